Context: an optimization exercise on an open-source flow, tuned for small area and a short achievable clock period. The choices shown serve that exercise and are no tape-out recipe. At most, simulation tests tie the RTL to the original design; equivalence was not proved. Order is by start time. A run may have started before the one above it ended, and the first run may already hold edits. The series may have gaps, and a smaller design here may also do less where the tests do not look. Only the layout flow was run in runs 3 to 6; the RTL was not checked for function there. The clock port is modelled as an ideal driver, which makes a skipped or thinned clock tree look cheaper than it is; a real chip needs a root buffer or a tree. No activity file was given, so power comes from the tool's default toggle rates.

==> design.v <==
package pc_bus_pkg;
    typedef enum logic {
        BUS_READ  = 1'b0,                         
        BUS_WRITE = 1'b1                          
    } bus_op_e;
    typedef struct packed {
        logic                       valid;        
        bus_op_e                    op;           
        logic [4-1:0]   slot;         
        logic [8-1:0]    reg_idx;      
        logic [8-1:0]   wdata;        
    } bus_req_t;                                  
    typedef struct packed {
        logic stall;                              
        logic ack;                                
    } slot_resp_t;
endpackage
package pc_map_pkg;
    typedef logic [4-1:0] slot_idx_t;    
    typedef logic [8-1:0]  reg_idx_t;     
    typedef logic [16-1:0]   periph_id_t;   
    typedef struct packed {
        slot_idx_t slot;
        reg_idx_t  reg_idx;
    } addr_map_t;
    typedef enum logic [1:0] {
        REG_ID_LO   = 2'd0,                       
        REG_ID_HI   = 2'd1,                       
        REG_SCRATCH = 2'd2,                       
        REG_NONE    = 2'd3                        
    } reg_sel_e;
    function automatic periph_id_t slot_id(slot_idx_t idx);
        case (idx)
            4'h0:    slot_id = 16'h002f;
            4'h1:    slot_id = 16'h0024;
            4'h2:    slot_id = 16'h001b;
            4'h3:    slot_id = 16'h001a;
            4'h4:    slot_id = 16'h001d;
            4'h5:    slot_id = 16'h0029;
            4'h6:    slot_id = 16'h0008;
            4'h7:    slot_id = 16'h001e;
            4'h8:    slot_id = 16'h0026;
            default: slot_id = 16'h0000;             
        endcase
    endfunction
    function automatic reg_sel_e reg_class(reg_idx_t idx);
        if (idx == 0)                reg_class = pc_map_pkg::REG_ID_LO;
        else if (idx == 1)           reg_class = pc_map_pkg::REG_ID_HI;
        else if (idx < 8) reg_class = pc_map_pkg::REG_SCRATCH;
        else                         reg_class = pc_map_pkg::REG_NONE;
    endfunction
endpackage
`timescale 1ns/1ps
module apb_bus_bridge (
    input  logic                      clk,
    input  logic                      arst_n,
    input  logic                      psel,
    input  logic                      penable,
    input  logic                      pwrite,
    input  logic [12-1:0]  paddr,
    input  logic [8-1:0]  pwdata,
    output logic [8-1:0]  prdata,
    output logic                      pready,
    output logic                      pslverr,
    output pc_bus_pkg::bus_req_t      req,
    output logic [8-1:0]  chain_head,
    input  logic                      done,
    input  logic                      err,
    input  logic [8-1:0]  rdata
);
    typedef enum logic [1:0] {
        IDLE,                                     
        ACCESS,                                   
        RESPOND                                   
    } state_e;
    state_e                     state;
    logic                       valid_q;          
    pc_bus_pkg::bus_op_e        op_q;             
    pc_map_pkg::addr_map_t      addr_q;           
    logic [8-1:0]   wdata_q;          
    logic                       setup;            
    assign setup = psel && !penable;
    always_ff @(posedge clk or negedge arst_n) begin
        if (!arst_n) begin
            state   <= IDLE;
            valid_q <= 1'b0;
            pready  <= 1'b0;
            pslverr <= 1'b0;
        end else begin
            pready  <= 1'b0;                      
            pslverr <= 1'b0;
            case (state)
                IDLE: begin
                    if (setup) begin
                        valid_q <= 1'b1;          
                        state   <= ACCESS;
                    end
                end
                ACCESS: begin
                    if (done) begin
                        valid_q <= 1'b0;          
                        pready  <= 1'b1;
                        pslverr <= err;
                        state   <= RESPOND;
                    end
                end
                RESPOND: state <= IDLE;           
                default: state <= IDLE;
            endcase
        end
    end
    always_ff @(posedge clk) begin
        if (state == IDLE && setup) begin
            op_q    <= pwrite ? pc_bus_pkg::BUS_WRITE : pc_bus_pkg::BUS_READ;
            addr_q  <= pc_map_pkg::addr_map_t'(paddr);  
            wdata_q <= pwdata;
        end
    end
    always_ff @(posedge clk) begin
        if (state == ACCESS && done) begin
            if (op_q == pc_bus_pkg::BUS_READ && !err)
                prdata <= rdata;
            else
                prdata <= '0;
        end
    end
    always_comb begin
        req.valid   = valid_q;
        req.op      = op_q;
        req.slot    = addr_q.slot;
        req.reg_idx = addr_q.reg_idx;
        req.wdata   = wdata_q;
    end
    assign chain_head = wdata_q;                  
endmodule
`timescale 1ns/1ps
module periph_slot #(
    parameter int SLOT_INDEX = 0                  
) (
    input  logic                      clk,
    input  logic                      arst_n,
    input  pc_bus_pkg::bus_req_t      req,
    input  logic [8-1:0]  chain_in,   
    output logic [8-1:0]  chain_out,  
    output pc_bus_pkg::slot_resp_t    resp
);
    localparam pc_map_pkg::slot_idx_t  MY_SLOT  = pc_map_pkg::slot_idx_t'(SLOT_INDEX);
    localparam pc_map_pkg::periph_id_t MY_ID    = pc_map_pkg::slot_id(MY_SLOT);
    localparam int                     CNT_BITS = $clog2(2 + 2);
    localparam int                     SCR_BITS = $clog2((8 - 2));
    logic [8-1:0] scratch [(8 - 2)];  
    logic [CNT_BITS-1:0]      cnt;                
    logic                     served;             
    pc_map_pkg::reg_sel_e     cls;                
    logic [SCR_BITS-1:0]      scr_idx;            
    logic                     hit;                
    logic [8-1:0] rd_val;             
    assign cls     = pc_map_pkg::reg_class(req.reg_idx);
    assign scr_idx = SCR_BITS'(req.reg_idx - 2);
    assign hit     = req.valid && (req.slot == MY_SLOT) &&
                     (cls != pc_map_pkg::REG_NONE) && !served;
    assign resp.stall = hit && (cnt != CNT_BITS'(2));
    assign resp.ack   = hit && (cnt == CNT_BITS'(2));
    always_ff @(posedge clk or negedge arst_n) begin
        if (!arst_n) begin
            cnt    <= '0;
            served <= 1'b0;
            for (int i = 0; i < (8 - 2); i++)
                scratch[i] <= '0;
        end else begin
            if (!req.valid) begin                 
                cnt    <= '0;
                served <= 1'b0;
            end else if (hit) begin
                if (resp.ack)
                    served <= 1'b1;
                else
                    cnt <= cnt + 1'b1;
            end
            if (resp.ack && req.op == pc_bus_pkg::BUS_WRITE &&
                cls == pc_map_pkg::REG_SCRATCH)
                scratch[scr_idx] <= req.wdata;
        end
    end
    always_comb begin
        case (cls)
            pc_map_pkg::REG_ID_LO:   rd_val = MY_ID[7:0];
            pc_map_pkg::REG_ID_HI:   rd_val = MY_ID[15:8];
            pc_map_pkg::REG_SCRATCH: rd_val = scratch[scr_idx];
            default:                 rd_val = '0;
        endcase
    end
    assign chain_out = (resp.ack && req.op == pc_bus_pkg::BUS_READ) ? rd_val : chain_in;
endmodule
`timescale 1ns/1ps
module bus_return (
    input  logic                                         clk,
    input  logic                                         arst_n,
    input  logic                                         req_valid,
    input  logic [9-1:0]                     resp_stall,
    input  logic [9-1:0]                     resp_ack,
    input  logic [8-1:0]                     chain_tail,
    output logic                                         done,
    output logic                                         err,
    output logic [8-1:0]                     rdata
);
    logic any_stall;                              
    logic any_ack;                                
    logic answered;                               
    always_comb begin
        any_stall = 1'b0;
        any_ack   = 1'b0;
        for (int i = 0; i < 9; i++) begin
            any_stall |= resp_stall[i];
            any_ack   |= resp_ack[i];
        end
    end
    always_ff @(posedge clk or negedge arst_n) begin
        if (!arst_n) begin
            done     <= 1'b0;
            err      <= 1'b0;
            answered <= 1'b0;
        end else begin
            done <= 1'b0;                         
            if (!req_valid) begin
                answered <= 1'b0;
            end else if (!answered) begin
                if (any_ack) begin
                    done     <= 1'b1;
                    err      <= 1'b0;
                    answered <= 1'b1;
                end else if (!any_stall) begin
                    done     <= 1'b1;             
                    err      <= 1'b1;
                    answered <= 1'b1;
                end
            end
        end
    end
    always_ff @(posedge clk) begin
        if (req_valid && !answered && any_ack)
            rdata <= chain_tail;
    end
endmodule
`timescale 1ns/1ps
module pccore_top (
    input  logic                      clk,
    input  logic                      arst_n,
    input  logic                      psel,
    input  logic                      penable,
    input  logic                      pwrite,
    input  logic [12-1:0]  paddr,
    input  logic [8-1:0]  pwdata,
    output logic [8-1:0]  prdata,
    output logic                      pready,
    output logic                      pslverr
);
    pc_bus_pkg::bus_req_t                       req;         
    logic [9-1:0] resp_stall;         
    logic [9-1:0] resp_ack;           
    logic [8-1:0] chain [9+1];       
    logic                     done;               
    logic                     err;                
    logic [8-1:0] rdata;              
    apb_bus_bridge bridge_i (
        .clk        (clk),
        .arst_n     (arst_n),
        .psel       (psel),
        .penable    (penable),
        .pwrite     (pwrite),
        .paddr      (paddr),
        .pwdata     (pwdata),
        .prdata     (prdata),
        .pready     (pready),
        .pslverr    (pslverr),
        .req        (req),
        .chain_head (chain[9]),
        .done       (done),
        .err        (err),
        .rdata      (rdata)
    );
    for (genvar k = 0; k < 9; k++) begin : g_slot
        pc_bus_pkg::slot_resp_t resp;             
        periph_slot #(
            .SLOT_INDEX (k)
        ) slot_i (
            .clk        (clk),
            .arst_n     (arst_n),
            .req        (req),
            .chain_in   (chain[k+1]),
            .chain_out  (chain[k]),
            .resp       (resp)
        );
        assign resp_stall[k] = resp.stall;
        assign resp_ack[k]   = resp.ack;
    end
    bus_return return_i (
        .clk        (clk),
        .arst_n     (arst_n),
        .req_valid  (req.valid),
        .resp_stall (resp_stall),
        .resp_ack   (resp_ack),
        .chain_tail (chain[0]),
        .done       (done),
        .err        (err),
        .rdata      (rdata)
    );
endmodule
==> run.sh <==
#!/bin/bash
# synth_recipe.tcl (not shown) runs the flow's synth.tcl, then flattens the netlist and writes it again
# the make line also repeats each setting of config.mk as NAME=value (left out here)
make -C /OpenROAD-flow-scripts/flow DESIGN_CONFIG=/design/flow/config.mk WORK_HOME=/design/flow/orfs CLKGATE_MAP_FILE= SYNTH_SCRIPT=/design/flow/synth_recipe.tcl finish
==> config.mk <==
export PLATFORM = sky130hd
export DESIGN_NAME = pccore_top
export DESIGN_NICKNAME = pccore_top
export VERILOG_FILES = /design/flow/design.v
export SDC_FILE = /design/flow/constraint.sdc
export NUM_CORES = 4
export LEC_CHECK = 0
export CAP_MARGIN = 20
export CORE_MARGIN = 2
export CORE_UTILIZATION = 40
export SLEW_MARGIN = 20
==> constraint.sdc <==
create_clock -name core_clock -period 5.0 [get_ports {clk}]
set_input_delay 1.0000 -clock core_clock [delete_from_list [all_inputs] [get_ports {clk}]]
set_output_delay 1.0000 -clock core_clock [all_outputs]
set_load 0.01 [all_outputs]
==> metrics.md, run 1 <==
| Metric | Value |
|---|---|
| Ratio of cells with drive above 1 in the final layout | 0.3231 |
| Post-synth ARST share | 0.9266 |
| Syn_nets | 1,928 |
| Wire per inst | ~26 microns |
| Number of synthesized register bits | 504 |
| Cell area after synthesis | between 0.02 and 0.025 sq mm |
| FF-to-FF Start | bridge_i.addr_q[3]$_DFFE_PP_ |
| Post-Route WL | just under 70,000 microns |
| Die Height | around 250 microns |
| Slowest cell delay on critical path | 0.69 ns |
| R2R depth | 7 |
| IO Pins | 35 |
| Global-route wire length before repair | approximately 110,000 microns |
| Vias | 16,480 |
| Tot Pwr | 9.288 mW |
| Clk root buf | clkbuf_16 |
| CP required | 5.49 ns |
| Post-CTS Setup Bufs | 0 |
| CTS tree | done |
| Largest net degree at the start of global routing | 112 |
| Total CTS buffers | 53 |
| FP Rows | 88 |
| Ys flop type | dfrtp_1 |
| Syn avg cell area | 12.43 sq um |
| Slew headroom | 0.3524 |
| Initial drt markers | 1,739 |
| Antenna cells | 0 |
| Max Fclk | 250.0 MHz |
| Most frequent cell on the critical path | nand2_1 |
| Antenna viol nets, final | 0 |
| CP bufs+invs | 0 |
| R2R setup slack | 1.0 ns |
| GP Congestion | 0.9116 |
| Die footprint | about 0.061 sq mm |
| Initial antenna violation count | 0 |
| Area Overhead vs Synth | 12.54% |
| Cells after Synth | approximately 1,900 |
| Setup TNS | 0 ns |
| Starting Density | 0.4060 |
| Critical path launch point type | flop |
| Crit path max-delay cell type | nand2_1 |
| Measured slew at the worst slew-check pin | 0.9714 ns |
| Core footprint | 0.05792 sq mm |
| HP Class | in2async |
| Final hold violation count | 0 |
| Final min period | 4.001 ns |
| Ys Warns | 22 |
| Number of flops mapped to enable cells by yosys | 37 |
| Vias in the first global route | 16,630 |
| Top Family by Delay on Critical Path | simple AND/OR/NAND/NOR gates |
| Yosys cell types | 73 |
| Clk buf depth | 3 |
| Crit path DAT | 4.49 ns |
| Crit path cell chain | nor4_1, nand2_1, or3_1, nor3_1, nand2_1, nor3_2, mux2_2 |
| Later-pin clock latency in the skew report | 0.62 ns |
| Max-slew violations | 0 |
| Fin crit share | 0.8001 |
| VDD IR max | 0.0002978 V |
| Max-cap viol count | 0 |
| GR Overflow Total | 0 |
| RSZ-0062 raised after global routing | false |
| Clock Sinks | 504 |
| Worst clock skew | 0.03051 ns |
| Vias per cell | 6.134 |
| Post_cts resized | 0 |
| CTS Hold Bufs | 0 |
| # fillers | 5,255 |
| Port Buffers | 34 |
| GRT Util Overall | 0.2319 |
| Leak | 12.28 nW |
| Worst reg2reg endpoint | g_slot[1].slot_i.scratch[5][2]$_DFFE_PN0P_ |
| Register area share after synthesis | 0.5442 |
| DIE WIDTH | 246.5 microns |
| Hpwl dp | between 40,000 and 50,000 microns |
| Setup Viol. Count Final | 0 |
| Final nets | 1,918 |
| Crit-path max FO | 25 |
| Crit. End Element | flop |
| DR pass1 iterations | 9 |
| CTS H-tree depth | 2 |
| P per Cell Area | 351.0 mW/mm^2 |
| Outcome | finished clean |
| DRC | 0 |
| Worst-path clk slew | approximately 0.060 ns |
| Setup CP Type | reg2reg |
how the worst max path moves through the flow:
stage	from	end	slack [ns]	depth (start not counted)
floorplan	bridge_i.addr_q[1]$_DFFE_PP_	return_i.rdata[2]$_DFFE_PP_	1.11	14
global placement	bridge_i.addr_q[3]$_DFFE_PP_	g_slot[1].slot_i.scratch[1][2]$_DFFE_PN0P_	1.09	8
detailed placement	bridge_i.addr_q[3]$_DFFE_PP_	g_slot[1].slot_i.scratch[1][4]$_DFFE_PN0P_	1.05	8
CTS	bridge_i.addr_q[3]$_DFFE_PP_	g_slot[1].slot_i.scratch[1][0]$_DFFE_PN0P_	1.05	8
global route	bridge_i.addr_q[7]$_DFFE_PP_	g_slot[1].slot_i.scratch[1][5]$_DFFE_PN0P_	0.63	8
finish	bridge_i.addr_q[3]$_DFFE_PP_	g_slot[1].slot_i.scratch[5][2]$_DFFE_PN0P_	1.0	7
kinds of logic (layout without fill, tap and decap cells):
family                     Yosys count  after routing  synth area share
AOI/OAI and AO/OA                  347            347            0.1021
xor gates and xnor gates             5              5          0.001862
adders and majority gates           11             11          0.005853
buffers and inverters              165            195           0.02708
DFF                                504            504            0.5442
muxes                              517            517            0.2449
and+or+nand+nor                    343            343           0.07401
synth_stat cells (all sizes together) (6+ instances only):
master,n,area [sq um]
a22o,23,201.4
mux2,466,5248
a211oi,20,150.1
nand2,97,364.1
a21oi,58,290.3
a22oi,31,232.7
o221ai,6,52.55
and2,14,87.58
o2111ai,10,87.58
dfrtp,467,11690
edfxtp,37,1111
o21a,6,45.04
nor2,91,354.1
ha,11,137.6
inv,19,71.32
o21ai,83,415.4
a31oi,7,43.79
a221oi,25,219.0
o22ai,7,43.79
nor4,16,130.1
buf,35,148.9
mux2i,51,510.5
or4,6,48.80
o211ai,18,135.1
nor3b,6,56.31
nand2b,6,37.54
or3,16,100.1
nand3,28,140.1
a222oi,17,170.2
clkbuf,110,412.9
nor3,32,181.4
through the flow:
step	instances	instance area (sq um)	hold slack, ns	utilization	setup slack [ns]
after global routing	2687	26460	0.5044	0.4569	0.6292
after CTS	2687	26460	0.4858	0.4569	1.047
after detailed placement	2592	24690	0.4788	0.4263	1.052
after global placement	2592	24690	0.4608	0.4263	1.092
final	2687	26460	0.4655	0.4569	0.9994
after floorplan	1892	23520	0.4442	-	1.107
power breakdown:
group	total [mW]	internal [mW]	switching [mW]
logic	0.983	0.235	0.748
clock network	4.07	2.41	1.66
registers	4.23	4.18	0.0477
total	9.29	6.83	2.46
layer usage:
metal,share of wire,vias to the layer above,track usage
met5,0,-,0
met4,0.034,0,0.07938
met1,0.44,8705,0.3258
li1,-,7006,-
met2,0.46,637,0.3651
met3,0.066,134,0.03595
sequential cells by signal, summed over array words and instances, names as in the netlist, 2 cells and up:
signal / count
bridge_i.wdata_q: 8
bridge_i.state: 2
g_slot.slot_i.scratch: 432
bridge_i.prdata: 8
g_slot.slot_i.cnt: 18
bridge_i.addr_q: 12
return_i.rdata: 8
g_slot.slot_i.served: 9
cells in the final DEF, fill, tap and decap left out, types with 16 or more instances in the layout:
cell               n
a211oi_1          20
a21oi_1           58
a221oi_1          25
a222oi_1          17
a22o_1            23
a22oi_1           31
buf_4             43
clkbuf_16         55
clkdlybuf4s50_1   33
dfrtp_1          467
edfxtp_1          37
inv_1             19
mux2_2           466
mux2i_1           51
nand2_1           97
nand3_1           28
nor2_1            84
nor3_1            28
o211ai_1          18
o21ai_0           83
or3_1             16
final cells by class:
cell class	count	area (sq um)	share of cell area
Clock inverter	16	210.2	0.007943
Sequential cell	504	12800	0.4836
Inverter	20	75.07	0.002837
Tap cell	765	957.2	0.03617
Multi-Input combinational cell	1223	10130	0.3828
Clock buffer	79	1567	0.05919
Timing Repair Buffer	80	728.2	0.02752
==> inputs of run 2 (changes only) <==
==> design.v (replaced) <==
`timescale 1ns/1ps
module pccore_top (
    input  logic                      clk,
    input  logic                      arst_n,
    input  logic                      psel,
    input  logic                      penable,
    input  logic                      pwrite,
    input  logic [12-1:0]  paddr,
    input  logic [8-1:0]  pwdata,
    output logic [8-1:0]  prdata,
    output logic                      pready,
    output logic                      pslverr
);
    localparam int NS = 9;
    localparam int NB = (8 - 2);          
    logic [2:0] cnt;
    logic       setup;
    logic       map_q;                            
    assign setup = psel && !penable;
    always_ff @(posedge clk or negedge arst_n) begin
        if (!arst_n) begin
            cnt     <= 3'd0;
            pready  <= 1'b0;
            pslverr <= 1'b0;
        end else begin
            case (cnt)
                3'd0, 3'd6: cnt <= setup ? 3'd1 : 3'd0;
                3'd3:       cnt <= map_q ? 3'd4 : 3'd0;
                3'd7:       cnt <= 3'd0;
                default:    cnt <= cnt + 3'd1;
            endcase
            pready  <= (cnt == 3'd4 && map_q) || (cnt == 3'd2 && !map_q);
            pslverr <= cnt == 3'd2 && !map_q;
        end
    end
    logic [3:0]               slot_q;
    logic [2:0]               reg_q;
    logic                     wr_q;
    logic [8-1:0] wd_q;
    always_ff @(posedge clk) begin
        slot_q <= paddr[11:8];
        reg_q  <= paddr[2:0];
        wr_q   <= pwrite;
        wd_q   <= pwdata;
        map_q  <= (paddr[11:8] < 4'(NS)) && (paddr[7:3] == 5'd0);
    end
    logic [2:0] ph;
    always_ff @(posedge clk or negedge arst_n) begin
        if (!arst_n) ph <= 3'd0;
        else         ph <= {ph[1:0], ~ph[2]};
    end
    logic [2:0] code;
    assign code = {reg_q[2] & (reg_q[1] | ~reg_q[0]),
                   reg_q[1] & (reg_q[2] |  reg_q[0]),
                   reg_q[0]};
    logic eq0;                                    
    logic eq2;                                    
    assign eq0 = code == ph;
    assign eq2 = code == {ph[0], ~ph[2], ~ph[1]};
    logic scr;                                    
    logic wr_ok;                                  
    logic rd_ok;                                  
    logic id_rd;                                  
    assign scr   = map_q && (reg_q[2:1] != 2'd0);
    assign wr_ok = wr_q && scr && (cnt != 3'd0) && (cnt != 3'd7);
    assign rd_ok = !wr_q && scr && (cnt != 3'd0) && (cnt <= 3'd4);
    assign id_rd = !wr_q && map_q && (reg_q == 3'd0) && (cnt == 3'd1);
    logic [8-1:0] ring [NS][NB];
    logic [NS-1:0]            valid;
    logic [8-1:0] rd_or [NS+1];
    assign rd_or[0] = '0;
    for (genvar s = 0; s < NS; s++) begin : g_ring
        logic hit;
        logic wsel;
        logic sel0;
        logic sel2;
        assign hit  = slot_q == 4'(s);
        assign wsel = wr_ok && hit && eq0;
        assign sel0 = rd_ok && hit && eq0 && valid[s];
        assign sel2 = rd_ok && hit && eq2 && valid[s];
        always_ff @(posedge clk) begin
            for (int k = 0; k < NB - 1; k++)
                ring[s][k] <= ring[s][k+1];
            ring[s][NB-1] <= wsel ? wd_q : (valid[s] ? ring[s][0] : '0);
        end
        always_ff @(posedge clk or negedge arst_n) begin
            if (!arst_n)                        valid[s] <= 1'b0;
            else if (wr_ok && hit && cnt == 3'd6) valid[s] <= 1'b1;
        end
        assign rd_or[s+1] = rd_or[s] | ({8{sel0}} & ring[s][0])
                                     | ({8{sel2}} & ring[s][2]);
    end
    logic [7:0] id_lo;
    always_comb begin
        case (slot_q)
            4'h0:    id_lo = 8'h2f;
            4'h1:    id_lo = 8'h24;
            4'h2:    id_lo = 8'h1b;
            4'h3:    id_lo = 8'h1a;
            4'h4:    id_lo = 8'h1d;
            4'h5:    id_lo = 8'h29;
            4'h6:    id_lo = 8'h08;
            4'h7:    id_lo = 8'h1e;
            4'h8:    id_lo = 8'h26;
            default: id_lo = 8'h00;
        endcase
    end
    always_ff @(posedge clk) begin
        prdata <= ((cnt == 3'd1) ? 8'h00 : prdata) | rd_or[NS] |
                  ({8{id_rd}} & id_lo);
    end
endmodule
==> run 2 against run 1 <==
Compared with the run above: non-clock buffer count is 33 lower; critical path type unchanged; maximum frequency is 37% higher; largest power group unchanged; cell count down 44%; count of clock-buffer cells in the layout is 14 lower; highest routed layer unchanged; design area decreased by 40%.
==> metrics.md, run 2 <==
| Metric | Value |
|---|---|
| R2R depth | 5 (was 7) |
| Ys Warns | 3 (was 22) |
| CP Capture Point | ring[5][4]$_DFF_P_ (was g_slot[1].slot_i.scratch[5][2]$_DFFE_PN0P_) |
| Crit path cell chain | and4bb_2, a211oi_2, o21ai_4, nand3_2, mux2_2 (was nor4_1, nand2_1, or3_1, nor3_1, nand2_1, nor3_2, mux2_2) |
| Top cells by count, synth | dfxtp_1 (463), nand3_1 (57), and2_1 (49) (was dfrtp_1 (467), mux2_2 (466), clkbuf_1 (110)) |
| Fin crit share | 0.5855 (was 0.8001) |
| Syn avg cell area | 13.76 sq um (was 12.43 sq um) |
| P per Cell Area | 500.2 mW/mm^2 (was 351.0 mW/mm^2) |
| Vias | 7,419 (was 16,480) |
| Clk root buf | clkbuf_16 (unchanged) |
| Worst clock skew | 0.01682 ns (was 0.03051 ns) |
| Setup TNS | 0 ns (unchanged) |
| Measured slew at the worst slew-check pin | 1.080 ns (was 0.9714 ns) |
| Post-synth ARST share | 0.03542 (was 0.9266) |
| Final WS setup | 2.073 ns (was 0.9994 ns) |
| Vias per cell | 4.946 (was 6.134) |
| Most flop-heavy register | ring (was g_slot.slot_i.scratch) |
| Largest net degree at the start of global routing | 36 (was 112) |
| Area Overhead vs Synth | 18.58% (was 12.54%) |
| Final min period | 2.927 ns (was 4.001 ns) |
| # fillers | 2,880 (was 5,255) |
| VDD IR max | 0.0003666 V (was 0.0002978 V) |
| R2R setup slack | 2.07 ns (was 1.0 ns) |
| Ratio of cells with drive above 1 in the final layout | 0.1560 (was 0.3231) |
| Top Registers | ring: 432 flops, valid: 9 flops (was g_slot.slot_i.scratch: 432 flops, g_slot.slot_i.cnt: 18 flops, bridge_i.addr_q: 12 flops) |
| Largest register FFs | 432 (unchanged) |
| Main area contributors after synthesis | dfxtp_1 (69%), mux2_2 (3.4%), dfrtp_1 (3.2%) (was dfrtp_1 (50%), mux2_2 (22%), edfxtp_1 (4.7%)) |
| Max Fclk | 341.6 MHz (was 250.0 MHz) |
| Clock Sinks | 480 (was 504) |
| Total CTS buffers | 47 (was 53) |
| GRT Util Overall | 0.1815 (was 0.2319) |
| DR pass1 iterations | 5 (was 9) |
| Pre-CTS setup slack | 2.114 ns (was 1.052 ns) |
| Most frequent cells in the layout | dfxtp_1 (463), nand3_1 (57), and2_1 (49) (was dfrtp_1 (467), mux2_2 (466), nand2_1 (97)) |
| Crit path DAT | 3.35 ns (was 4.49 ns) |
| Ys flop type | dfxtp_1 (was dfrtp_1) |
| Vias in the first global route | 7,421 (was 16,630) |
| Antenna cells | 0 (unchanged) |
| DRC | 0 (unchanged) |
| Cells after Synth | 972 (was 1,892) |
| Slew headroom | 0.2741 (was 0.3524) |
| DIE WIDTH | 186.9 microns (was 246.5 microns) |
| Cell area after synthesis | 0.01338 sq mm (was 0.02352 sq mm) |
| Outcome | finished clean (unchanged) |
| Global-route wire length before repair | 47,620 microns (was 106,800 microns) |
| Die footprint | 0.03493 sq mm (was 0.06074 sq mm) |
| IO Pins | 35 (unchanged) |
| Yosys cell types | 72 (was 73) |
| Clk buf depth | 3 (unchanged) |
| Final hold violation count | 0 (unchanged) |
| Crit-path max FO | 22 (was 25) |
| Setup Viol. Count Final | 0 (unchanged) |
| Port Buffers | 34 (unchanged) |
| Worst-path clk slew | 0.06 ns (about the same) |
| Post-Route WL | 31,790 microns (was 69,530 microns) |
| Post-CTS Setup Bufs | 0 (unchanged) |
| Max-cap viol count | 0 (unchanged) |
| Post_cts resized | 0 (unchanged) |
| FF-to-FF Start | ph[0]$_DFF_PN0_ (was bridge_i.addr_q[3]$_DFFE_PP_) |
| Core footprint | 0.03270 sq mm (was 0.05792 sq mm) |
| CTS Hold Bufs | 0 (unchanged) |
| CTS H-tree depth | 2 (unchanged) |
| Number of flops mapped to enable cells by yosys | 0 (was 37) |
| Final nets | 1,059 (was 1,918) |
| Most common cell after layout, fill and taps aside | dfxtp_1 (was dfrtp_1) |
| Tot Pwr | 7.936 mW (was 9.288 mW) |
| Most common cell in the netlist | dfxtp_1 (was dfrtp_1) |
| CTS tree | done (unchanged) |
| Share of the synthesized area in the top cell type | 0.6928 (was 0.4970) |
| GP Congestion | 0.8345 (was 0.9116) |
| Initial antenna violation count | 0 (unchanged) |
| Yosys top cell by area | dfxtp_1 (was dfrtp_1) |
| Register area share after synthesis | 0.7246 (was 0.5442) |
| Leak | 6.533 nW (was 12.28 nW) |
| Wire per inst | 21.19 microns (was 25.88 microns) |
| Die Height | 186.9 microns (was 246.5 microns) |
| Worst reg2reg endpoint | ring[5][4]$_DFF_P_ (was g_slot[1].slot_i.scratch[5][2]$_DFFE_PN0P_) |
| Crit. End Element | flop (unchanged) |
| Initial drt markers | 661 (was 1,739) |
| Starting Density | 0.4091 (was 0.4060) |
| Number of synthesized register bits | 480 (was 504) |
| Critical path launch point type | flop (unchanged) |
| Crit. Startpoint | ph[0]$_DFF_PN0_ (was bridge_i.addr_q[3]$_DFFE_PP_) |
| RSZ-0062 raised after global routing | false (unchanged) |
| Crit path max-delay cell type | o21ai_4 (was nand2_1) |
| Syn_nets | 1,008 (was 1,928) |
| Slowest cell delay on critical path | 0.79 ns (was 0.69 ns) |
| Antenna viol nets, final | 0 (unchanged) |
| Max-slew violations | 0 (unchanged) |
| GR Overflow Total | 0 (unchanged) |
| CP required | 5.42 ns (was 5.49 ns) |
| HP Class | reg2reg (was in2async) |
| Later-pin clock latency in the skew report | 0.54 ns (was 0.62 ns) |
| Hpwl dp | 20,430 microns (was 44,060 microns) |
| Setup CP Type | reg2reg (unchanged) |
| FP Rows | 66 (was 88) |
[run 2: layer usage]
| layer | global-route usage | vias to the layer above | wire [microns] |
|---|---|---|---|
| met5 | 0 | - | 0 |
| met2 | 0.2698 | 288 | 13760 |
| met4 | 0.06960 | 0 | 1143 |
| met1 | 0.2569 | 3575 | 14640 |
| met3 | 0.04184 | 69 | 2247 |
| li1 | - | 3487 | - |
[run 2: how the worst min path moves through the flow]
stage | start | end | slack (ns) | cells past startpoint
after floorplan | ring[1][0]$_DFF_P_ | ring[0][0]$_DFF_P_ | 0.31 | 0
after global placement | ring[37][6]$_DFF_P_ | ring[36][6]$_DFF_P_ | 0.31 | 0
after detailed placement | ring[13][1]$_DFF_P_ | ring[12][1]$_DFF_P_ | 0.31 | 0
after CTS | ring[27][4]$_DFF_P_ | ring[26][4]$_DFF_P_ | 0.31 | 0
after global routing | ring[27][4]$_DFF_P_ | ring[26][4]$_DFF_P_ | 0.32 | 0
final | ring[27][4]$_DFF_P_ | ring[26][4]$_DFF_P_ | 0.32 | 0
[run 2: area by class of cell]
class | instances | area, sq um | area share
inverters | 18 | 67.56 | 0.004259
clock buffers | 65 | 1354 | 0.08533
flip-flops and latches | 480 | 9694 | 0.6110
clock inverters | 19 | 356.6 | 0.02248
repair buffers | 47 | 437.9 | 0.02760
multi-input cells | 429 | 3402 | 0.2144
well taps | 442 | 553.0 | 0.03486
[run 2: per-stage QoR]
step / cells / hold slack, ns / util / instance area (sq um)
3_5_place_dp: 1416 / 0.3121 / 0.4329 / 14150
6_report: 1500 / 0.3161 / 0.4852 / 15870
3_3_place_gp: 1416 / 0.3096 / 0.4326 / 14150
2_1_floorplan: 972 / 0.3096 / - / 13380
4_1_cts: 1500 / 0.3139 / 0.4852 / 15870
5_1_grt: 1500 / 0.3176 / 0.4852 / 15870
[run 2: report_power, final]
group	internal, mW	leakage [nW]	total, mW	switching [mW]
Combinational	0.0859	1.74	0.224	0.138
Sequential	3.85	3.96	3.90	0.0437
Clock	2.40	0.832	3.82	1.41
Total	6.34	6.53	7.94	1.59
[run 2: cell families (layout without fill, tap and decap cells)]
logic type               count (synthesis)  in the layout  share of synthesized area
AO/OA/AOI/OAI                           96             96                    0.05826
AND/OR/NAND/NOR                        234            234                     0.1102
buffers and inverters                   63            149                    0.02319
flip-flops                             480            480                     0.7246
multiplexers                            85             85                    0.07154
adder cells (fa/ha/maj)                 11             11                    0.01029
XOR/XNOR                                 3              3                   0.001964
[run 2: critical path: cells and delay by family, from the launching register on]
family	cells	cell delay, ns
and+or+nand+nor	2	0.95
AOI/OAI and AO/OA	2	0.90
DFF	1	0.49
muxes	1	0.45
==> inputs of run 3 (changes only) <==
==> design.v (replaced) <==
`timescale 1ns/1ps
module pccore_top (
    input  logic                      clk,
    input  logic                      arst_n,
    input  logic                      psel,
    input  logic                      penable,
    input  logic                      pwrite,
    input  logic [12-1:0]  paddr,
    input  logic [8-1:0]  pwdata,
    output logic [8-1:0]  prdata,
    output logic                      pready,
    output logic                      pslverr
);
    localparam int NS = 9;
    localparam int NB = (8 - 2);          
    logic [2:0] cnt;
    logic       setup;
    logic       map_q;                            
    logic       start;                            
    assign setup = psel && !penable;
    assign start = setup && (cnt == 3'd0 || cnt[2:1] == 2'b11);
    always_ff @(posedge clk or negedge arst_n) begin
        if (!arst_n) begin
            cnt     <= 3'd0;
            pready  <= 1'b0;
            pslverr <= 1'b0;
        end else begin
            case (cnt)
                3'd0, 3'd6, 3'd7: cnt <= setup ? 3'd1 : 3'd0;
                3'd3:             cnt <= map_q ? 3'd4 : 3'd0;
                default:          cnt <= cnt + 3'd1;
            endcase
            pready  <= (cnt == 3'd4 && map_q) || (cnt == 3'd2 && !map_q);
            pslverr <= cnt == 3'd2 && !map_q;
        end
    end
    logic [2:0] ph;
    logic [2:0] ph_n;                             
    assign ph_n = {ph[1:0], ~ph[2]};
    always_ff @(posedge clk or negedge arst_n) begin
        if (!arst_n) ph <= 3'd0;
        else         ph <= ph_n;
    end
    logic [2:0] code;                             
    logic       scr;                              
    logic       wwin;                             
    logic       rwin;                             
    assign code = {paddr[2] & (paddr[1] | ~paddr[0]),
                   paddr[1] & (paddr[2] |  paddr[0]),
                   paddr[0]};
    assign scr  = (paddr[7:3] == 5'd0) && (paddr[2:1] != 2'd0);
    assign wwin = start || (cnt != 3'd0 && cnt[2:1] != 2'b11);
    assign rwin = start || (cnt != 3'd0 && !cnt[2]);
    logic [NS-1:0]            hit_q;              
    logic [8-1:0] wd_q;               
    logic                     weq_q;              
    logic                     req0_q;             
    logic                     req2_q;             
    logic                     idq_q;              
    logic                     vset_q;             
    always_ff @(posedge clk) begin
        for (int s = 0; s < NS; s++)
            hit_q[s] <= paddr[11:8] == 4'(s);
        wd_q   <= pwdata;
        map_q  <= !paddr[11] || (paddr[10:8] == 3'd0) ? (paddr[7:3] == 5'd0) : 1'b0;
        weq_q  <= wwin && pwrite && scr && (code == ph_n);
        req0_q <= rwin && !pwrite && scr && (code == ph_n);
        req2_q <= rwin && !pwrite && scr && (code == {ph_n[0], ~ph_n[2], ~ph_n[1]});
        idq_q  <= start && !pwrite && (paddr[7:0] == 8'd0);
        vset_q <= cnt == 3'd5 && pwrite && scr;
    end
    logic [8-1:0] ring [NS][NB];
    logic [NS-1:0]            valid;
    logic [8-1:0] rd_or [NS+1];
    assign rd_or[0] = '0;
    for (genvar s = 0; s < NS; s++) begin : g_ring
        logic wsel;
        logic sel0;
        logic sel2;
        assign wsel = hit_q[s] && weq_q;
        assign sel0 = hit_q[s] && req0_q && valid[s];
        assign sel2 = hit_q[s] && req2_q && valid[s];
        always_ff @(posedge clk) begin
            for (int k = 0; k < NB - 1; k++)
                ring[s][k] <= ring[s][k+1];
            ring[s][NB-1] <= wsel ? wd_q : (valid[s] ? ring[s][0] : '0);
        end
        always_ff @(posedge clk or negedge arst_n) begin
            if (!arst_n)                  valid[s] <= 1'b0;
            else if (hit_q[s] && vset_q)  valid[s] <= 1'b1;
        end
        assign rd_or[s+1] = rd_or[s] | ({8{sel0}} & ring[s][0])
                                     | ({8{sel2}} & ring[s][2]);
    end
    localparam logic [NS*8-1:0] ID_LO = {8'h26, 8'h1e, 8'h08, 8'h29, 8'h1d,
                                         8'h1a, 8'h1b, 8'h24, 8'h2f};
    logic [7:0] id_lo;
    always_comb begin
        id_lo = 8'h00;
        for (int s = 0; s < NS; s++)
            id_lo |= {8{hit_q[s]}} & ID_LO[s*8 +: 8];
    end
    always_ff @(posedge clk) begin
        prdata <= ((cnt == 3'd1) ? 8'h00 : prdata) | rd_or[NS] |
                  ({8{idq_q}} & id_lo);
    end
endmodule
--- a/config.mk
+++ b/config.mk
@@ -9,3 +9,6 @@
 export CORE_MARGIN = 2
-export CORE_UTILIZATION = 40
+export CORE_UTILIZATION = 55
+export CTS_BUF_LIST = sky130_fd_sc_hd__clkbuf_4 sky130_fd_sc_hd__clkbuf_8
+export CTS_CLUSTER_SIZE = 25
+export SETUP_SLACK_MARGIN = 2.8
 export SLEW_MARGIN = 20
==> run 3 against run 2 <==
Compared with the run above: first-iteration DRC count is 18% lower; flip-flop and latch count stayed put; utilization is 16 points higher; synthesized cell count is 4.1% higher; sequential share of layout area is 5.4 points higher; global-route usage is 5.1 points higher; total power is 7.0% lower; worst setup slack better by 0.75 ns; combinational power is 29% lower; critical endpoint is now prdata[4]$_DFF_P_; highest routed layer unchanged.
==> metrics.md, run 3 <==
| Metric | Value |
|---|---|
| Grt met1 use | 0.3357 (was 0.2569) |
| Crit-path max FO | 13 (was 22) |
| GRT Util Overall | 0.2326 (was 0.1815) |
| Vias | 7,261 (was 7,419) |
| Final hold violation count | 0 (unchanged) |
| R2R setup slack | 2.82 ns (was 2.07 ns) |
| Hpwl dp | 17,170 microns (was 20,430 microns) |
| Share of the synthesized area in the top cell type | 0.7390 (was 0.6928) |
| CTS tree | done (unchanged) |
| CP bufs+invs | 0 (unchanged) |
| Crit path cell chain | nand2_1, o22ai_1, a221o_1, or4_1 (was and4bb_2, a211oi_2, o21ai_4, nand3_2, mux2_2) |
| Initial antenna violation count | 0 (unchanged) |
| Crit. End Element | flop (unchanged) |
| Syn_nets | 1,043 (was 1,008) |
| Later-pin clock latency in the skew report | 0.58 ns (was 0.54 ns) |
| Global-route wire length before repair | 41,620 microns (was 47,620 microns) |
| Ys flop type | dfxtp_1 (unchanged) |
| Max-slew violations | 0 (unchanged) |
| Final nets | 1,093 (was 1,059) |
| Top Registers | ring: 432 flops, hit_q: 9 flops, valid: 9 flops (was ring: 432 flops, valid: 9 flops) |
| FP Rows | 55 (was 66) |
| Register area share after synthesis | 0.7729 (was 0.7246) |
| Measured slew at the worst slew-check pin | 0.9497 ns (was 1.080 ns) |
| Pre-CTS setup slack | 2.454 ns (was 2.114 ns) |
| Top Family by Delay on Critical Path | simple AND/OR/NAND/NOR gates (unchanged) |
| Most flop-heavy register | ring (unchanged) |
| Setup TNS | 0 ns (unchanged) |
| Busiest grt layer | met2 (unchanged) |
| WHS | 0.3181 ns (was 0.3161 ns) |
| Worst reg2reg endpoint | prdata[4]$_DFF_P_ (was ring[5][4]$_DFF_P_) |
| GR Overflow Total | 0 (unchanged) |
| Max Fclk | 459.1 MHz (was 341.6 MHz) |
| WP depth | 4 (was 5) |
| Wire per inst | 19.63 microns (was 21.19 microns) |
| Most common cell after layout, fill and taps aside | dfxtp_1 (unchanged) |
| Post-Route WL | 27,390 microns (was 31,790 microns) |
| Antenna cells | 0 (unchanged) |
| DR pass1 iterations | 5 (unchanged) |
| CTS H-tree depth | 3 (was 2) |
| Ratio of cells with drive above 1 in the final layout | 0.1387 (was 0.1560) |
| IO Pins | 35 (unchanged) |
| Setup CP Type | reg2reg (unchanged) |
| Core footprint | 0.02250 sq mm (was 0.03270 sq mm) |
| Largest net degree at the start of global routing | 47 (was 36) |
| Number of synthesized register bits | 480 (unchanged) |
| Cell area after synthesis | 0.01254 sq mm (was 0.01338 sq mm) |
| GP Congestion | 0.8232 (was 0.8345) |
| Clk root buf | clkbuf_8 (was clkbuf_16) |
| Met3 Resource Use GR | 0.04401 (was 0.04184) |
| Outcome | finished clean (unchanged) |
| Met2 track demand over resource | 0.3420 (was 0.2698) |
| Starting Density | 0.5574 (was 0.4091) |
| Hold_sp | ring[27][7]$_DFF_P_ (was ring[27][4]$_DFF_P_) |
| DIE WIDTH | 155.0 microns (was 186.9 microns) |
| Number of flops mapped to enable cells by yosys | 0 (unchanged) |
| Clk buf depth | 3 (unchanged) |
| Area Overhead vs Synth | 16.28% (was 18.58%) |
| RSZ-0062 raised after global routing | false (unchanged) |
| Cells after Synth | 1,012 (was 972) |
| Most common cell in the netlist | dfxtp_1 (unchanged) |
| Port Buffers | 34 (unchanged) |
| Top cells by count, synth | dfxtp_1 (463), nand2_1 (173), o21ai_0 (81) (was dfxtp_1 (463), nand3_1 (57), and2_1 (49)) |
| Initial drt markers | 541 (was 661) |
| R2R depth | 4 (was 5) |
| Crit. Startpoint | valid[5]$_DFFE_PN0P_ (was ph[0]$_DFF_PN0_) |
| Vias per cell | 5.205 (was 4.946) |
| VDD IR max | 0.0002717 V (was 0.0003666 V) |
| Yosys cell types | 59 (was 72) |
| Post-synth ARST share | 0.03542 (unchanged) |
| Syn avg cell area | 12.39 sq um (was 13.76 sq um) |
| DRC | 0 (unchanged) |
| P per Cell Area | 506.0 mW/mm^2 (was 500.2 mW/mm^2) |
| Worst clock skew | 0.02173 ns (was 0.01682 ns) |
| Most frequent cells in the layout | dfxtp_1 (453), nand2_1 (173), clkbuf_8 (91) (was dfxtp_1 (463), nand3_1 (57), and2_1 (49)) |
| Crit path max-delay cell type | dfrtp_1 (was o21ai_4) |
| Ys Warns | 3 (unchanged) |
| Die Height | 155.0 microns (was 186.9 microns) |
| Vias in the first global route | 7,105 (was 7,421) |
| Largest register FFs | 432 (unchanged) |
| Yosys top cell by area | dfxtp_1 (unchanged) |
| Worst-path clk slew | 0.06 ns (about the same) |
| FF-to-FF Start | valid[5]$_DFFE_PN0P_ (was ph[0]$_DFF_PN0_) |
| Final WS setup | 2.822 ns (was 2.073 ns) |
| Antenna viol nets, final | 0 (unchanged) |
| Slowest cell delay on critical path | 0.65 ns (was 0.79 ns) |
| Leak | 5.647 nW (was 6.533 nW) |
| Main area contributors after synthesis | dfxtp_1 (74%), nand2_1 (5.2%), dfrtp_1 (3.4%) (was dfxtp_1 (69%), mux2_2 (3.4%), dfrtp_1 (3.2%)) |
| Slew headroom | 0.3649 (was 0.2741) |
| HP Class | reg2reg (unchanged) |
| Final min period | 2.178 ns (was 2.927 ns) |
| CP Capture Point | prdata[4]$_DFF_P_ (was ring[5][4]$_DFF_P_) |
| Clock Sinks | 480 (unchanged) |
| CP required | 5.44 ns (was 5.42 ns) |
| Die footprint | 0.02403 sq mm (was 0.03493 sq mm) |
| Crit path DAT | 2.62 ns (was 3.35 ns) |
| Fin crit share | 0.4356 (was 0.5855) |
| Setup Viol. Count Final | 0 (unchanged) |
| Total CTS buffers | 72 (was 47) |
| Max-cap viol count | 0 (unchanged) |
| Critical path launch point type | flop (unchanged) |
-- run 3: cell count changes after synthesis, moves of 11 or more --
cell	before	now
nand2_1	44	173
o21ai_0	5	81
nand3_1	57	3
and2_1	49	8
mux2_2	40	0
mux2i_1	36	0
clkbuf_1	20	54
a22oi_1	8	40
buf_2	11	0
-- run 3: how the worst min path moves through the flow --
stage	endpoint	slack (ns)	cells past startpoint
3_3_place_gp	ring[28][2]$_DFF_P_	0.31	0
5_1_grt	ring[33][7]$_DFF_P_	0.31	0
2_1_floorplan	ring[0][0]$_DFF_P_	0.31	0
4_1_cts	ring[26][7]$_DFF_P_	0.31	0
3_5_place_dp	ring[36][3]$_DFF_P_	0.31	0
6_report	ring[26][7]$_DFF_P_	0.32	0
-- run 3: repair_timing --
item                       in CTS  in global routing
setup buffers                   0                  0
setup endpoints to repair      10                  5
resized for setup              34                  5
hold buffers                    0                  0
-- run 3: metal layers --
layer	part of all wire	up-vias
li1	-	3544
met1	0.49	3455
met2	0.43	191
met3	0.046	71
met4	0.033	0
met5	0	-
-- run 3: where the power goes --
group	internal, mW	total [mW]	switching (mW)
clock network	1.95	3.33	1.38
logic	0.0696	0.160	0.0904
registers	3.85	3.89	0.0436
total	5.87	7.38	1.51
-- run 3: logic make-up after synthesis --
kind of cell	share of synthesized area
buf+inv	0.02045
simple gates	0.1009
fa+ha+maj	0.005985
compound gates	0.09836
flops	0.7729
xor+xnor	0.001397
-- run 3: area by class of cell --
class,count,area (sq um)
clock buffer,113,1418
clock inverter,9,128.9
fill,1736,7918
inverter,6,22.52
multi-input combinational,466,2595
sequential,480,9707
tap,285,356.6
timing repair buffer,36,357.8
-- run 3: stage by stage --
| step | power (mW) | util | instances | area, sq um |
|---|---|---|---|---|
| floorplan | 4.055 | - | 1012 | 12540 |
| finish | 7.380 | 0.6482 | 1395 | 14590 |
| CTS | 7.442 | 0.6483 | 1395 | 14590 |
| global placement | 4.136 | 0.5788 | 1273 | 13020 |
| detailed placement | 4.138 | 0.5788 | 1273 | 13020 |
| global route | 7.628 | 0.6482 | 1395 | 14590 |
==> inputs of run 4 (changes only) <==
--- a/config.mk
+++ b/config.mk
@@ -9,6 +9,3 @@
 export CORE_MARGIN = 2
-export CORE_UTILIZATION = 55
-export CTS_BUF_LIST = sky130_fd_sc_hd__clkbuf_4 sky130_fd_sc_hd__clkbuf_8
-export CTS_CLUSTER_SIZE = 25
-export SETUP_SLACK_MARGIN = 2.8
+export CORE_UTILIZATION = 40
 export SLEW_MARGIN = 20
==> run 4 against run 3 <==
Compared with the run above: non-clock buffer count unchanged; hold slack lost 0.00080 ns; total power up 1.2%; synthesized area is the same; routed wire length up 0.65%; design area rose by 0.58%; clock power increased by 3%; clock skew decreased by 0.0078 ns; count of clock-buffer cells in the layout down 47; critical endpoint is now prdata[4]; largest cell class unchanged; largest power group unchanged.
==> metrics.md, run 4 <==
| Metric | Value |
|---|---|
| Outcome | finished clean (unchanged) |
| Later-pin clock latency in the skew report | 0.54 ns (was 0.58 ns) |
| R2R setup slack | 2.85 ns (was 2.82 ns) |
| Clock Sinks | 480 (unchanged) |
| Yosys top cell by area | dfxtp_1 (unchanged) |
| Vias | 7,155 (was 7,261) |
| Cells after Synth | 1,012 (unchanged) |
| Vias in the first global route | 6,874 (was 7,105) |
| Reg area | 0.009697 sq mm (was 0.009707 sq mm) |
| Total CTS buffers | 45 (was 72) |
| Largest net degree at the start of global routing | 47 (unchanged) |
| Max-cap viol count | 0 (unchanged) |
| Crit path cell chain | clkdlybuf4s50_1 (was nand2_1, o22ai_1, a221o_1, or4_1) |
| Final nets | 1,066 (was 1,093) |
| Measured slew at the worst slew-check pin | 0.8813 ns (was 0.9497 ns) |
| GP Congestion | 0.8062 (was 0.8232) |
| Dpl cells | 1,384 (was 1,273) |
| Main area contributors after synthesis | dfxtp_1 (74%), nand2_1 (5.2%), dfrtp_1 (3.4%) (unchanged) |
| CP required | 4.00 ns (was 5.44 ns) |
| Post-synth ARST share | 0.03542 (unchanged) |
| Clk root buf | clkbuf_16 (was clkbuf_8) |
| Leak | 5.550 nW (was 5.647 nW) |
| Ys Warns | 3 (unchanged) |
| Register area share after synthesis | 0.7729 (unchanged) |
| Post-synthesis simple-gate area fraction | 0.1009 (unchanged) |
| Final std cells w/o fill | 1,464 (was 1,395) |
| Most flop-heavy register | ring (unchanged) |
| Setup CP Type | reg2out (was reg2reg) |
| Global-route wire length before repair | 42,270 microns (was 41,620 microns) |
| DRC | 0 (unchanged) |
| Initial antenna violation count | 0 (unchanged) |
| Die Height | 181.1 microns (was 155.0 microns) |
| Vias per cell | 4.887 (was 5.205) |
| Hpwl dp | 17,910 microns (was 17,170 microns) |
| Ratio of cells with drive above 1 in the final layout | 0.07584 (was 0.1387) |
| Setup Viol. Count Final | 0 (unchanged) |
| Main combinational cell family by area after synthesis | simple AND/OR/NAND/NOR gates (unchanged) |
| Antenna cells | 0 (unchanged) |
| Syn avg cell area | 12.39 sq um (unchanged) |
| GR Overflow Total | 0 (unchanged) |
| Most frequent cells in the layout | dfxtp_1 (461), nand2_1 (173), o21ai_0 (81) (was dfxtp_1 (453), nand2_1 (173), clkbuf_8 (91)) |
| Worst clock skew | 0.01393 ns (was 0.02173 ns) |
| Cell area after synthesis | 0.01254 sq mm (unchanged) |
| Final hold violation count | 0 (unchanged) |
| R2R depth | 5 (was 4) |
| Hold_sp | ring[4][1]$_DFF_P_ (was ring[27][7]$_DFF_P_) |
| Fin crit share | 0.5169 (was 0.4356) |
| Most common cell after layout, fill and taps aside | dfxtp_1 (unchanged) |
| Clk buf depth | 3 (unchanged) |
| Tot Pwr | 7.470 mW (was 7.380 mW) |
| Starting Density | 0.4079 (was 0.5574) |
| Post-synthesis mux area share | 0 (unchanged) |
| Worst-path clk slew | 0.07 ns (was 0.06 ns) |
| Setup TNS | 0 ns (unchanged) |
| Initial drt markers | 482 (was 541) |
| Critical path launch point type | flop (unchanged) |
| Post_cts resized | 0 (was 34) |
| Ys flop type | dfxtp_1 (unchanged) |
| DR pass1 iterations | 5 (unchanged) |
| Area Overhead vs Synth | 16.95% (was 16.28%) |
| Worst reg2reg endpoint | prdata[4]$_DFF_P_ (unchanged) |
| Slew headroom | 0.4106 (was 0.3649) |
| Share of the synthesized area in the top cell type | 0.7390 (unchanged) |
| Number of flops mapped to enable cells by yosys | 0 (unchanged) |
| WHS | 0.3172 ns (was 0.3181 ns) |
| Top Registers | ring: 432 flops, hit_q: 9 flops, valid: 9 flops (unchanged) |
| FP Rows | 64 (was 55) |
| Max-slew violations | 0 (unchanged) |
| Crit-path max FO | 2 (was 13) |
| Die footprint | 0.03279 sq mm (was 0.02403 sq mm) |
| Max Fclk | 386.9 MHz (was 459.1 MHz) |
| XOR/XNOR Fraction of Synth Area | 0.001397 (unchanged) |
| Final min period | 2.584 ns (was 2.178 ns) |
| Post-synthesis adder-cell area fraction | 0.005985 (unchanged) |
| Wire per inst | 18.83 microns (was 19.63 microns) |
| HP Class | reg2reg (unchanged) |
| IO Pins | 35 (unchanged) |
| Top cells by count, synth | dfxtp_1 (463), nand2_1 (173), o21ai_0 (81) (unchanged) |
| Crit path DAT | 1.58 ns (was 2.62 ns) |
| Post-Route WL | 27,560 microns (was 27,390 microns) |
| RSZ-0062 raised after global routing | false (unchanged) |
| GRT Util Overall | 0.1700 (was 0.2326) |
| Top Family by Delay on Critical Path | buffers and inverters (was simple AND/OR/NAND/NOR gates) |
| DIE WIDTH | 181.1 microns (was 155.0 microns) |
| VDD IR max | 0.0003076 V (was 0.0002717 V) |
| Crit. End Element | output port (was flop) |
| # fillers | 2,751 (was 1,736) |
| Post-CTS Setup Bufs | 0 (unchanged) |
| Antenna viol nets, final | 0 (unchanged) |
| Syn_nets | 1,043 (unchanged) |
| Hold depth | 0 (unchanged) |
| Slowest cell delay on critical path | 0.58 ns (was 0.65 ns) |
| Number of synthesized register bits | 480 (unchanged) |
| Most common cell in the netlist | dfxtp_1 (unchanged) |
| CTS Hold Bufs | 0 (unchanged) |
| Largest register FFs | 432 (unchanged) |
| Crit path max-delay cell type | clkdlybuf4s50_1 (was dfrtp_1) |
| WHS Endpoint | ring[3][1]$_DFF_P_ (was ring[26][7]$_DFF_P_) |
| Core footprint | 0.03075 sq mm (was 0.02250 sq mm) |
| P per Cell Area | 509.3 mW/mm^2 (was 506.0 mW/mm^2) |
| Multi-input gate area | 0.002592 sq mm (was 0.002595 sq mm) |
| FF-to-FF Start | req0_q$_DFF_P_ (was valid[5]$_DFFE_PN0P_) |
| Crit. Startpoint | prdata[4]$_DFF_P_ (was valid[5]$_DFFE_PN0P_) |
| Area fraction in compound gates after synthesis | 0.09835 (unchanged) |
| CTS tree | done (unchanged) |
| CTS H-tree depth | 2 (was 3) |
| CP bufs+invs | 1 (was 0) |
| Port Buffers | 34 (unchanged) |
| Yosys cell types | 59 (unchanged) |
| WP depth | 1 (was 4) |
run 4: routing by layer:
metal  track usage  share of wire  up-vias
met2        0.2579           0.44      202
met3       0.03769          0.060       57
li1              -              -     3488
met1        0.2387           0.47     3408
met4       0.06211          0.032        0
met5             0              0        -
run 4: report_power, final:
part | internal, mW | switching (mW)
Sequential | 3.85 | 0.0462
Clock | 2.06 | 1.36
Combinational | 0.0720 | 0.0861
Total | 5.98 | 1.49
run 4: final cells by class:
cell class                 count  area share
inverter                       6    0.001535
clock inverter                14     0.01433
clock buffer                  66     0.08837
sequential                   480      0.6610
multi-input combinational    466      0.1767
timing repair buffer          36     0.02422
tap                          396     0.03378
run 4: kinds of logic (layout without fill, tap and decap cells):
group,after synthesis,count (layout)
and+or+nand+nor,270,270
xor gates and xnor gates,2,2
DFF,480,480
adders and majority gates,6,6
buffers and inverters,66,122
AOI/OAI and AO/OA,188,188
run 4: how the worst max path moves through the flow:
| stage | end | slack, ns |
|---|---|---|
| after floorplan | req2_q$_DFF_P_ | 2.95 |
| after global placement | req2_q$_DFF_P_ | 2.48 |
| after detailed placement | weq_q$_DFF_P_ | 2.43 |
| after CTS | prdata[4] | 2.44 |
| after global routing | prdata[4] | 2.41 |
| final | prdata[4] | 2.42 |
run 4: per-stage QoR:
stage | util | worst slack, ns | instance area [sq um]
finish | 0.4771 | 2.416 | 14670
detailed placement | 0.4281 | 2.432 | 13160
floorplan | - | 2.949 | 12540
global placement | 0.4281 | 2.476 | 13160
global route | 0.4771 | 2.411 | 14670
CTS | 0.4771 | 2.439 | 14670
==> inputs of run 5 (changes only) <==
--- a/config.mk
+++ b/config.mk
@@ -9,3 +9,7 @@
 export CORE_MARGIN = 2
-export CORE_UTILIZATION = 40
+export CORE_UTILIZATION = 60
+export CTS_BUF_LIST = sky130_fd_sc_hd__clkbuf_4 sky130_fd_sc_hd__clkbuf_8 sky130_fd_sc_hd__clkbuf_16
+export CTS_CLUSTER_DIAMETER = 100
+export CTS_CLUSTER_SIZE = 30
+export SETUP_SLACK_MARGIN = 3.2
 export SLEW_MARGIN = 20
==> run 5 against run 4 <==
Compared with the run above: die area down 33%; maximum frequency is 27% higher; critical path depth unchanged; flip-flop and latch count is the same; design area fell by 5.7%; critical path type unchanged; clock skew increased by 0.020 ns; still clean on timing, DRC and antenna; count of clock-buffer cells in the layout fell by 39; synthesized cell count did not move; clock power down 46%; synthesized area is the same; total power is 21% lower.
==> metrics.md, run 5 <==
| Metric | Value |
|---|---|
| Outcome | finished clean (unchanged) |
| Most common cell in the netlist | dfxtp_1 (unchanged) |
| Clock share of power | 0.310 (was 0.457) |
| Post-Route WL | 26,650 microns (was 27,560 microns) |
| FP Rows | 52 (was 64) |
| Crit-path max FO | 2 (unchanged) |
| Leak | 5.244 nW (was 5.550 nW) |
| GRT Util Overall | 0.2422 (was 0.1700) |
| CTS H-tree depth | 1 (was 2) |
| Slowest cell delay on critical path | 0.38 ns (was 0.58 ns) |
| VDD IR max | 0.0002963 V (was 0.0003076 V) |
| Register area share after synthesis | 0.7729 (unchanged) |
| Top Registers | ring: 432 flops, hit_q: 9 flops, valid: 9 flops (unchanged) |
| Net Sw Frac | 0.2044 (was 0.1997) |
| Clk buf depth | 3 (unchanged) |
| Final nets | 1,055 (was 1,066) |
| Setup TNS | 0 ns (unchanged) |
| CP bufs+invs | 1 (unchanged) |
| Crit. Startpoint | prdata[5]$_DFF_P_ (was prdata[4]$_DFF_P_) |
| Final min period | 2.041 ns (was 2.584 ns) |
| P per Cell Area | 426.0 mW/mm^2 (was 509.3 mW/mm^2) |
| Setup Viol. Count Final | 0 (unchanged) |
| Pre-CTS setup slack | 2.429 ns (was 2.432 ns) |
| Wire per inst | 20.49 microns (was 18.83 microns) |
| Switching Power | 1.204 mW (was 1.492 mW) |
| Clock Sinks | 480 (unchanged) |
| Ys Warns | 3 (unchanged) |
| Gate power share | 0.029 (was 0.021) |
| Hpwl dp | 17,600 microns (was 17,910 microns) |
| Dpl cells | 1,259 (was 1,384) |
| Vias per cell | 5.503 (was 4.887) |
| Vias in the first global route | 7,208 (was 6,874) |
| Vias | 7,160 (was 7,155) |
| Internal power | 4.686 mW (was 5.979 mW) |
| Yosys top cell by area | dfxtp_1 (unchanged) |
| Cells after Synth | 1,012 (unchanged) |
| Initial antenna violation count | 0 (unchanged) |
| Syn avg cell area | 12.39 sq um (unchanged) |
| Starting Density | 0.6159 (was 0.4079) |
| Hold_sp | ring[51][3]$_DFF_P_ (was ring[4][1]$_DFF_P_) |
| Ratio of cells with drive above 1 in the final layout | 0.1048 (was 0.07584) |
| R2R setup slack | 3.24 ns (was 2.85 ns) |
| Sequential share of power | 0.660 (was 0.521) |
| CTS Hold Bufs | 0 (unchanged) |
| HP Class | reg2reg (unchanged) |
| DR pass1 iterations | 5 (unchanged) |
| Number of synthesized register bits | 480 (unchanged) |
| CTS tree | done (unchanged) |
| CP required | 4.00 ns (about the same) |
| GR Overflow Total | 0 (unchanged) |
| Crit path max-delay cell type | dfxtp_4 (was clkdlybuf4s50_1) |
| Worst-path clk slew | 0.11 ns (was 0.07 ns) |
| Measured slew at the worst slew-check pin | 0.9634 ns (was 0.8813 ns) |
| Most frequent cells in the layout | dfxtp_1 (448), nand2_1 (171), o21ai_0 (80) (was dfxtp_1 (461), nand2_1 (173), o21ai_0 (81)) |
| Setup CP Type | reg2out (unchanged) |
| Most common cell after layout, fill and taps aside | dfxtp_1 (unchanged) |
| Ys flop type | dfxtp_1 (unchanged) |
| Crit. End Element | output port (unchanged) |
| Critical path launch point type | flop (unchanged) |
| Core footprint | 0.02036 sq mm (was 0.03075 sq mm) |
| Antenna viol nets, final | 0 (unchanged) |
| Crit path DAT | 1.04 ns (was 1.58 ns) |
| Cell area after synthesis | 0.01254 sq mm (unchanged) |
| Clk root buf | clkbuf_16 (unchanged) |
| Dpl cell area | 0.01304 sq mm (was 0.01316 sq mm) |
| Max-cap viol count | 0 (unchanged) |
| Number of flops mapped to enable cells by yosys | 0 (unchanged) |
| Yosys cell types | 59 (unchanged) |
| Final Util | 0.6789 (was 0.4771) |
| Syn_nets | 1,043 (unchanged) |
| Post-route cell area | 0.01383 sq mm (was 0.01467 sq mm) |
| Final std cells w/o fill | 1,301 (was 1,464) |
| WHS | 0.3217 ns (was 0.3172 ns) |
| Total CTS buffers | 19 (was 45) |
| Worst clock skew | 0.03386 ns (was 0.01393 ns) |
| Later-pin clock latency in the skew report | 0.54 ns (about the same) |
| Antenna cells | 0 (unchanged) |
| # fillers | 1,479 (was 2,751) |
| DRC | 0 (unchanged) |
| Area Overhead vs Synth | 10.22% (was 16.95%) |
| Main area contributors after synthesis | dfxtp_1 (74%), nand2_1 (5.2%), dfrtp_1 (3.4%) (unchanged) |
| FF-to-FF Start | hit_q[4]$_DFF_P_ (was req0_q$_DFF_P_) |
| Multi-input gate area | 0.002703 sq mm (was 0.002592 sq mm) |
| Die footprint | 0.02208 sq mm (was 0.03279 sq mm) |
| Most flop-heavy register | ring (unchanged) |
| Reg area | 0.009739 sq mm (was 0.009697 sq mm) |
| RSZ-0062 raised after global routing | true (was false) |
| Initial drt markers | 632 (was 482) |
| Tot Pwr | 5.890 mW (was 7.470 mW) |
| Crit path cell chain | buf_6 (was clkdlybuf4s50_1) |
| Max-slew violations | 0 (unchanged) |
| Global-route wire length before repair | 40,620 microns (was 42,270 microns) |
| Top Family by Delay on Critical Path | flip-flops (was buffers and inverters) |
| Die Height | 148.6 microns (was 181.1 microns) |
| IO Pins | 35 (unchanged) |
| Post-synth ARST share | 0.03542 (unchanged) |
| Largest register FFs | 432 (unchanged) |
| Final hold violation count | 0 (unchanged) |
| Slew headroom | 0.3567 (was 0.4106) |
| Largest net degree at the start of global routing | 40 (was 47) |
| GP Congestion | 0.8241 (was 0.8062) |
| Port Buffers | 34 (unchanged) |
| Fin crit share | 0.4081 (was 0.5169) |
| DIE WIDTH | 148.6 microns (was 181.1 microns) |
| Max Fclk | 490.0 MHz (was 386.9 MHz) |
| Top cells by count, synth | dfxtp_1 (463), nand2_1 (173), o21ai_0 (81) (unchanged) |
| Share of the synthesized area in the top cell type | 0.7390 (unchanged) |
| Final WS setup | 2.959 ns (was 2.416 ns) |
## run 5: cell counts after synthesis
No cell type changed its count.
## run 5: power groups by stage
stage	sequential, mW	combinational, mW	clock, mW
2_1_floorplan	3.95	0.111	0
3_3_place_gp	3.98	0.149	0
3_5_place_dp	3.98	0.158	0
4_1_cts	3.89	0.162	1.86
5_1_grt	3.90	0.189	1.98
6_report	3.89	0.172	1.83
## run 5: kinds of logic after synthesis
| group | synth area share |
|---|---|
| AND/OR/NAND/NOR | 0.1009 |
| XOR/XNOR | 0.001397 |
| adder cells (fa/ha/maj) | 0.005985 |
| buffers and inverters | 0.02045 |
| AO/OA/AOI/OAI | 0.09836 |
| flip-flops | 0.7729 |
## run 5: layout make-up
cell class                 instances  share of cell area
sequential                       480              0.7044
multi-input combinational        466              0.1955
clock buffer                      27             0.03873
timing repair buffer              51             0.03466
tap                              270             0.02443
inverter                           6            0.001629
clock inverter                     1           0.0006335
## run 5: metal layers
layer | up-vias | share of wire | global-route usage
li1 | 3429 | - | -
met4 | 0 | 0.032 | 0.09571
met2 | 218 | 0.45 | 0.3813
met3 | 56 | 0.053 | 0.03865
met5 | - | 0 | 0
met1 | 3457 | 0.47 | 0.3397
## run 5: worst paths after layout
check	end	depth (start not counted)
min in group asynchronous	valid[1]$_DFFE_PN0P_	1
worst max-delay path	prdata[5]	1
max in group asynchronous	valid[7]$_DFFE_PN0P_	1
worst min-delay path	ring[50][3]$_DFF_P_	0
worst max register to register	prdata[4]$_DFF_P_	3
worst min register to register	ring[50][3]$_DFF_P_	0
## run 5: timing repair
item,4_1_cts,5_1_grt
gates resized for setup,83,25
pin swaps,0,0
setup buffers,6,8
endpoints found under the setup margin,21,23
==> inputs of run 6 (changes only) <==
--- a/design.v
+++ b/design.v
@@ -29,4 +29,7 @@
                 3'd0, 3'd6, 3'd7: cnt <= setup ? 3'd1 : 3'd0;
+                3'd1:             cnt <= 3'd2;
+                3'd2:             cnt <= 3'd3;
                 3'd3:             cnt <= map_q ? 3'd4 : 3'd0;
-                default:          cnt <= cnt + 3'd1;
+                3'd4:             cnt <= 3'd5;
+                default:          cnt <= 3'd6;
             endcase
@@ -39,5 +42,13 @@
     assign ph_n = {ph[1:0], ~ph[2]};
+    logic swept;
+    logic swept_n;
+    assign swept_n = swept || ph == 3'b100;
     always_ff @(posedge clk or negedge arst_n) begin
-        if (!arst_n) ph <= 3'd0;
-        else         ph <= ph_n;
+        if (!arst_n) begin
+            ph    <= 3'd0;
+            swept <= 1'b0;
+        end else begin
+            ph    <= ph_n;
+            swept <= swept_n;
+        end
     end
@@ -53,24 +64,30 @@
     assign rwin = start || (cnt != 3'd0 && !cnt[2]);
-    logic [NS-1:0]            hit_q;              
+    logic [NS-1:0]            hit_nq;             
     logic [8-1:0] wd_q;               
-    logic                     weq_q;              
-    logic                     req0_q;             
-    logic                     req2_q;             
+    logic                     weq_nq;             
+    logic                     req0_nq;            
+    logic                     req2_nq;            
     logic                     idq_q;              
-    logic                     vset_q;             
     always_ff @(posedge clk) begin
         for (int s = 0; s < NS; s++)
-            hit_q[s] <= paddr[11:8] == 4'(s);
-        wd_q   <= pwdata;
-        map_q  <= !paddr[11] || (paddr[10:8] == 3'd0) ? (paddr[7:3] == 5'd0) : 1'b0;
-        weq_q  <= wwin && pwrite && scr && (code == ph_n);
-        req0_q <= rwin && !pwrite && scr && (code == ph_n);
-        req2_q <= rwin && !pwrite && scr && (code == {ph_n[0], ~ph_n[2], ~ph_n[1]});
-        idq_q  <= start && !pwrite && (paddr[7:0] == 8'd0);
-        vset_q <= cnt == 3'd5 && pwrite && scr;
+            hit_nq[s] <= paddr[11:8] != 4'(s);
+        wd_q    <= pwdata;
+        map_q   <= !paddr[11] || (paddr[10:8] == 3'd0) ? (paddr[7:3] == 5'd0) : 1'b0;
+        weq_nq  <= !(wwin && pwrite && scr && (code == ph_n));
+        req0_nq <= !(rwin && !pwrite && scr && swept_n && (code == ph_n));
+        req2_nq <= !(rwin && !pwrite && scr && swept_n &&
+                     (code == {ph_n[0], ~ph_n[2], ~ph_n[1]}));
+        idq_q   <= start && !pwrite && (paddr[7:0] == 8'd0);
     end
     logic [8-1:0] ring [NS][NB];
-    logic [NS-1:0]            valid;
-    logic [8-1:0] rd_or [NS+1];
-    assign rd_or[0] = '0;
+    logic [2*NS-1:0]          rsel;               
+    logic [2*NS-1:0]          rtap [8];  
+    logic [8-1:0] rd_val;             
+    for (genvar b = 0; b < 8; b++) begin : g_rd
+        logic [2*NS/3-1:0] grp_n;
+        for (genvar g = 0; g < 2*NS/3; g++) begin : g_grp
+            pc_aoi3 u_aoi (.sel(rsel[3*g +: 3]), .d(rtap[b][3*g +: 3]), .y_n(grp_n[g]));
+        end
+        assign rd_val[b] = ~&grp_n;
+    end
     for (genvar s = 0; s < NS; s++) begin : g_ring
@@ -79,5 +96,11 @@
         logic sel2;
-        assign wsel = hit_q[s] && weq_q;
-        assign sel0 = hit_q[s] && req0_q && valid[s];
-        assign sel2 = hit_q[s] && req2_q && valid[s];
+        assign wsel = !(hit_nq[s] || weq_nq);
+        assign sel0 = !(hit_nq[s] || req0_nq);
+        assign sel2 = !(hit_nq[s] || req2_nq);
+        logic [8-1:0] ring_in;
+        logic keep;
+        assign keep = swept && !wsel;
+        for (genvar b = 0; b < 8; b++) begin : g_in
+            pc_ao22 u_in (.a1(wsel), .a2(wd_q[b]), .b1(keep), .b2(ring[s][0][b]), .y(ring_in[b]));
+        end
         always_ff @(posedge clk) begin
@@ -85,10 +108,10 @@
                 ring[s][k] <= ring[s][k+1];
-            ring[s][NB-1] <= wsel ? wd_q : (valid[s] ? ring[s][0] : '0);
+            ring[s][NB-1] <= ring_in;
         end
-        always_ff @(posedge clk or negedge arst_n) begin
-            if (!arst_n)                  valid[s] <= 1'b0;
-            else if (hit_q[s] && vset_q)  valid[s] <= 1'b1;
+        assign rsel[2*s]   = sel0;
+        assign rsel[2*s+1] = sel2;
+        for (genvar b = 0; b < 8; b++) begin : g_tap
+            assign rtap[b][2*s]   = ring[s][0][b];
+            assign rtap[b][2*s+1] = ring[s][2][b];
         end
-        assign rd_or[s+1] = rd_or[s] | ({8{sel0}} & ring[s][0])
-                                     | ({8{sel2}} & ring[s][2]);
     end
@@ -100,6 +123,6 @@
         for (int s = 0; s < NS; s++)
-            id_lo |= {8{hit_q[s]}} & ID_LO[s*8 +: 8];
+            id_lo |= {8{!hit_nq[s]}} & ID_LO[s*8 +: 8];
     end
     always_ff @(posedge clk) begin
-        prdata <= ((cnt == 3'd1) ? 8'h00 : prdata) | rd_or[NS] |
+        prdata <= ((cnt == 3'd1) ? 8'h00 : prdata) | rd_val |
                   ({8{idq_q}} & id_lo);
@@ -107 +130,17 @@
 endmodule
+module pc_ao22 (
+    input  logic a1,
+    input  logic a2,
+    input  logic b1,
+    input  logic b2,
+    output logic y
+);
+    assign y = (a1 & a2) | (b1 & b2);
+endmodule
+module pc_aoi3 (
+    input  logic [2:0] sel,
+    input  logic [2:0] d,
+    output logic       y_n
+);
+    assign y_n = ~|(sel & d);
+endmodule
--- a/config.mk
+++ b/config.mk
@@ -9,4 +9,4 @@
 export CORE_MARGIN = 2
-export CORE_UTILIZATION = 60
-export CTS_BUF_LIST = sky130_fd_sc_hd__clkbuf_4 sky130_fd_sc_hd__clkbuf_8 sky130_fd_sc_hd__clkbuf_16
+export CORE_UTILIZATION = 82
+export CTS_BUF_LIST = sky130_fd_sc_hd__clkbuf_8 sky130_fd_sc_hd__clkbuf_16
 export CTS_CLUSTER_DIAMETER = 100
@@ -15 +15,3 @@
 export SLEW_MARGIN = 20
+export SYNTH_HIERARCHICAL = 1
+export SYNTH_MINIMUM_KEEP_SIZE = 0
==> run 6 against run 5 <==
Compared with the run above: the flow now stops in clock tree synthesis (4_1_cts); synthesized area fell by 8.8%; synthesized cell count fell by 26%.
==> metrics.md, run 6 <==
| Metric | Value |
|---|---|
| Number of synthesized register bits | 471 (was 480) |
| Ys flop type | dfxtp_1 (unchanged) |
| Die Height | 122.1 microns (was 148.6 microns) |
| Yosys cell types | 42 (was 59) |
| Outcome | stopped before the end (was finished clean) |
| Ys Warns | 11 (was 3) |
| IO Pins | 35 (unchanged) |
| Area fraction in compound gates after synthesis | 0.1143 (was 0.09835) |
| GP Congestion | 0.9015 (was 0.8241) |
| Post-synthesis mux area share | 0.0008748 (was 0) |
| Starting Density | 0.8308 (was 0.6159) |
| Syn_nets | 770 (was 1,043) |
| Register area share after synthesis | 0.8280 (was 0.7729) |
| Number of flops mapped to enable cells by yosys | 0 (unchanged) |
| Post-synthesis simple-gate area fraction | 0.04975 (was 0.1009) |
| Most common cell in the netlist | dfxtp_1 (unchanged) |
| Pre-CTS setup slack | 2.465 ns (was 2.429 ns) |
| Port Buffers | 34 (unchanged) |
| Cells after Synth | 745 (was 1,012) |
| Post_cts resized | 141 (was 83) |
| XOR/XNOR Fraction of Synth Area | 0.001531 (was 0.001397) |
| Post-CTS Setup Bufs | 20 (was 6) |
| Main area contributors after synthesis | dfxtp_1 (81%), a22o_1 (5.5%), a222oi_1 (4.2%) (was dfxtp_1 (74%), nand2_1 (5.2%), dfrtp_1 (3.4%)) |
| Post-synthesis adder-cell area fraction | 0 (was 0.005985) |
| Clk root buf | clkbuf_16 (unchanged) |
| Hpwl dp | 17,260 microns (was 17,600 microns) |
| Clk buf depth | 3 (unchanged) |
| DIE WIDTH | 122.1 microns (was 148.6 microns) |
| Error | [ERROR DPL-0033] detailed placement checks failed during check placement. |
| Post-synth ARST share | 0.01911 (was 0.03542) |
| CTS H-tree depth | 1 (unchanged) |
| FP Rows | 43 (was 52) |
| Main combinational cell family by area after synthesis | compound AO/OA/AOI/OAI gates (was simple AND/OR/NAND/NOR gates) |
| Last stage | clock tree synthesis (4_1_cts) |
| Share of the synthesized area in the top cell type | 0.8083 (was 0.7390) |
| Yosys top cell by area | dfxtp_1 (unchanged) |
| CTS Hold Bufs | 0 (unchanged) |
| Syn avg cell area | 15.36 sq um (was 12.39 sq um) |
| Total CTS buffers | 19 (unchanged) |
| Dpl cells | 949 (was 1,259) |
| Top cells by count, synth | dfxtp_1 (462), a22o_1 (72), a222oi_1 (48) (was dfxtp_1 (463), nand2_1 (173), o21ai_0 (81)) |
| Clock Sinks | 471 (was 480) |
| Cell area after synthesis | 0.01144 sq mm (was 0.01254 sq mm) |
-- run 6: per-module statistics from Yosys, one instance, submodules excluded --
module	cells inside	copies in the design	cell area [sq um]	flops+latches
pccore_top	625	1	10330	471
pc_aoi3	1	48	10.01	0
pc_ao22	1	72	8.758	0
-- run 6: worst max path at each step --
stage | from | depth (start not counted) | to | slack (ns)
detailed placement | paddr[2] | 5 | weq_nq$_DFF_P_ | 2.47
global placement | paddr[0] | 5 | weq_nq$_DFF_P_ | 2.55
floorplan | paddr[0] | 5 | weq_nq$_DFF_P_ | 3.16
-- run 6: kinds of logic after synthesis --
logic type,after synthesis
xor+xnor,2
buf+inv,12
simple gates,112
mux,1
compound gates,147
flops,471
-- run 6: power by group through the flow --
stage	sequential, mW	clock (mW)	combinational (mW)
2_1_floorplan	3.88	0	0.0767
3_3_place_gp	3.90	0	0.106
3_5_place_dp	3.90	0	0.114
-- run 6: per-stage QoR --
step / cell area [sq um] / hold WS [ns] / total power [mW]
3_3_place_gp: 11970 / 0.3097 / 4.003
3_5_place_dp: 11970 / 0.3121 / 4.015
2_1_floorplan: 11470 / 0.3096 / 3.957
==> inputs of run 7 (changes only) <==
--- a/design.v
+++ b/design.v
@@ -70,2 +70,6 @@
     logic                     idq_q;              
+    always_ff @(posedge clk or negedge arst_n) begin
+        if (!arst_n) weq_nq <= 1'b1;
+        else         weq_nq <= !(wwin && pwrite && scr && (code == ph_n));
+    end
     always_ff @(posedge clk) begin
@@ -75,3 +79,2 @@
         map_q   <= !paddr[11] || (paddr[10:8] == 3'd0) ? (paddr[7:3] == 5'd0) : 1'b0;
-        weq_nq  <= !(wwin && pwrite && scr && (code == ph_n));
         req0_nq <= !(rwin && !pwrite && scr && swept_n && (code == ph_n));
@@ -101,3 +104,3 @@
         logic keep;
-        assign keep = swept && !wsel;
+        pc_oa21 u_keep (.a1(hit_nq[s]), .a2(weq_nq), .b1(swept), .y(keep));
         for (genvar b = 0; b < 8; b++) begin : g_in
@@ -146 +149,9 @@
 endmodule
+module pc_oa21 (
+    input  logic a1,
+    input  logic a2,
+    input  logic b1,
+    output logic y
+);
+    assign y = (a1 | a2) & b1;
+endmodule
==> flow/run.sh (new file) <==
#!/bin/bash
# Standard ORFS layout, with these changes:
#  - clock tree synthesis without dummy balancing loads
#  - port buffers of a small plain buffer cell instead of the tool's default pick
#  - after clock tree synthesis, the tree's branch buffers are removed and the leaf
#    buffers are split among four root buffers fed from the clock port, so every
#    register has a clock path of two buffers (flow/flatten_clock.tcl)
set -euo pipefail
here=$(pwd)
export CTS_ARGS="-sink_clustering_enable -repair_clock_nets -sink_clustering_size 30 -sink_clustering_max_diameter 100 -buf_list {sky130_fd_sc_hd__clkbuf_8 sky130_fd_sc_hd__clkbuf_16} -dont_use_dummy_load"
export BUFFER_PORTS_ARGS="-buffer_cell sky130_fd_sc_hd__buf_2"
bash standard.sh cts > standard_flow_cts.log 2>&1
export RESULTS="$here/orfs/results/$FLOW_PLATFORM/pccore_top/base"
export CLOCK_ROOTS=4
openroad -no_init -exit flow/flatten_clock.tcl > flatten_clock.log 2>&1
bash standard.sh finish > standard_flow_finish.log 2>&1
==> flow/flatten_clock.tcl (new file) <==
# Reshape the clock tree made by clock tree synthesis:
#  1. its branch buffers between the root buffer and the leaf buffers are removed;
#  2. the leaf buffers are split into up to four groups by position, and each group
#     gets its own root buffer, fed straight from the clock port.
# Every register then has a clock path of two buffers: one root and one leaf buffer.
set results $::env(RESULTS)
set n_roots $::env(CLOCK_ROOTS)
read_db $results/4_cts.odb
set block [ord::get_db_block]

proc is_clkbuf {inst} {
  return [string match "sky130_fd_sc_hd__clkbuf_*" [[$inst getMaster] getName]]
}

# The root buffer is the clock buffer on the clock port's net
set clk_net [$block findNet clk]
set root ""
foreach it [$clk_net getITerms] {
  set inst [$it getInst]
  if {[is_clkbuf $inst]} { set root $inst }
}
if {$root eq ""} { error "no root clock buffer" }
set root_out [[$root findITerm X] getNet]
puts "root [$root getName] drives [$root_out getName]"

# 1. Remove branch buffers
set changed 1
while {$changed} {
  set changed 0
  foreach it [$root_out getITerms] {
    set inst [$it getInst]
    if {$inst eq $root || ![is_clkbuf $inst]} { continue }
    set out [[$inst findITerm X] getNet]
    set branch 1
    foreach l [$out getITerms] {
      set li [$l getInst]
      if {$li ne $inst && ![is_clkbuf $li]} { set branch 0 }
    }
    if {!$branch} { continue }
    puts "removing branch buffer [$inst getName] ([$out getName])"
    set loads {}
    foreach l [$out getITerms] {
      if {[$l getInst] ne $inst} { lappend loads $l }
    }
    foreach l $loads {
      $l disconnect
      $l connect $root_out
    }
    foreach t [$inst getITerms] { $t disconnect }
    odb::dbInst_destroy $inst
    odb::dbNet_destroy $out
    set changed 1
    break
  }
}

# 2. Split the leaves among n_roots root buffers
set leaves {}
foreach it [$root_out getITerms] {
  if {[$it getInst] ne $root} { lappend leaves $it }
}
proc loc_x {it} { return [lindex [[$it getInst] getLocation] 0] }
proc loc_y {it} { return [lindex [[$it getInst] getLocation] 1] }
proc by_x {a b} { return [expr {[loc_x $a] - [loc_x $b]}] }
proc by_y {a b} { return [expr {[loc_y $a] - [loc_y $b]}] }

set groups [list $leaves]
if {$n_roots >= 2} {
  set s [lsort -command by_x $leaves]
  set h [expr {[llength $s] / 2}]
  set groups [list [lrange $s 0 [expr {$h - 1}]] [lrange $s $h end]]
}
if {$n_roots >= 4} {
  set g2 {}
  foreach g $groups {
    set s [lsort -command by_y $g]
    set h [expr {[llength $s] / 2}]
    lappend g2 [lrange $s 0 [expr {$h - 1}]] [lrange $s $h end]
  }
  set groups $g2
}

set master [$root getMaster]
set k 0
foreach g $groups {
  set sx 0; set sy 0
  foreach it $g { set sx [expr {$sx + [loc_x $it]}]; set sy [expr {$sy + [loc_y $it]}] }
  set cx [expr {$sx / [llength $g]}]
  set cy [expr {$sy / [llength $g]}]
  if {$k == 0} {
    set buf $root
    set net $root_out
  } else {
    set buf [odb::dbInst_create $block $master "clkbuf_root_${k}_clk"]
    set net [odb::dbNet_create $block "clknet_root_${k}_clk"]
    $net setSigType CLOCK
    [$buf findITerm A] connect $clk_net
    [$buf findITerm X] connect $net
    foreach it $g {
      $it disconnect
      $it connect $net
    }
  }
  $buf setLocation $cx $cy
  $buf setPlacementStatus PLACED
  puts "root [$buf getName] at $cx $cy drives [llength $g] leaves"
  incr k
}

detailed_placement
check_placement -verbose
write_db $results/4_1_cts.odb
write_db $results/4_cts.odb
==> standard.sh (new file) <==
#!/bin/bash
# synth_recipe.tcl (not shown) runs the flow's synth.tcl, then flattens the netlist and writes it again
# the make line also repeats each setting of config.mk as NAME=value (left out here)
make -C /OpenROAD-flow-scripts/flow DESIGN_CONFIG=/design/flow/config.mk WORK_HOME=/design/flow/orfs CLKGATE_MAP_FILE= SYNTH_SCRIPT=/design/flow/synth_recipe.tcl "${@:-finish}"
--- a/config.mk
+++ b/config.mk
@@ -9,3 +9,3 @@
 export CORE_MARGIN = 2
-export CORE_UTILIZATION = 82
+export CORE_UTILIZATION = 70
 export CTS_BUF_LIST = sky130_fd_sc_hd__clkbuf_8 sky130_fd_sc_hd__clkbuf_16
@@ -13,3 +13,3 @@
 export CTS_CLUSTER_SIZE = 30
-export SETUP_SLACK_MARGIN = 3.2
+export SETUP_SLACK_MARGIN = 3.16
 export SLEW_MARGIN = 20
removed: run.sh
==> run 7 against run 6 <==
Compared with the run above: the run now finishes clean; synthesized cell count fell by 0.13%; synthesized area grew 0.12%.
==> metrics.md, run 7 <==
| Metric | Value |
|---|---|
| FF-to-FF Start | req2_nq$_DFF_P_ |
| RSZ-0062 raised after global routing | true |
| Starting Density | 0.7186 (was 0.8308) |
| Port Buffers | 34 (unchanged) |
| Pre-CTS setup slack | 2.883 ns (was 2.465 ns) |
| CP bufs+invs | 1 |
| Crit. End Element | output port |
| Crit. Startpoint | pready$_DFF_PN0_ |
| Hold_sp | ring[3][6]$_DFF_P_ |
| Final nets | 819 |
| Final WS setup | 3.172 ns |
| Leak | 4.839 nW |
| Later-pin clock latency in the skew report | 0.32 ns |
| DIE WIDTH | 131.9 microns (was 122.1 microns) |
| Vias | slightly above 6,000 |
| Syn_nets | 769 (was 770) |
| VDD IR max | a little under 0.0005 V |
| Most flop-heavy register | ring |
| Yosys top cell by area | dfxtp_1 (unchanged) |
| DRC | 0 |
| Ys flop type | dfxtp_1 (unchanged) |
| Most common cell after layout, fill and taps aside | dfxtp_1 |
| Vias in the first global route | 5,972 |
| Final min period | 1.828 ns |
| Main area contributors after synthesis | dfxtp_1 (81%), a22o_1 (5.5%), a222oi_1 (4.2%) (unchanged) |
| Ys Warns | 11 (unchanged) |
| P per Cell Area | 448.5 mW/mm^2 |
| GP Congestion | 0.9181 (was 0.9015) |
| Setup TNS | 0 ns |
| Share of the synthesized area in the top cell type | 0.8056 (was 0.8083) |
| Slew headroom | 0.4645 |
| Ratio of cells with drive above 1 in the final layout | 0.1162 |
| IO Pins | 35 (unchanged) |
| Antenna cells | 0 |
| # fillers | 913 |
| Cells after Synth | 744 (was 745) |
| Wire per inst | 23.37 microns |
| Slowest cell delay on critical path | about 0.37 ns |
| GR Overflow Total | 0 |
| Fin crit share | 0.3656 |
| HP Class | reg2reg |
| FP Rows | 46 (was 43) |
| Number of synthesized register bits | 471 (unchanged) |
| Max-slew violations | 0 |
| Most frequent cells in the layout | dfxtp_1 (443), a22o_1 (72), a222oi_1 (48) |
| Initial antenna violation count | 0 |
| Number of flops mapped to enable cells by yosys | 0 (unchanged) |
| Max-cap viol count | 0 |
| Core footprint | 0.01594 sq mm |
| Setup CP Type | reg2out |
| Area Overhead vs Synth | 9.273% |
| Syn avg cell area | 15.40 sq um (was 15.36 sq um) |
| Die Height | 131.9 microns (was 122.1 microns) |
| Top Family by Delay on Critical Path | flip-flops |
| Max Fclk | 547.1 MHz |
| Antenna viol nets, final | 0 |
| CTS Hold Bufs | 0 (unchanged) |
| Worst clock skew | 0.03013 ns |
| Hpwl dp | 15,030 microns (was 17,260 microns) |
| Clock Sinks | 471 (unchanged) |
| Crit path max-delay cell type | dfrtp_1 |
| Crit path cell chain | buf_2 |
| Top Registers | ring: 432 flops, hit_nq: 9 flops |
| Final hold violation count | 0 |
| Global-route wire length before repair | 35,280 microns |
| WHS | a little over 0.3 ns |
| Cell area after synthesis | 0.01146 sq mm (was 0.01144 sq mm) |
| Crit path DAT | approximately 0.83 ns |
| Largest register FFs | 432 |
| Measured slew at the worst slew-check pin | approximately 0.80 ns |
| Most common cell in the netlist | dfxtp_1 (unchanged) |
| Setup Viol. Count Final | 0 |
| Final Util | 0.7852 |
| Crit-path max FO | 1 |
| Register area share after synthesis | 0.8275 (was 0.8280) |
| Post-synth ARST share | 0.02123 (was 0.01911) |
| Yosys cell types | 44 (was 42) |
| Initial drt markers | 853 |
| Largest net degree at the start of global routing | 31 |
| GRT Util Overall | 0.2707 |
| Worst-path clk slew | 0.10 ns |
| Vias per cell | 6.099 |
| Top cells by count, synth | dfxtp_1 (461), a22o_1 (72), a222oi_1 (48) (was dfxtp_1 (462), a22o_1 (72), a222oi_1 (48)) |
| CP required | 4.00 ns |
| Outcome | finished clean (was stopped before the end) |
| Die footprint | between 0.015 and 0.02 sq mm |
| Post-Route WL | 23,560 microns |
| DR pass1 iterations | 6 |
| Critical path launch point type | flop |
==> run 7: worst register-to-register path, stage by stage (launching register included) <==
cell and delay (ns):
dfxtp_4 0.36, buf_4 0.16, nor2_1 0.57, a222oi_1 0.16, and4_1 0.30, nand3_1 0.11
a221o_1 0.11
==> run 7: power breakdown <==
group	internal, mW	leakage [nW]	switching [mW]
combinational	0.0426	0.755	0.0521
sequential	3.77	3.84	0.0445
clock	0.727	0.246	0.978
total	4.54	4.84	1.07
==> run 7: modules after synthesis (local to each module, per instance) <==
module	cell area, sq um	flops+latches	times used	cells
pc_oa21	7.507	0	9	1
pc_aoi3	10.01	0	48	1
pc_ao22	8.758	0	72	1
pccore_top	10280	471	1	615
==> run 7: routing by layer <==
layer  GRT usage  wire [microns]  up-vias
li1            -               -     2791
met5           0               0        -
met2      0.4280           10880      294
met3     0.04421            1652       40
met4     0.07790             563        0
met1      0.3918           10470     3023
==> run 7: path summary, 6_finish.rpt <==
check / endpoint / slack, ns / cells past startpoint
min reg2reg: ring[2][6]$_DFF_P_ / 0.31 / 0
min in group asynchronous: cnt[2]$_DFF_PN0_ / 0.51 / 1
max: pready / 3.17 / 1
max in group asynchronous: weq_nq$_DFF_PN1_ / 4.23 / 1
max reg2reg: prdata[4]$_DFF_P_ / 3.18 / 6
min: ring[2][6]$_DFF_P_ / 0.31 / 0
==> run 7: cell type report <==
| cell class | instances | area, sq um | area share |
|---|---|---|---|
| Sequential cell | 471 | 9520 | 0.7605 |
| Tap cell | 216 | 270.3 | 0.02159 |
| Buffer | 3 | 75.07 | 0.005997 |
| Clock buffer | 17 | 425.4 | 0.03398 |
| Timing Repair Buffer | 37 | 255.2 | 0.02039 |
| Multi-Input combinational cell | 262 | 1964 | 0.1569 |
| Inverter | 2 | 7.507 | 0.0005997 |
==> run 7: cells by family after synthesis <==
group | after synthesis | synth area share
AO/OA/AOI/OAI | 155 | 0.1196
XOR/XNOR | 2 | 0.001529
buffers and inverters | 11 | 0.005242
flip-flops | 471 | 0.8275
multiplexers | 1 | 0.0008738
AND/OR/NAND/NOR | 104 | 0.04522
==> run 7: stage by stage <==
stage	total power, mW	cells	instance area, sq um
after global routing	5.779	1008	12520
after global placement	3.991	985	11850
final	5.614	1008	12520
after floorplan	3.956	744	11460
after CTS	5.620	1004	12410
after detailed placement	3.995	985	11850
==> run 7: timing repair <==
item	CTS	global route
setup buffers	0	3
endpoints found under the hold margin	0	0
resized for setup	29	20
pin swaps	0	10
setup endpoints to repair	18	12
==> inputs of run 8 (changes only) <==
--- a/config.mk
+++ b/config.mk
@@ -9,3 +9,3 @@
 export CORE_MARGIN = 2
-export CORE_UTILIZATION = 70
+export CORE_UTILIZATION = 74
 export CTS_BUF_LIST = sky130_fd_sc_hd__clkbuf_8 sky130_fd_sc_hd__clkbuf_16
==> run 8 against run 7 <==
Compared with the run above: utilization grew 3.9 points; register-to-register slack worse by 0.04 ns; clock power about the same; still clean.
==> metrics.md, run 8 <==
| Metric | Value |
|---|---|
| IO Pins | 35 (unchanged) |
| Final hold violation count | 0 (unchanged) |
| Number of synthesized register bits | 471 (unchanged) |
| Post-route cell area | 0.01249 sq mm (was 0.01252 sq mm) |
| Clock Sinks | 471 (unchanged) |
| Initial antenna violation count | 0 (unchanged) |
| Syn_nets | 769 (unchanged) |
| Leak | 4.847 nW (was 4.839 nW) |
| Main area contributors after synthesis | dfxtp_1 (81%), a22o_1 (5.5%), a222oi_1 (4.2%) (unchanged) |
| Crit path DAT | 2.09 ns (was 0.83 ns) |
| Yosys top cell by area | dfxtp_1 (unchanged) |
| HP Class | reg2reg (unchanged) |
| Vias | 6,421 (was 6,148) |
| DIE WIDTH | 128.4 microns (was 131.9 microns) |
| Die Height | 128.4 microns (was 131.9 microns) |
| Max-slew violations | 0 (unchanged) |
| GR Overflow Total | 0 (unchanged) |
| Hold depth | 0 (unchanged) |
| Most frequent cells in the layout | dfxtp_1 (445), a22o_1 (72), a222oi_1 (48) (was dfxtp_1 (443), a22o_1 (72), a222oi_1 (48)) |
| # fillers | 724 (was 913) |
| Die footprint | 0.01649 sq mm (was 0.01741 sq mm) |
| Ratio of cells with drive above 1 in the final layout | 0.1146 (was 0.1162) |
| Most common cell in the netlist | dfxtp_1 (unchanged) |
| Measured slew at the worst slew-check pin | 0.7721 ns (was 0.8003 ns) |
| Final min period | 1.861 ns (was 1.828 ns) |
| Worst-path clk slew | 0.11 ns (was 0.10 ns) |
| Outcome | finished clean (unchanged) |
| Ys Warns | 11 (unchanged) |
| Worst reg2reg endpoint | prdata[7]$_DFF_P_ (was prdata[4]$_DFF_P_) |
| Global-route wire length before repair | 38,260 microns (was 35,280 microns) |
| Syn avg cell area | 15.40 sq um (unchanged) |
| Hold_sp | ring[27][2]$_DFF_P_ (was ring[3][6]$_DFF_P_) |
| R2R setup slack | 3.14 ns (was 3.18 ns) |
| Ys flop type | dfxtp_1 (unchanged) |
| WHS Endpoint | ring[26][2]$_DFF_P_ (was ring[2][6]$_DFF_P_) |
| DRC | 0 (unchanged) |
| Critical path launch point type | flop (unchanged) |
| GRT Util Overall | 0.3202 (was 0.2707) |
| Number of flops mapped to enable cells by yosys | 0 (unchanged) |
| Cell area after synthesis | 0.01146 sq mm (unchanged) |
| Fin crit share | 0.3722 (was 0.3656) |
| Dpl cell area | 0.01181 sq mm (was 0.01185 sq mm) |
| Top Registers | ring: 432 flops, hit_nq: 9 flops (unchanged) |
| Top cells by count, synth | dfxtp_1 (461), a22o_1 (72), a222oi_1 (48) (unchanged) |
| Tot Pwr | 5.653 mW (was 5.614 mW) |
| Setup CP Type | reg2reg (was reg2out) |
| GP Congestion | 0.9277 (was 0.9181) |
| Largest register FFs | 432 (unchanged) |
| Later-pin clock latency in the skew report | 0.33 ns (was 0.32 ns) |
| Cells after Synth | 744 (unchanged) |
| Dpl cells | 957 (was 985) |
| Initial drt markers | 1,008 (was 853) |
| VDD IR max | 0.0003911 V (was 0.0004809 V) |
| Post-synth ARST share | 0.02123 (unchanged) |
| Yosys cell types | 44 (unchanged) |
| Starting Density | 0.7564 (was 0.7186) |
| Port Buffers | 34 (unchanged) |
| CP required | 5.23 ns (was 4.00 ns) |
| Most flop-heavy register | ring (unchanged) |
| FF-to-FF Start | req0_nq$_DFF_P_ (was req2_nq$_DFF_P_) |
| WHS | 0.3077 ns (was 0.3053 ns) |
| Max Fclk | 537.4 MHz (was 547.1 MHz) |
| RSZ-0062 raised after global routing | true (unchanged) |
| Max-cap viol count | 0 (unchanged) |
| Worst clock skew | 0.02954 ns (was 0.03013 ns) |
| Post-Route WL | 26,190 microns (was 23,560 microns) |
| CTS Hold Bufs | 0 (unchanged) |
| Final nets | 821 (was 819) |
| Setup Viol. Count Final | 0 (unchanged) |
| Hpwl dp | 16,420 microns (was 15,030 microns) |
| Final std cells w/o fill | 982 (was 1,008) |
| Setup TNS | 0 ns (unchanged) |
| Largest net degree at the start of global routing | 31 (unchanged) |
| Register area share after synthesis | 0.8275 (unchanged) |
| Most common cell after layout, fill and taps aside | dfxtp_1 (unchanged) |
| Vias in the first global route | 6,225 (was 5,972) |
| Antenna viol nets, final | 0 (unchanged) |
| FP Rows | 45 (was 46) |
| Vias per cell | 6.539 (was 6.099) |
| DR pass1 iterations | 8 (was 6) |
| Crit. End Element | flop (was output port) |
| P per Cell Area | 452.7 mW/mm^2 (was 448.5 mW/mm^2) |
| Core footprint | 0.01515 sq mm (was 0.01594 sq mm) |
| Antenna cells | 0 (unchanged) |
| Wire per inst | 26.67 microns (was 23.37 microns) |
| Share of the synthesized area in the top cell type | 0.8056 (unchanged) |
| Area Overhead vs Synth | 9.010% (was 9.273%) |
| Slew headroom | 0.4834 (was 0.4645) |
| R2R depth | 5 (was 6) |
| Crit-path max FO | 6 (was 1) |
-- run 8: cell types whose count changed in the layout (fill, tap and decap cells not counted), sizes merged --
| cell | change |
|---|---|
| buf | +2 |
-- run 8: worst max-delay path: stages (launching register included) --
cell	delay, ns
dfxtp_4	0.45
nor2_4	0.08
buf_4	0.15
a222oi_1	0.63
nand4_1	0.17
a211o_2	0.29
-- run 8: report_power, final --
group | switching [mW] | internal (mW) | leakage (nW)
sequential | 0.0461 | 3.77 | 3.84
combinational | 0.0547 | 0.0427 | 0.762
clock | 1.01 | 0.728 | 0.246
-- run 8: Yosys stat by module (local to each module, per instance) --
module      copies in the design  cells inside  area (sq um)
pc_oa21                        9             1         7.507
pc_ao22                       72             1         8.758
pccore_top                     1           615         10280
pc_aoi3                       48             1         10.01
-- run 8: stage by stage --
| step | setup WS [ns] | utilization |
|---|---|---|
| 3_3_place_gp | 2.878 | 0.7798 |
| 5_1_grt | 3.114 | 0.8245 |
| 4_1_cts | 2.956 | 0.8171 |
| 3_5_place_dp | 2.777 | 0.7798 |
| 2_1_floorplan | 3.161 | - |
| 6_report | 3.139 | 0.8245 |
-- run 8: cell families (layout without fill, tap and decap cells) --
kind of cell	after synthesis	count (layout)	share of synthesized area
mux	1	1	0.0008738
compound gates	155	155	0.1196
xor+xnor	2	2	0.001529
flops	471	471	0.8275
buf+inv	11	61	0.005242
simple gates	104	104	0.04522
-- run 8: layout make-up --
type / count / area, sq um / share of cell area
multi-input combinational: 262 / 1968 / 0.1576
clock buffer: 17 / 425.4 / 0.03406
inverter: 2 / 7.507 / 0.0006011
timing repair buffer: 39 / 261.5 / 0.02094
buffer: 3 / 75.07 / 0.006011
tap: 188 / 235.2 / 0.01884
sequential: 471 / 9515 / 0.7619
-- run 8: layer usage --
metal / GRT usage / part of all wire
met4: 0.1409 / 0.039
met1: 0.4237 / 0.39
met3: 0.05863 / 0.087
met5: 0 / 0
met2: 0.5241 / 0.48
-- run 8: what timing repair did --
action / 4_1_cts / 5_1_grt
pin swaps: 2 / 8
setup buffers: 2 / 3
endpoints found under the setup margin: 17 / 14
gates resized for setup: 26 / 21
-- run 8: how the worst max path moves through the flow --
stage / from / end / slack (ns) / depth (start not counted)
5_1_grt: hit_nq[6]$_DFF_P_ / prdata[5]$_DFF_P_ / 3.11 / 5
2_1_floorplan: paddr[0] / weq_nq$_DFF_PN1_ / 3.16 / 5
3_3_place_gp: paddr[3] / req2_nq$_DFF_P_ / 2.88 / 5
6_report: req0_nq$_DFF_P_ / prdata[7]$_DFF_P_ / 3.14 / 5
3_5_place_dp: paddr[3] / req2_nq$_DFF_P_ / 2.78 / 5
4_1_cts: pslverr$_DFF_PN0_ / pslverr / 2.96 / 1
==> inputs of run 9 (changes only) <==
--- a/config.mk
+++ b/config.mk
@@ -9,3 +9,3 @@
 export CORE_MARGIN = 2
-export CORE_UTILIZATION = 74
+export CORE_UTILIZATION = 70
 export CTS_BUF_LIST = sky130_fd_sc_hd__clkbuf_8 sky130_fd_sc_hd__clkbuf_16
@@ -13,3 +13,3 @@
 export CTS_CLUSTER_SIZE = 30
-export SETUP_SLACK_MARGIN = 3.16
+export SETUP_SLACK_MARGIN = 3.22
 export SLEW_MARGIN = 20
==> run 9 against run 8 <==
Compared with the run above: clock skew is 0.0041 ns higher; synthesized area unchanged; count of clock-buffer cells in the layout unchanged; combinational power rose by 6%; cell count rose by 3.2%; die area up 5.5%; non-clock buffer count grew 3; utilization decreased by 3.1 points; sequential share of layout area down 0.81 points; worst setup slack better by 0.0033 ns; first-iteration DRC count shrank 8.0%; sequential power about the same; highest routed layer unchanged.
==> metrics.md, run 9 <==
| Metric | Value |
|---|---|
| Hold_sp | ring[7][7]$_DFF_P_ (was ring[27][2]$_DFF_P_) |
| Yosys cell types | 44 (unchanged) |
| IO Pins | 35 (unchanged) |
| Yosys top cell by area | dfxtp_1 (unchanged) |
| Die footprint | 0.01741 sq mm (was 0.01649 sq mm) |
| Setup Viol. Count Final | 0 (unchanged) |
| Post-synth ARST share | 0.02123 (unchanged) |
| Sequential share of power | 0.675 (about the same) |
| Area Overhead vs Synth | 10.40% (was 9.010%) |
| Setup CP Type | in2reg (was reg2reg) |
| Syn_nets | 769 (unchanged) |
| Initial antenna violation count | 0 (unchanged) |
| Vias | 6,318 (was 6,421) |
| Measured slew at the worst slew-check pin | 0.8571 ns (was 0.7721 ns) |
| Ys Warns | 11 (unchanged) |
| Cells after Synth | 744 (unchanged) |
| FP Rows | 46 (was 45) |
| FF-to-FF Start | req2_nq$_DFF_P_ (was req0_nq$_DFF_P_) |
| Post-Route WL | 24,200 microns (was 26,190 microns) |
| Port Buffers | 34 (unchanged) |
| Ratio of cells with drive above 1 in the final layout | 0.1380 (was 0.1146) |
| Global-route wire length before repair | 36,530 microns (was 38,260 microns) |
| Later-pin clock latency in the skew report | 0.33 ns (about the same) |
| Clock share of power | 0.307 (was 0.308) |
| Number of synthesized register bits | 471 (unchanged) |
| R2R setup slack | 3.22 ns (was 3.14 ns) |
| Setup TNS | 0 ns (unchanged) |
| Switching Power | 1.107 mW (was 1.112 mW) |
| Syn avg cell area | 15.40 sq um (unchanged) |
| Top cells by count, synth | dfxtp_1 (461), a22o_1 (72), a222oi_1 (48) (unchanged) |
| Clock Sinks | 471 (unchanged) |
| CTS Hold Bufs | 0 (unchanged) |
| Net Sw Frac | 0.1961 (was 0.1967) |
| Hold depth | 0 (unchanged) |
| Max-cap viol count | 0 (unchanged) |
| DIE WIDTH | 131.9 microns (was 128.4 microns) |
| Antenna viol nets, final | 0 (unchanged) |
| Post-synthesis mux area share | 0.0008737 (unchanged) |
| HP Class | reg2reg (unchanged) |
| Fin crit share | 0.3715 (was 0.3722) |
| VDD IR max | 0.0003662 V (was 0.0003911 V) |
| Most frequent cells in the layout | dfxtp_1 (442), a22o_1 (72), a222oi_1 (48) (was dfxtp_1 (445), a22o_1 (72), a222oi_1 (48)) |
| Largest register FFs | 432 (unchanged) |
| Largest net degree at the start of global routing | 31 (unchanged) |
| # fillers | 908 (was 724) |
| Most common cell after layout, fill and taps aside | dfxtp_1 (unchanged) |
| DR pass1 iterations | 6 (was 8) |
| Main area contributors after synthesis | dfxtp_1 (81%), a22o_1 (5.5%), a222oi_1 (4.2%) (unchanged) |
| Area fraction in compound gates after synthesis | 0.1196 (unchanged) |
| Gate power share | 0.018 (was 0.017) |
| Crit-path max FO | 10 (was 6) |
| GP Congestion | 0.9034 (was 0.9277) |
| Vias per cell | 6.237 (was 6.539) |
| Post-synthesis adder-cell area fraction | 0 (unchanged) |
| Critical path launch point type | input port (was flop) |
| Main combinational cell family by area after synthesis | compound AO/OA/AOI/OAI gates (unchanged) |
| Wire per inst | 23.88 microns (was 26.67 microns) |
| Worst reg2reg endpoint | prdata[6]$_DFF_P_ (was prdata[7]$_DFF_P_) |
| Max Fclk | 538.4 MHz (was 537.4 MHz) |
| Initial drt markers | 927 (was 1,008) |
| Most flop-heavy register | ring (unchanged) |
| Ys flop type | dfxtp_1 (unchanged) |
| Antenna cells | 0 (unchanged) |
| Core footprint | 0.01594 sq mm (was 0.01515 sq mm) |
| Pre-CTS setup slack | 2.928 ns (was 2.777 ns) |
| Top Registers | ring: 432 flops, hit_nq: 9 flops (unchanged) |
| DRC | 0 (unchanged) |
| GR Overflow Total | 0 (unchanged) |
| Crit. End Element | flop (unchanged) |
| Number of flops mapped to enable cells by yosys | 0 (unchanged) |
| Final nets | 824 (was 821) |
| Register area share after synthesis | 0.8275 (unchanged) |
| Worst-path clk slew | 0.11 ns (about the same) |
| Internal power | 4.539 mW (was 4.542 mW) |
| XOR/XNOR Fraction of Synth Area | 0.001529 (unchanged) |
| Max-slew violations | 0 (unchanged) |
| Tot Pwr | 5.647 mW (was 5.653 mW) |
| WHS Endpoint | ring[6][7]$_DFF_P_ (was ring[26][2]$_DFF_P_) |
| Cell area after synthesis | 0.01146 sq mm (unchanged) |
| Crit path DAT | 2.10 ns (was 2.09 ns) |
| RSZ-0062 raised after global routing | true (unchanged) |
| Vias in the first global route | 6,183 (was 6,225) |
| GRT Util Overall | 0.2779 (was 0.3202) |
| Slew headroom | 0.4265 (was 0.4834) |
| Final hold violation count | 0 (unchanged) |
| Starting Density | 0.7186 (was 0.7564) |
| Die Height | 131.9 microns (was 128.4 microns) |
| Final min period | 1.857 ns (was 1.861 ns) |
| CP required | 5.24 ns (was 5.23 ns) |
| Hpwl dp | 14,810 microns (was 16,420 microns) |
| Post-synthesis simple-gate area fraction | 0.04522 (unchanged) |
| Final WS setup | 3.143 ns (was 3.139 ns) |
| Worst clock skew | 0.03368 ns (was 0.02954 ns) |
| WHS | 0.2931 ns (was 0.3077 ns) |
| Most common cell in the netlist | dfxtp_1 (unchanged) |
| Outcome | finished clean (unchanged) |
| R2R depth | 5 (unchanged) |
| P per Cell Area | 446.5 mW/mm^2 (was 452.7 mW/mm^2) |
| Leak | 4.869 nW (was 4.847 nW) |
| Share of the synthesized area in the top cell type | 0.8056 (unchanged) |
## run 9: routing by layer
layer | vias up | share of wire | track usage
li1 | 2802 | - | -
met1 | 3099 | 0.44 | 0.4063
met4 | 0 | 0.022 | 0.06884
met5 | - | 0 | 0
met2 | 360 | 0.47 | 0.4389
met3 | 57 | 0.076 | 0.04691
## run 9: cells by family after synthesis
family	Yosys count
flops	471
compound gates	155
simple gates	104
buf+inv	11
xor+xnor	2
mux	1
## run 9: worst max path at each step
stage,startpoint,endpoint,slack (ns),cells after the start
floorplan,paddr[0],weq_nq$_DFF_PN1_,3.19,5
global placement,paddr[3],req2_nq$_DFF_P_,2.97,5
detailed placement,paddr[0],weq_nq$_DFF_PN1_,2.93,5
CTS,prdata[6]$_DFF_P_,prdata[6],2.96,1
global route,pslverr$_DFF_PN0_,pslverr,3.13,1
finish,paddr[0],weq_nq$_DFF_PN1_,3.14,5
## run 9: timing repair
action | in CTS | in global routing
pin swaps | 5 | 17
setup buffers | 1 | 7
gates resized for setup | 40 | 33
endpoints found under the setup margin | 18 | 19
## run 9: area by class of cell
type	instances	area [sq um]	share of cell area
repair buffers	42	300.3	0.02374
plain buffers	3	75.07	0.005936
flip-flops and latches	471	9534	0.7539
multi-input cells	262	2034	0.1609
clock buffers	17	425.4	0.03364
inverters	2	7.507	0.0005936
well taps	216	270.3	0.02137
## run 9: per-module statistics from Yosys (local to each module, per instance)
module	copies in the design	cells
pccore_top	1	615
pc_oa21	9	1
pc_aoi3	48	1
pc_ao22	72	1
## run 9: per-stage QoR
step	area (sq um)	std cells	util
2_1_floorplan	11480	744	-
3_3_place_gp	11860	985	0.7438
3_5_place_dp	11860	985	0.7438
4_1_cts	12450	1005	0.7811
5_1_grt	12650	1013	0.7933
6_report	12650	1013	0.7933
## run 9: power groups by stage
stage | logic [mW] | registers [mW] | clock network [mW]
CTS | 0.0972 | 3.81 | 1.72
global route | 0.112 | 3.82 | 1.87
global placement | 0.0917 | 3.90 | 0
floorplan | 0.0767 | 3.88 | 0
finish | 0.103 | 3.81 | 1.73
detailed placement | 0.0960 | 3.90 | 0
## run 9: critical path: stages
cell	delay (ns)
buf_2	0.19
and4b_1	0.24
a211oi_1	0.32
o22ai_1	0.20
o211ai_1	0.14

[what the ideal ports hide]
Ports are ideal in the flow. The routed layouts listed here were re-timed in OpenROAD. Step 1, drivers: a clkbuf_16 drives clk and a buf_2 each remaining input, both assumed. Step 2, shift: input delay + t, output delay - t, t = (earliest + latest rising clock arrival at the registers) / 2. This alone moves slack from input paths to output paths. a / b / c = ideal / step 1 / step 2; a / b = the first two.
| run | t, ns | setup slack, ns | pins driven straight from the clock port |
|---|---|---|---|
| run 1 | 0.665 | 0.999 / 0.999 / 0.999 | 1 |
| run 2 | 0.587 | 2.073 / 2.073 / 2.073 | 1 |
| run 3 | 0.607 | 2.822 / 2.798 / 2.425 | 1 |
| run 4 | 0.585 | 2.416 / 2.364 / 2.408 | 1 |
| run 5 | 0.576 | 2.959 / 2.910 / 2.748 | 1 |
| run 7 | 0.403 | 3.172 / 3.076 / 3.013 | 4 |
| run 8 | 0.410 | 3.139 / 3.066 / 2.870 | 4 |
| run 9 | 0.413 | 3.143 / 3.058 / 2.803 | 4 |
After both steps every run listed still meets setup and hold. The setup slack of run 3, which loses most, moves by -0.024 ns with the drivers and by -0.397 ns with both steps.
